This design comes from an exercise in tuning for a short achievable clock period and few clock cycles on the open sky130 flow, not from production work. Where RTL was checked, it was by simulation tests only, not by an equivalence proof against the original. Order is by start time. A run may have started before the one above it ended, and the first run may already hold edits. Not every run is shown, and edits may drop behaviour that the tests do not exercise. Only the layout flow was run in run 1; the RTL was not checked for function there. The clock port is modelled as an ideal driver; clocking choices that lean on that would not hold on a real chip. Power and IR drop assume default switching activity.

`design/flow/run.sh`:
```
#!/bin/bash
# synth_recipe.tcl (not shown) runs the flow's synth.tcl, then flattens the netlist and writes it again
# the make line also repeats each setting of config.mk as NAME=value (left out here)
make -C /OpenROAD-flow-scripts/flow DESIGN_CONFIG=/design/flow/config.mk WORK_HOME=/design/flow/orfs CLKGATE_MAP_FILE= SYNTH_SCRIPT=/design/flow/synth_recipe.tcl finish
```
`design/flow/config.mk`:
```
export PLATFORM = sky130hd
export DESIGN_NAME = mips_multicycle_core
export DESIGN_NICKNAME = mips_multicycle_core
export VERILOG_FILES = /design/flow/design.v
export SDC_FILE = /design/flow/constraint.sdc
export NUM_CORES = 4
export LEC_CHECK = 0
export CAP_MARGIN = 20
export CORE_MARGIN = 2
export CORE_UTILIZATION = 40
export PLACE_DENSITY = 0.6
export SLEW_MARGIN = 20
```
`design/flow/constraint.sdc`:
```
create_clock -name core_clock -period 8.0 [get_ports {clk}]
set_input_delay 1.6000 -clock core_clock [delete_from_list [all_inputs] [get_ports {clk}]]
set_output_delay 1.6000 -clock core_clock [all_outputs]
set_load 0.01 [all_outputs]
```
`design/flow/design.v`:
```
package mips_pkg;
  localparam logic [5:0] OP_RTYPE = 6'h00;
  localparam logic [5:0] OP_J     = 6'h02;
  localparam logic [5:0] OP_BEQ   = 6'h04;
  localparam logic [5:0] OP_BNE   = 6'h05;
  localparam logic [5:0] OP_ADDI  = 6'h08;
  localparam logic [5:0] OP_SLTI  = 6'h0A;
  localparam logic [5:0] OP_ANDI  = 6'h0C;
  localparam logic [5:0] OP_ORI   = 6'h0D;
  localparam logic [5:0] OP_LW    = 6'h23;
  localparam logic [5:0] OP_SW    = 6'h2B;
  localparam logic [5:0] FN_SLL = 6'h00;
  localparam logic [5:0] FN_SRL = 6'h02;
  localparam logic [5:0] FN_ADD = 6'h20;
  localparam logic [5:0] FN_SUB = 6'h22;
  localparam logic [5:0] FN_AND = 6'h24;
  localparam logic [5:0] FN_OR  = 6'h25;
  localparam logic [5:0] FN_XOR = 6'h26;
  localparam logic [5:0] FN_NOR = 6'h27;
  localparam logic [5:0] FN_SLT = 6'h2A;
  typedef enum logic [2:0] {ST_FETCH, ST_DECODE, ST_EXEC, ST_MEM, ST_WB, ST_TRAP} state_t;
  typedef enum logic [3:0] {
    ALU_ADD, ALU_SUB, ALU_AND, ALU_OR, ALU_XOR, ALU_NOR, ALU_SLT, ALU_SLL, ALU_SRL
  } alu_op_t;
  typedef enum logic [1:0] {SRC_REG, SRC_SIMM, SRC_ZIMM} src_t;
  typedef struct packed {
    logic    valid;
    alu_op_t op;
    src_t    src;
    logic    wr_en;
    logic    wr_rt;
    logic    is_lw;
    logic    is_sw;
    logic    is_beq;
    logic    is_bne;
    logic    is_j;
  } ctrl_t;
  function automatic ctrl_t decode(input logic [5:0] opcode, input logic [5:0] funct);
    mips_pkg::ctrl_t c;
    c = '0;
    c.valid = 1'b1;
    c.op    = mips_pkg::ALU_ADD;
    c.src   = mips_pkg::SRC_REG;
    case (opcode)
      mips_pkg::OP_RTYPE: begin
        c.wr_en = 1'b1;
        case (funct)
          mips_pkg::FN_ADD:  c.op = mips_pkg::ALU_ADD;
          mips_pkg::FN_SUB:  c.op = mips_pkg::ALU_SUB;
          mips_pkg::FN_AND:  c.op = mips_pkg::ALU_AND;
          mips_pkg::FN_OR:   c.op = mips_pkg::ALU_OR;
          mips_pkg::FN_XOR:  c.op = mips_pkg::ALU_XOR;
          mips_pkg::FN_NOR:  c.op = mips_pkg::ALU_NOR;
          mips_pkg::FN_SLT:  c.op = mips_pkg::ALU_SLT;
          mips_pkg::FN_SLL:  c.op = mips_pkg::ALU_SLL;
          mips_pkg::FN_SRL:  c.op = mips_pkg::ALU_SRL;
          default: c.valid = 1'b0;
        endcase
      end
      mips_pkg::OP_ADDI: begin c.src = mips_pkg::SRC_SIMM; c.wr_en = 1'b1; c.wr_rt = 1'b1; end
      mips_pkg::OP_SLTI: begin c.op = mips_pkg::ALU_SLT; c.src = mips_pkg::SRC_SIMM; c.wr_en = 1'b1; c.wr_rt = 1'b1; end
      mips_pkg::OP_ANDI: begin c.op = mips_pkg::ALU_AND; c.src = mips_pkg::SRC_ZIMM; c.wr_en = 1'b1; c.wr_rt = 1'b1; end
      mips_pkg::OP_ORI:  begin c.op = mips_pkg::ALU_OR;  c.src = mips_pkg::SRC_ZIMM; c.wr_en = 1'b1; c.wr_rt = 1'b1; end
      mips_pkg::OP_LW:   begin c.src = mips_pkg::SRC_SIMM; c.wr_en = 1'b1; c.wr_rt = 1'b1; c.is_lw = 1'b1; end
      mips_pkg::OP_SW:   begin c.src = mips_pkg::SRC_SIMM; c.is_sw = 1'b1; end
      mips_pkg::OP_BEQ:  begin c.op = mips_pkg::ALU_SUB; c.is_beq = 1'b1; end
      mips_pkg::OP_BNE:  begin c.op = mips_pkg::ALU_SUB; c.is_bne = 1'b1; end
      mips_pkg::OP_J:    c.is_j = 1'b1;
      default: c.valid = 1'b0;
    endcase
    decode = c;
  endfunction
endpackage
module mips_alu
(
  input  logic signed [31:0] a,
  input  logic signed [31:0] b,
  input  mips_pkg::alu_op_t  op,
  input  logic        [4:0]  shamt,
  output logic signed [31:0] result,
  output logic               zero
);
  always_comb begin
    result = '0;
    case (op)
      mips_pkg::ALU_ADD: result = a + b;
      mips_pkg::ALU_SUB: result = a - b;
      mips_pkg::ALU_AND: result = a & b;
      mips_pkg::ALU_OR:  result = a | b;
      mips_pkg::ALU_XOR: result = a ^ b;
      mips_pkg::ALU_NOR: result = ~(a | b);
      mips_pkg::ALU_SLT: result = (a < b) ? 32'sd1 : 32'sd0;
      mips_pkg::ALU_SLL: result = $signed($unsigned(b) << shamt);
      mips_pkg::ALU_SRL: result = $signed($unsigned(b) >> shamt);
      default: result = '0;
    endcase
  end
  assign zero = (result == '0);
endmodule
module mips_multicycle_core
#(
  parameter int                ADDR_W   = 10,
  parameter logic [ADDR_W-1:0] RESET_PC = '0
) (
  input  logic              clk,
  input  logic              rst,
  input  logic              run,
  output logic              imem_req,
  output logic [ADDR_W-1:0] imem_addr,
  input  logic              imem_ready,
  input  logic [31:0]       imem_rdata,
  output logic              dmem_req,
  output logic              dmem_we,
  output logic [ADDR_W-1:0] dmem_addr,
  output logic [31:0]       dmem_wdata,
  input  logic              dmem_ready,
  input  logic [31:0]       dmem_rdata,
  input  logic [4:0]        dbg_sel,
  output logic [31:0]       dbg_reg,
  output logic [ADDR_W-1:0] dbg_pc,
  output logic              retire,
  output logic              halted
);
  mips_pkg::state_t             state;
  logic [ADDR_W-1:0]  pc;
  logic [31:0]        ir;
  logic [31:0]        rf [32];
  logic signed [31:0] a, b, simm, zimm, alu_out, mdr;
  logic signed [31:0] alu_b, alu_res;
  logic [4:0]         shamt, wr_idx;
  logic               alu_zero, take, fetch_pending;
  mips_pkg::ctrl_t              ctrl, dec;
  assign dec = mips_pkg::decode(ir[31:26], ir[5:0]);
  always_comb begin
    alu_b = b;
    case (ctrl.src)
      mips_pkg::SRC_SIMM: alu_b = simm;
      mips_pkg::SRC_ZIMM: alu_b = zimm;
      default:  alu_b = b;
    endcase
  end
  mips_alu u_alu (
    .a      (a),
    .b      (alu_b),
    .op     (ctrl.op),
    .shamt  (shamt),
    .result (alu_res),
    .zero   (alu_zero)
  );
  assign imem_req   = (state == mips_pkg::ST_FETCH) && (run || fetch_pending);
  assign imem_addr  = pc;
  assign dmem_req   = (state == mips_pkg::ST_MEM);
  assign dmem_we    = dmem_req && ctrl.is_sw;
  assign dmem_addr  = alu_out[ADDR_W-1:0];
  assign dmem_wdata = b;
  assign dbg_reg    = rf[dbg_sel];
  assign dbg_pc     = pc;
  assign retire     = (state == mips_pkg::ST_WB);
  assign halted     = (state == mips_pkg::ST_TRAP);
  always_ff @(posedge clk) begin
    if (rst) begin
      state         <= mips_pkg::ST_FETCH;
      pc            <= RESET_PC;
      fetch_pending <= 1'b0;
      for (int i = 0; i < 32; i++) rf[i] <= '0;
    end else begin
      case (state)
        mips_pkg::ST_FETCH: begin
          if (imem_req) begin
            if (imem_ready) begin
              ir            <= imem_rdata;
              pc            <= pc + ADDR_W'(1);
              fetch_pending <= 1'b0;
              state         <= mips_pkg::ST_DECODE;
            end else begin
              fetch_pending <= 1'b1;
            end
          end
        end
        mips_pkg::ST_DECODE: begin
          a      <= rf[ir[25:21]];
          b      <= rf[ir[20:16]];
          simm   <= {{16{ir[15]}}, ir[15:0]};
          zimm   <= {16'h0000, ir[15:0]};
          shamt  <= ir[10:6];
          ctrl   <= dec;
          wr_idx <= dec.wr_rt ? ir[20:16] : ir[15:11];
          state  <= dec.valid ? mips_pkg::ST_EXEC : mips_pkg::ST_TRAP;
        end
        mips_pkg::ST_EXEC: begin
          alu_out <= alu_res;
          take    <= (ctrl.is_beq && alu_zero) || (ctrl.is_bne && !alu_zero);
          state   <= (ctrl.is_lw || ctrl.is_sw) ? mips_pkg::ST_MEM : mips_pkg::ST_WB;
        end
        mips_pkg::ST_MEM: begin
          if (dmem_ready) begin
            mdr   <= dmem_rdata;
            state <= mips_pkg::ST_WB;
          end
        end
        mips_pkg::ST_WB: begin
          if (ctrl.wr_en && (wr_idx != 5'd0)) rf[wr_idx] <= ctrl.is_lw ? mdr : alu_out;
          if (ctrl.is_j)  pc <= ir[ADDR_W-1:0];
          else if (take)  pc <= pc + simm[ADDR_W-1:0];
          state <= mips_pkg::ST_FETCH;
        end
        default: state <= mips_pkg::ST_TRAP;
      endcase
    end
  end
endmodule
```
==> results.py, run 1 <==
metrics = {
    "grt": {
        "grt_start_max_net_pins": 111,
        "grt_pass1_wl_microns": 433000,
        "first_global_vias": 55100,
        "antenna_found_initial": 14,
        "grt_overflow": 0,
        "track_usage": 0.313,
    },
    "cts": {
        "cts_tree": "built",
        "clock_sinks": 1232,
        "holdBufCountCts": 0,
        "cts_setup_buffers": 0,
        "clock_latency_ns": 0.84,
        "clk_pin_slew_ns": 0.07,
        "cts_buffers": 141,
        "htreeDepth": 4,
        "cts_buffer_depth": 3,
        "cts_root_buf": "clkbuf_16",
        "ctsResizeCount": 0,
    },
    "logic_synthesis": {
        "ys_ff_latch": 1232,
        "synth_cell_types": 99,
        "synthFlopType": "edfxtp_1",
        "synthArstFlopShare": 0,
        "synth_compound_area_frac": 0.0597,
        "synth-simple-area-share": 0.0900,
        "muxShareOfSynthArea": 0.319,
        "synth_xor_area_frac": 0.00147,
        "synth_comb_area_leader": "multiplexers",
        "synth_edf_count": 1218,
        "yosys_warnings": 2,
        "synthCells": 5606,
        "synth-seq-area-share": 0.475,
        "synthesis.area_sq_um": 77500,
        "synthAdderAreaFrac": 0.0182,
        "syn_avg_cell_area_sq_um": 13.8,
    },
    "setup_path": {
        "slowest_stage": "ha_1",
        "cp.arrival_ns": 7.47,
        "crit_required_ns": 8.56,
        "endpoint_kind": "flip-flop",
        "crit_path_start_kind": "flip-flop",
        "r2r_end": "take",
        "cp_max_fo": 27,
        "rr_worst_depth": 18,
        "path_cells": "inv_1 > ha_1 > o21ai_0 > o21ai_1 > inv_1 > ha_1 > inv_1 > or3_1 > o21ai_1 > a21oi_1 > a21oi_1 > nor3_1 > a21o_1 > a2111oi_0 > o21ai_0 > or4_1 > nor2_1 > mux2_1",
        "crit_path_frequent_cell": "inv_1",
        "worstSetupPathType": "flip-flop to flip-flop",
        "reg2reg_setup_slack_ns": 1.08,
        "critPathMaxStageDelay_ns": 0.80,
        "r2r-start": "ctrl[8]",
    },
    "placed_design": {
        "gp_congestion": 0.972,
        "dp_hpwl_microns": 196000,
        "numPortBuffers": 172,
        "place_ws_ns": 1.34,
    },
    "timing": {
        "rsz0062_at_grt": "false",
        "period_needed_ns": 6.92,
        "whs_ns": 0.419,
        "finalSetupViolCount": 0,
        "clock_skew_ns": 0.0465,
        "finalWorstSetupSlack_ns": 1.08,
        "worstMarginPinSlew_ns": 1.17,
        "fin_crit_sh": 0.865,
        "tns_ns": 0,
        "slew_viol_final": 0,
        "fmax_ghz": 0.145,
        "hold_viol": 0,
        "max-slew-margin-rel": 0.219,
    },
    "finish": {
        "layout-drive-gt1-share": 0.293,
        "fin_nets": 5744,
        "syn_to_final_growth_pct": 12.5,
        "final_core_util": 0.453,
    },
    "die": {
        "fp-row-count": 161,
        "dieArea_sq_um": 197000,
        "design.core.area_sq_um": 193000,
        "die_w_microns": 444,
        "io_pins": 173,
        "initial_core_util": 0.403,
        "die_h_microns": 444,
    },
    "flow_run": {
        "maxCapViolCount": 0,
    },
    "routing": {
        "drc_errors": 0,
        "drt-vias-per-instance": 6.89,
        "num_vias": 56500,
        "routed_wl_microns": 312000,
        "postRouteAntennaNets": 0,
        "drt-pass1-iter-count": 6,
        "wl_per_cell_microns": 38.1,
        "drtIter0Drc": 8385,
    },
    "power_and_ir_drop": {
        "total_power_uw": 18300,
        "peakVddDrop_mv": 0.239,
        "leakagePower_uw": 0.0296,
        "power.density_nw_per_um2": 210,
    },
    "hold_path": {
        "hp-start": "ir[10]",
        "holdPathEnd": "zimm[10]",
        "min_path_type": "flip-flop to flip-flop",
        "hold_path_depth": 0,
    },
    "status": {
        "run_status": "finished clean",
    },
}
[how the worst max path moves through the flow]
stage | start | endpoint | cells past startpoint
2_1_floorplan | rst | a[0] | 2
3_3_place_gp | ctrl[8] | take | 19
3_5_place_dp | ctrl[8] | take | 18
4_1_cts | ctrl[8] | take | 18
5_1_grt | ctrl[8] | take | 18
6_report | ctrl[8] | take | 18
[sequential cells by signal, summed over array words and instances, names as in the netlist]
name / count
alu_out: 32
a: 32
fetch_pending: 1
mdr: 32
state: 3
ir: 32
wr_idx: 5
rf: 1024
zimm: 12
ctrl: 12
b: 32
shamt: 4
pc: 10
take: 1
[where the power goes]
part	switching (uW)	internal (uW)	leakage, uW	total, uW
combinational	2500	1670	0.0150	4160
sequential	290	7410	0.0124	7700
clock	2770	3680	0.00218	6450
[cells in the final DEF (no fill, tap or decap), types with 34 or more instances in the layout]
cell             count
nand2_1            164
clkbuf_16          147
clkinv_1            34
o21ai_0            143
inv_1              125
nor3_1              47
mux2_2             125
mux2i_1             42
mux4_2             994
ha_1               107
nor2_1            1154
a21oi_1            138
edfxtp_1          1218
nand3_1             40
clkdlybuf4s50_1    166
o211ai_1            48
buf_4              158
a211oi_1            43
[cell families (layout without fill, tap and decap cells)]
family / Yosys count / after routing
compound gates: 679 / 679
xor+xnor: 13 / 13
fa+ha+maj: 111 / 111
buf+inv: 715 / 742
flops: 1232 / 1232
mux: 1202 / 1202
other cells: 1 / 39
simple gates: 1653 / 1653
[area by class of cell]
class / instances / area, sq um
Multi-Input combinational cell: 3690 / 38500
Timing Repair Buffer: 364 / 3700
Clock inverter: 80 / 766
Fill cell: 16800 / 105000
Clock buffer: 168 / 3710
Inverter: 130 / 488
Tap cell: 2526 / 3160
Sequential cell: 1232 / 36900
Antenna cell: 7 / 17.5
[metrics by stage]
step                      instances  instance area (sq um)
final                          8197                  87200
after global routing           8192                  87200
after CTS                      8180                  87000
after detailed placement       7932                  82500
after global placement         7927                  82300
after floorplan                5637                  77700
[cell usage after synthesis, drive strengths merged, types with 56 or more instances]
| master | n | area [sq um] |
|---|---|---|
| edfxtp | 1218 | 36600 |
| nor2 | 1154 | 4330 |
| mux4 | 999 | 22500 |
| clkbuf | 450 | 1690 |
| nand2 | 190 | 713 |
| o21ai | 150 | 751 |
| a21oi | 138 | 691 |
| buf | 135 | 649 |
| inv | 127 | 477 |
| mux2 | 127 | 1430 |
| ha | 108 | 1350 |
| mux2i | 76 | 777 |
| nand2b | 56 | 350 |
[routing by layer]
layer | global-route usage | vias to the layer above | wire length, microns
li1 | - | 22100 | -
met1 | 0.387 | 29100 | 107000
met2 | 0.510 | 4267 | 149000
met3 | 0.0718 | 984 | 35000
met4 | 0.170 | 8 | 20500
met5 | 0 | - | 52
[worst max-delay path, delay by kind of cell, from the launching register on]
kind	cells	cell delay (ns)
adder cells (fa/ha/maj)	2	1.46
AND/OR/NAND/NOR	4	1.12
buffers and inverters	3	0.47
multiplexers	1	0.33
AO/OA/AOI/OAI	8	2.82
flip-flops	1	0.41
==> run 2, diff against run 1 <==
--- a/design/flow/design.v
+++ b/design/flow/design.v
@@ -121,91 +121,82 @@
   output logic              retire,
   output logic              halted
 );
-  mips_pkg::state_t             state;
-  logic [ADDR_W-1:0]  pc;
+  logic [ADDR_W-1:0]  pc, pc1, btgt, npc;
   logic [31:0]        ir;
-  logic [31:0]        rf [32];
-  logic signed [31:0] a, b, simm, zimm, alu_out, mdr;
-  logic signed [31:0] alu_b, alu_res;
-  logic [4:0]         shamt, wr_idx;
-  logic               alu_zero, take, fetch_pending;
-  mips_pkg::ctrl_t              ctrl, dec;
-  assign dec = mips_pkg::decode(ir[31:26], ir[5:0]);
+  logic               ir_v, halt_r, trap;
+  logic [31:0]        r [1:31];
+  logic [31:0]        rfv [32];
+  logic signed [31:0] va, vb, alu_b, alu_res, simm, zimm;
+  logic [ADDR_W-1:0]  maddr;
+  logic [4:0]         wr_idx;
+  logic               alu_zero, take, exec, is_mem, done, wen;
+  mips_pkg::ctrl_t    dec;
   always_comb begin
-    alu_b = b;
-    case (ctrl.src)
+    rfv[0] = '0;
+    for (int i = 1; i < 32; i++) rfv[i] = r[i];
+  end
+  assign dec    = mips_pkg::decode(ir[31:26], ir[5:0]);
+  assign va     = rfv[ir[25:21]];
+  assign vb     = rfv[ir[20:16]];
+  assign simm   = {{16{ir[15]}}, ir[15:0]};
+  assign zimm   = {16'h0000, ir[15:0]};
+  assign wr_idx = dec.wr_rt ? ir[20:16] : ir[15:11];
+  always_comb begin
+    alu_b = vb;
+    case (dec.src)
       mips_pkg::SRC_SIMM: alu_b = simm;
       mips_pkg::SRC_ZIMM: alu_b = zimm;
-      default:  alu_b = b;
+      default:            alu_b = vb;
     endcase
   end
   mips_alu u_alu (
-    .a      (a),
+    .a      (va),
     .b      (alu_b),
-    .op     (ctrl.op),
-    .shamt  (shamt),
+    .op     (dec.op),
+    .shamt  (ir[10:6]),
     .result (alu_res),
     .zero   (alu_zero)
   );
-  assign imem_req   = (state == mips_pkg::ST_FETCH) && (run || fetch_pending);
-  assign imem_addr  = pc;
-  assign dmem_req   = (state == mips_pkg::ST_MEM);
-  assign dmem_we    = dmem_req && ctrl.is_sw;
-  assign dmem_addr  = alu_out[ADDR_W-1:0];
-  assign dmem_wdata = b;
-  assign dbg_reg    = rf[dbg_sel];
+  assign maddr  = va[ADDR_W-1:0] + ir[ADDR_W-1:0];
+  assign pc1    = pc + ADDR_W'(1);
+  assign btgt   = pc1 + ir[ADDR_W-1:0];
+  assign take   = (dec.is_beq && (va == vb)) || (dec.is_bne && (va != vb));
+  assign npc    = dec.is_j ? ir[ADDR_W-1:0] : (take ? btgt : pc1);
+  assign exec   = ir_v && dec.valid;
+  assign is_mem = dec.is_lw || dec.is_sw;
+  assign done   = !is_mem || dmem_ready;
+  assign wen    = dec.wr_en && (wr_idx != 5'd0);
+  assign trap       = ir_v && !dec.valid;
+  assign halted     = halt_r;
+  assign retire     = exec && done;
+  assign dmem_req   = exec && is_mem;
+  assign dmem_we    = exec && dec.is_sw;
+  assign dmem_addr  = maddr;
+  assign dmem_wdata = vb;
+  assign imem_req   = run && !trap && (!ir_v || done);
+  assign imem_addr  = ir_v ? npc : pc;
+  assign dbg_reg    = rfv[dbg_sel];
   assign dbg_pc     = pc;
-  assign retire     = (state == mips_pkg::ST_WB);
-  assign halted     = (state == mips_pkg::ST_TRAP);
   always_ff @(posedge clk) begin
     if (rst) begin
-      state         <= mips_pkg::ST_FETCH;
-      pc            <= RESET_PC;
-      fetch_pending <= 1'b0;
-      for (int i = 0; i < 32; i++) rf[i] <= '0;
+      pc     <= RESET_PC;
+      ir_v   <= 1'b0;
+      halt_r <= 1'b0;
+      for (int i = 1; i < 32; i++) r[i] <= '0;
     end else begin
-      case (state)
-        mips_pkg::ST_FETCH: begin
-          if (imem_req) begin
-            if (imem_ready) begin
-              ir            <= imem_rdata;
-              pc            <= pc + ADDR_W'(1);
-              fetch_pending <= 1'b0;
-              state         <= mips_pkg::ST_DECODE;
-            end else begin
-              fetch_pending <= 1'b1;
-            end
-          end
-        end
-        mips_pkg::ST_DECODE: begin
-          a      <= rf[ir[25:21]];
-          b      <= rf[ir[20:16]];
-          simm   <= {{16{ir[15]}}, ir[15:0]};
-          zimm   <= {16'h0000, ir[15:0]};
-          shamt  <= ir[10:6];
-          ctrl   <= dec;
-          wr_idx <= dec.wr_rt ? ir[20:16] : ir[15:11];
-          state  <= dec.valid ? mips_pkg::ST_EXEC : mips_pkg::ST_TRAP;
-        end
-        mips_pkg::ST_EXEC: begin
-          alu_out <= alu_res;
-          take    <= (ctrl.is_beq && alu_zero) || (ctrl.is_bne && !alu_zero);
-          state   <= (ctrl.is_lw || ctrl.is_sw) ? mips_pkg::ST_MEM : mips_pkg::ST_WB;
-        end
-        mips_pkg::ST_MEM: begin
-          if (dmem_ready) begin
-            mdr   <= dmem_rdata;
-            state <= mips_pkg::ST_WB;
-          end
-        end
-        mips_pkg::ST_WB: begin
-          if (ctrl.wr_en && (wr_idx != 5'd0)) rf[wr_idx] <= ctrl.is_lw ? mdr : alu_out;
-          if (ctrl.is_j)  pc <= ir[ADDR_W-1:0];
-          else if (take)  pc <= pc + simm[ADDR_W-1:0];
-          state <= mips_pkg::ST_FETCH;
-        end
-        default: state <= mips_pkg::ST_TRAP;
-      endcase
+      if (trap && !halt_r) begin
+        halt_r <= 1'b1;
+        pc     <= pc1;
+      end
+      if (retire) begin
+        pc <= npc;
+        if (wen) r[wr_idx] <= dec.is_lw ? dmem_rdata : alu_res;
+      end
+      if (imem_req && imem_ready) ir_v <= 1'b1;
+      else if (retire)            ir_v <= 1'b0;
     end
   end
+  always_ff @(posedge clk) begin
+    if (imem_req && imem_ready) ir <= imem_rdata;
+  end
 endmodule
--- a/design/flow/config.mk
+++ b/design/flow/config.mk
@@ -5,8 +5,10 @@
 export SDC_FILE = /design/flow/constraint.sdc
 export NUM_CORES = 4
 export LEC_CHECK = 0
+export ABC_CLOCK_PERIOD_IN_PS = 3500
 export CAP_MARGIN = 20
 export CORE_MARGIN = 2
 export CORE_UTILIZATION = 40
 export PLACE_DENSITY = 0.6
+export SETUP_SLACK_MARGIN = 4.0
 export SLEW_MARGIN = 20
==> results.py, run 2 <==
metrics = {
    "logic_synthesis": {
        "synth_cell_types": 111,
        "synth_area_leaders": "edfxtp_1 (46%), a22oi_1 (10%), nor2_1 (6.1%)",
        "yosys.area.top_type_share": 0.459,
        "synthTopCellsByCount": "nor2_1 (1,094), edfxtp_1 (1,024), a22oi_1 (891)",
        "yosysMostFrequentCell": "nor2_1",
        "synth_area_leader_cell": "edfxtp_1",
        "yosys_warnings": 3,
        "syn_avg_cell_area_sq_um": 9.83,
        "synthFlopType": "edfxtp_1",
        "synthCells": 6816,
        "synthArstFlopShare": 0,
        "synth-seq-area-share": 0.462,
        "synthesis.area_sq_um": 67000,
        "synth_edf_count": 1024,
        "ys_ff_latch": 1036,
    },
    "cts": {
        "cts_buffer_depth": 3,
        "clock_sinks": 1036,
        "cts_root_buf": "clkbuf_16",
        "htreeDepth": 3,
        "cts_buffers": 120,
    },
    "placed_design": {
        "gp_congestion": 1.16,
        "post-place-cells": 9056,
        "numPortBuffers": 172,
        "dp_hpwl_microns": 391000,
    },
    "grt": {
        "grt_overflow": 4,
        "track_usage": 0.732,
        "grt_start_max_net_pins": 49,
    },
    "die": {
        "die_h_microns": 413,
        "io_pins": 173,
        "die_w_microns": 413,
        "initial_core_util": 0.402,
        "fp-row-count": 150,
    },
    "status": {
        "error": "[ERROR GRT-0232] Routing congestion too high. Check the congestion heatmap in the GUI.",
        "run_status": "did not finish",
        "stop_stage": "global routing (5_1_grt)",
    },
}
run 2: kinds of logic after synthesis:
logic type,share of synthesized area
muxes,0.0337
and+or+nand+nor,0.204
DFF,0.462
adders and majority gates,0.0268
xor gates and xnor gates,0.0101
buffers and inverters,0.0491
AOI/OAI and AO/OA,0.214
run 2: metal layers:
layer / GRT overflow / track usage
met5: 0 / 0.416
met2: 0 / 0.879
met3: 1 / 0.581
met4: 1 / 0.728
met1: 2 / 0.733
run 2: what timing repair did:
action                                   CTS
hold endpoints to repair                   0
pin swaps                                180
setup buffers                            307
hold buffers                               0
resized for setup                        506
gates cloned                              28
endpoints found under the setup margin  2082
run 2: stage by stage:
step	cell area [sq um]	setup slack, ns	TNS (ns)	util	hold slack, ns
2_1_floorplan	70000	2.49	0	-	0.513
3_3_place_gp	76300	-0.126	-0.587	0.457	0.506
3_5_place_dp	76400	-0.0486	-0.127	0.458	0.523
4_1_cts	86000	0.521	0	0.516	0.541
run 2: how the worst max path moves through the flow:
stage	from	end	slack [ns]	depth (start not counted)
after floorplan	ir[18]	imem_addr[8]	2.49	15
after global placement	ir[22]	imem_addr[8]	-0.13	19
after detailed placement	ir[18]	imem_addr[0]	-0.05	20
after CTS	ir[19]	imem_addr[8]	0.52	21
run 2: power groups by stage:
stage	combinational (uW)	clock, uW	sequential (uW)
after detailed placement	4020	0	6530
after global placement	4010	0	6550
after floorplan	2230	0	6360
after CTS	4620	6010	6420
Testbench counts for the RTL of run 2, summed over its fixed seeds: cycles 4,192.
==> run 3, diff against run 2 <==
--- a/design/flow/design.v
+++ b/design/flow/design.v
@@ -97,6 +97,24 @@
   end
   assign zero = (result == '0);
 endmodule
+module mips_rf_mux
+(
+  input  logic [31:0][31:0] d,
+  input  logic [4:0]  sel,
+  output logic [31:0] q
+);
+  logic [15:0][31:0] l1;
+  logic [7:0][31:0]  l2;
+  logic [3:0][31:0]  l3;
+  logic [1:0][31:0]  l4;
+  always_comb begin
+    for (int k = 0; k < 16; k++) l1[k] = sel[0] ? d[2*k+1] : d[2*k];
+    for (int k = 0; k < 8; k++)  l2[k] = sel[1] ? l1[2*k+1] : l1[2*k];
+    for (int k = 0; k < 4; k++)  l3[k] = sel[2] ? l2[2*k+1] : l2[2*k];
+    for (int k = 0; k < 2; k++)  l4[k] = sel[3] ? l3[2*k+1] : l3[2*k];
+    q = sel[4] ? l4[1] : l4[0];
+  end
+endmodule
 module mips_multicycle_core
 #(
   parameter int                ADDR_W   = 10,
@@ -121,82 +139,112 @@
   output logic              retire,
   output logic              halted
 );
-  logic [ADDR_W-1:0]  pc, pc1, btgt, npc;
-  logic [31:0]        ir;
-  logic               ir_v, halt_r, trap;
-  logic [31:0]        r [1:31];
+  logic [ADDR_W-1:0]  pc_f;       
+  logic [ADDR_W-1:0]  pc_arch;    
+  logic               halt_r;
   logic [31:0]        rfv [32];
-  logic signed [31:0] va, vb, alu_b, alu_res, simm, zimm;
-  logic [ADDR_W-1:0]  maddr;
-  logic [4:0]         wr_idx;
-  logic               alu_zero, take, exec, is_mem, done, wen;
-  mips_pkg::ctrl_t    dec;
-  always_comb begin
-    rfv[0] = '0;
-    for (int i = 1; i < 32; i++) rfv[i] = r[i];
-  end
-  assign dec    = mips_pkg::decode(ir[31:26], ir[5:0]);
-  assign va     = rfv[ir[25:21]];
-  assign vb     = rfv[ir[20:16]];
-  assign simm   = {{16{ir[15]}}, ir[15:0]};
-  assign zimm   = {16'h0000, ir[15:0]};
-  assign wr_idx = dec.wr_rt ? ir[20:16] : ir[15:11];
-  always_comb begin
-    alu_b = vb;
-    case (dec.src)
-      mips_pkg::SRC_SIMM: alu_b = simm;
-      mips_pkg::SRC_ZIMM: alu_b = zimm;
-      default:            alu_b = vb;
-    endcase
-  end
+  logic [31:0][31:0]  rfp;
+  logic               e_v;        
+  mips_pkg::ctrl_t    e_ctrl;
+  logic               e_wen;
+  logic [4:0]         e_widx;
+  logic [31:0]        e_we;       
+  logic signed [31:0] e_a, e_b, e_bop;
+  logic [4:0]         e_shamt;
+  logic [ADDR_W-1:0]  e_maddr, e_npc;
+  always_comb for (int i = 0; i < 32; i++) rfp[i] = rfv[i];
+  logic signed [31:0] alu_res, e_res;
+  logic               alu_zero, e_mem, e_done, trap;
   mips_alu u_alu (
-    .a      (va),
-    .b      (alu_b),
-    .op     (dec.op),
-    .shamt  (ir[10:6]),
+    .a      (e_a),
+    .b      (e_bop),
+    .op     (e_ctrl.op),
+    .shamt  (e_shamt),
     .result (alu_res),
     .zero   (alu_zero)
   );
-  assign maddr  = va[ADDR_W-1:0] + ir[ADDR_W-1:0];
-  assign pc1    = pc + ADDR_W'(1);
-  assign btgt   = pc1 + ir[ADDR_W-1:0];
-  assign take   = (dec.is_beq && (va == vb)) || (dec.is_bne && (va != vb));
-  assign npc    = dec.is_j ? ir[ADDR_W-1:0] : (take ? btgt : pc1);
-  assign exec   = ir_v && dec.valid;
-  assign is_mem = dec.is_lw || dec.is_sw;
-  assign done   = !is_mem || dmem_ready;
-  assign wen    = dec.wr_en && (wr_idx != 5'd0);
-  assign trap       = ir_v && !dec.valid;
+  assign e_res  = e_ctrl.is_lw ? dmem_rdata : alu_res;
+  assign e_mem  = e_ctrl.is_lw || e_ctrl.is_sw;
+  assign e_done = !e_mem || dmem_ready;
+  assign trap   = e_v && !e_ctrl.valid;
+  assign retire     = e_v && e_ctrl.valid && e_done;
   assign halted     = halt_r;
-  assign retire     = exec && done;
-  assign dmem_req   = exec && is_mem;
-  assign dmem_we    = exec && dec.is_sw;
-  assign dmem_addr  = maddr;
-  assign dmem_wdata = vb;
-  assign imem_req   = run && !trap && (!ir_v || done);
-  assign imem_addr  = ir_v ? npc : pc;
-  assign dbg_reg    = rfv[dbg_sel];
-  assign dbg_pc     = pc;
+  assign dmem_req   = e_v && e_ctrl.valid && e_mem;
+  assign dmem_we    = e_v && e_ctrl.valid && e_ctrl.is_sw;
+  assign dmem_addr  = e_maddr;
+  assign dmem_wdata = e_b;
+  mips_rf_mux u_dbg_mux (.d(rfp), .sel(dbg_sel), .q(dbg_reg));
+  assign dbg_pc     = pc_arch;
+  assign imem_req  = run && !trap && !halt_r && (!e_v || e_done);
+  assign imem_addr = pc_f;
+  logic [31:0]        fi;
+  logic               f_ok, fwd_a, fwd_b, take;
+  mips_pkg::ctrl_t    f_ctrl;
+  logic [4:0]         f_rs, f_rt, f_widx;
+  logic signed [31:0] f_a, f_b, f_simm, f_zimm, f_bop;
+  logic [ADDR_W-1:0]  f_pc1, f_btgt, f_npc;
+  assign fi     = imem_rdata;
+  assign f_ok   = imem_req && imem_ready;
+  assign f_ctrl = mips_pkg::decode(fi[31:26], fi[5:0]);
+  assign f_rs   = fi[25:21];
+  assign f_rt   = fi[20:16];
+  assign f_widx = f_ctrl.wr_rt ? fi[20:16] : fi[15:11];
+  assign f_simm = {{16{fi[15]}}, fi[15:0]};
+  assign f_zimm = {16'h0000, fi[15:0]};
+  assign fwd_a = e_v && e_wen && (e_widx == f_rs);
+  assign fwd_b = e_v && e_wen && (e_widx == f_rt);
+  logic [31:0] rd_a, rd_b;
+  mips_rf_mux u_rs_mux (.d(rfp), .sel(f_rs), .q(rd_a));
+  mips_rf_mux u_rt_mux (.d(rfp), .sel(f_rt), .q(rd_b));
+  assign f_a   = fwd_a ? e_res : rd_a;
+  assign f_b   = fwd_b ? e_res : rd_b;
+  always_comb begin
+    case (f_ctrl.src)
+      mips_pkg::SRC_SIMM: f_bop = f_simm;
+      mips_pkg::SRC_ZIMM: f_bop = f_zimm;
+      default:            f_bop = f_b;
+    endcase
+  end
+  assign f_pc1  = pc_f + ADDR_W'(1);
+  assign f_btgt = f_pc1 + fi[ADDR_W-1:0];
+  assign take   = (f_ctrl.is_beq && (f_a == f_b)) || (f_ctrl.is_bne && (f_a != f_b));
+  assign f_npc  = f_ctrl.is_j ? fi[ADDR_W-1:0] : (take ? f_btgt : f_pc1);
   always_ff @(posedge clk) begin
     if (rst) begin
-      pc     <= RESET_PC;
-      ir_v   <= 1'b0;
-      halt_r <= 1'b0;
-      for (int i = 1; i < 32; i++) r[i] <= '0;
+      pc_f    <= RESET_PC;
+      pc_arch <= RESET_PC;
+      halt_r  <= 1'b0;
+      e_v     <= 1'b0;
+      for (int i = 0; i < 32; i++) rfv[i] <= '0;
     end else begin
+      if (retire) begin
+        pc_arch <= e_npc;
+        for (int i = 1; i < 32; i++) if (e_we[i]) rfv[i] <= e_res;
+      end
       if (trap && !halt_r) begin
-        halt_r <= 1'b1;
-        pc     <= pc1;
-      end
-      if (retire) begin
-        pc <= npc;
-        if (wen) r[wr_idx] <= dec.is_lw ? dmem_rdata : alu_res;
-      end
-      if (imem_req && imem_ready) ir_v <= 1'b1;
-      else if (retire)            ir_v <= 1'b0;
+        halt_r  <= 1'b1;
+        pc_arch <= e_npc;
+      end
+      if (f_ok) begin
+        pc_f <= f_npc;
+        e_v  <= 1'b1;
+      end else if (retire) begin
+        e_v  <= 1'b0;
+      end
     end
   end
   always_ff @(posedge clk) begin
-    if (imem_req && imem_ready) ir <= imem_rdata;
+    if (f_ok) begin
+      e_ctrl  <= f_ctrl;
+      e_wen   <= f_ctrl.wr_en && (f_widx != 5'd0);
+      e_widx  <= f_widx;
+      for (int i = 0; i < 32; i++) e_we[i] <= f_ctrl.wr_en && (f_widx == 5'(i)) && (i != 0);
+      e_a     <= f_a;
+      e_b     <= f_b;
+      e_bop   <= f_bop;
+      e_shamt <= fi[10:6];
+      e_maddr <= f_a[ADDR_W-1:0] + fi[ADDR_W-1:0];
+      e_npc   <= f_npc;
+    end
   end
 endmodule
--- a/design/flow/config.mk
+++ b/design/flow/config.mk
@@ -5,10 +5,10 @@
 export SDC_FILE = /design/flow/constraint.sdc
 export NUM_CORES = 4
 export LEC_CHECK = 0
-export ABC_CLOCK_PERIOD_IN_PS = 3500
 export CAP_MARGIN = 20
 export CORE_MARGIN = 2
 export CORE_UTILIZATION = 40
 export PLACE_DENSITY = 0.6
-export SETUP_SLACK_MARGIN = 4.0
+export SETUP_SLACK_MARGIN = 3.5
 export SLEW_MARGIN = 20
+export TNS_END_PERCENT = 10
==> results.py, run 3 <==
metrics = {
    "logic_synthesis": {
        "synthTopCellsByCount": "nor2_1 (1,228), dfxtp_1 (1,014), a211oi_1 (824)",
        "synthArstFlopShare": 0,
        "yosys.area.top_type_share": 0.257,
        "ys_ff_latch": 1179,
        "yosys_warnings": 4,
        "synth_edf_count": 165,
        "synth-seq-area-share": 0.320,
        "synth_area_leaders": "dfxtp_1 (26%), mux4_2 (23%), a211oi_1 (7.8%)",
        "synthesis.area_sq_um": 79000,
        "yosysMostFrequentCell": "nor2_1",
        "synthCells": 8055,
        "synth_area_leader_cell": "dfxtp_1",
        "syn_avg_cell_area_sq_um": 9.81,
        "synth_cell_types": 112,
        "synthFlopType": "dfxtp_1",
    },
    "cts": {
        "cts_buffers": 139,
        "cts_tree": "built",
        "clk_pin_slew_ns": 0.06,
        "clock_sinks": 1179,
        "cts_root_buf": "clkbuf_16",
        "cts_buffer_depth": 3,
        "htreeDepth": 4,
        "holdBufCountCts": 0,
        "clock_latency_ns": 0.84,
    },
    "hold_path": {
        "min_path_type": "flip-flop to flip-flop",
    },
    "timing": {
        "tns_ns": 0,
        "hold_viol": 0,
        "clock_skew_ns": 0.0658,
        "period_needed_ns": 5.81,
        "fin_crit_sh": 0.726,
        "fmax_ghz": 0.172,
        "slew_viol_final": 0,
        "worstMarginPinSlew_ns": 1.33,
        "max-slew-margin-rel": 0.114,
        "finalSetupViolCount": 0,
        "rsz0062_at_grt": "true",
    },
    "routing": {
        "drt-pass1-iter-count": 9,
        "num_vias": 75200,
        "wl_per_cell_microns": 35.7,
        "drt-vias-per-instance": 6.96,
        "drtIter0Drc": 11300,
        "postRouteAntennaNets": 0,
        "routed_wl_microns": 385000,
        "drc_errors": 0,
    },
    "finish": {
        "fin_nets": 8239,
        "final_core_util": 0.480,
        "final_common_cell": "nor2_1",
        "final_area_sq_um": 94400,
        "layout-drive-gt1-share": 0.269,
        "mostFrequentLayoutCells": "nor2_1 (1,210), dfxtp_1 (1,014), a211oi_1 (809)",
        "regMostFlops": "rfv",
        "syn_to_final_growth_pct": 19.5,
        "largest_reg_flops": 992,
    },
    "die": {
        "initial_core_util": 0.401,
        "design.core.area_sq_um": 197000,
        "fp-row-count": 163,
        "die_w_microns": 448,
        "io_pins": 173,
        "die_h_microns": 448,
        "dieArea_sq_um": 201000,
    },
    "grt": {
        "grtUsageMet1": 0.451,
        "track_usage": 0.373,
        "antenna_found_initial": 21,
        "first_global_vias": 70600,
        "grt_start_max_net_pins": 209,
        "grt_overflow": 0,
        "grt_util_met2": 0.546,
        "use_met3": 0.119,
        "grt_pass1_wl_microns": 539000,
        "busiest_layer": "met2",
    },
    "power_and_ir_drop": {
        "leakagePower_uw": 0.0321,
        "power.density_nw_per_um2": 169,
        "peakVddDrop_mv": 0.195,
        "total_power_uw": 16000,
    },
    "placed_design": {
        "numPortBuffers": 172,
        "gp_congestion": 1.05,
        "placed_cell_area_sq_um": 83000,
        "dp_hpwl_microns": 245000,
    },
    "flow_run": {
        "maxCapViolCount": 0,
    },
    "setup_path": {
        "cp_max_fo": 5,
        "worstSetupPathType": "flip-flop to flip-flop",
        "crit_required_ns": 8.52,
        "cp.arrival_ns": 6.33,
        "endpoint_kind": "flip-flop",
        "crit_path_start_kind": "flip-flop",
    },
    "status": {
        "run_status": "finished clean",
    },
}
## run 3: cell types whose count changed after synthesis, moves of 418 or more
cell / change
dfxtp_1: +1002
edfxtp_1: -859
mux4_2: +739
nand2_1: +418
a22oi_1: -836
a211oi_1: +789
## run 3: path summary, 6_finish.rpt
kind              startpoint         end  slack, ns  cells after the start
setup reg to reg  e_shamt[1]    e_npc[2]       2.19                     18
hold / removal    rfv[22][4]  rfv[22][4]       0.48                      2
hold reg to reg   rfv[22][4]  rfv[22][4]       0.48                      2
setup / recovery  e_shamt[1]    e_npc[2]       2.19                     18
## run 3: power by group
group / internal [uW] / switching [uW]
sequential: 6110 / 99.0
combinational: 1120 / 1910
clock: 3900 / 2820
total: 11100 / 4830
## run 3: kinds of logic (layout without fill, tap and decap cells)
kind of cell / count (synthesis) / in the layout / share of synthesized area
and+or+nand+nor: 2446 / 2447 / 0.135
AOI/OAI and AO/OA: 2033 / 2033 / 0.182
muxes: 1201 / 1201 / 0.282
DFF: 1179 / 1179 / 0.320
buffers and inverters: 1007 / 1102 / 0.0543
adders and majority gates: 121 / 121 / 0.0195
xor gates and xnor gates: 68 / 68 / 0.00754
other: 0 / 13 / 0
## run 3: final cells by class
class | instances | area [sq um]
inverters | 136 | 536
fillers | 17900 | 102000
repair buffers | 718 | 8650
well taps | 2640 | 3300
clock buffers | 191 | 3990
clock inverters | 57 | 737
flip-flops and latches | 1179 | 25300
multi-input cells | 5870 | 51900
diodes | 13 | 32.5
## run 3: stage by stage
| stage | std cells | setup WS [ns] | hold slack (ns) |
|---|---|---|---|
| 2_1_floorplan | 8055 | 2.71 | 0.451 |
| 3_3_place_gp | 10300 | 0.592 | 0.464 |
| 3_5_place_dp | 10300 | 0.575 | 0.469 |
| 4_1_cts | 10700 | 2.22 | 0.477 |
| 5_1_grt | 10800 | 2.24 | 0.494 |
| 6_report | 10800 | 2.19 | 0.476 |
## run 3: routing by layer
layer  wire, microns  share of wire
met4           38000          0.099
met1          134000           0.35
met5             397         0.0010
met2          163000           0.42
met3           49700           0.13
## run 3: what timing repair did
action	CTS	global route
endpoints found under the hold margin	0	0
cloned	48	5
pin swaps	83	57
setup buffers	173	59
endpoints found under the setup margin	492	109
resized for setup	621	170
## run 3: worst max-delay path, stage by stage (launching register included)
cell and delay, ns:
edfxtp_1 0.34, buf_4 0.23, buf_4 0.19, mux2i_4 0.29
a2bb2oi_4 0.32, a21oi_1 0.23, a2111oi_4 0.77, o221ai_4 0.26
o21ai_2 0.25, mux2i_2 0.37, o2111ai_4 0.18, a2111oi_4 0.42
nand4_1 0.33, buf_4 0.25, or2_4 0.25, mux2i_4 0.25
buf_8 0.20, mux2i_2 0.25, a21oi_1 0.09
Testbench counts for the RTL of run 3, summed over its fixed seeds: cycles 4,192.
==> run 4, diff against run 3 <==
--- a/design/flow/design.v
+++ b/design/flow/design.v
@@ -139,22 +139,22 @@
   output logic              retire,
   output logic              halted
 );
-  logic [ADDR_W-1:0]  pc_f;       
-  logic [ADDR_W-1:0]  pc_arch;    
+  logic [ADDR_W-1:0]  pc;
   logic               halt_r;
   logic [31:0]        rfv [32];
   logic [31:0][31:0]  rfp;
-  logic               e_v;        
+  logic               e_v;
   mips_pkg::ctrl_t    e_ctrl;
   logic               e_wen;
   logic [4:0]         e_widx;
   logic [31:0]        e_we;       
   logic signed [31:0] e_a, e_b, e_bop;
   logic [4:0]         e_shamt;
-  logic [ADDR_W-1:0]  e_maddr, e_npc;
+  logic [ADDR_W-1:0]  e_maddr, e_pc1, e_btgt, e_jt;
   always_comb for (int i = 0; i < 32; i++) rfp[i] = rfv[i];
   logic signed [31:0] alu_res, e_res;
-  logic               alu_zero, e_mem, e_done, trap;
+  logic               alu_zero, e_mem, e_done, trap, take;
+  logic [ADDR_W-1:0]  e_npc;
   mips_alu u_alu (
     .a      (e_a),
     .b      (e_bop),
@@ -166,6 +166,8 @@
   assign e_res  = e_ctrl.is_lw ? dmem_rdata : alu_res;
   assign e_mem  = e_ctrl.is_lw || e_ctrl.is_sw;
   assign e_done = !e_mem || dmem_ready;
+  assign take   = (e_ctrl.is_beq && (e_a == e_b)) || (e_ctrl.is_bne && (e_a != e_b));
+  assign e_npc  = e_ctrl.is_j ? e_jt : (take ? e_btgt : e_pc1);
   assign trap   = e_v && !e_ctrl.valid;
   assign retire     = e_v && e_ctrl.valid && e_done;
   assign halted     = halt_r;
@@ -173,16 +175,16 @@
   assign dmem_we    = e_v && e_ctrl.valid && e_ctrl.is_sw;
   assign dmem_addr  = e_maddr;
   assign dmem_wdata = e_b;
-  mips_rf_mux u_dbg_mux (.d(rfp), .sel(dbg_sel), .q(dbg_reg));
-  assign dbg_pc     = pc_arch;
+  assign dbg_reg    = rfv[dbg_sel];
+  assign dbg_pc     = pc;
   assign imem_req  = run && !trap && !halt_r && (!e_v || e_done);
-  assign imem_addr = pc_f;
+  assign imem_addr = e_v ? e_npc : pc;
   logic [31:0]        fi;
-  logic               f_ok, fwd_a, fwd_b, take;
+  logic               f_ok, fwd_a, fwd_b;
   mips_pkg::ctrl_t    f_ctrl;
   logic [4:0]         f_rs, f_rt, f_widx;
-  logic signed [31:0] f_a, f_b, f_simm, f_zimm, f_bop;
-  logic [ADDR_W-1:0]  f_pc1, f_btgt, f_npc;
+  logic signed [31:0] f_a, f_b, f_simm, f_zimm, f_bop, rd_a, rd_b;
+  logic [ADDR_W-1:0]  f_pc1;
   assign fi     = imem_rdata;
   assign f_ok   = imem_req && imem_ready;
   assign f_ctrl = mips_pkg::decode(fi[31:26], fi[5:0]);
@@ -191,11 +193,11 @@
   assign f_widx = f_ctrl.wr_rt ? fi[20:16] : fi[15:11];
   assign f_simm = {{16{fi[15]}}, fi[15:0]};
   assign f_zimm = {16'h0000, fi[15:0]};
+  assign f_pc1  = imem_addr + ADDR_W'(1);
+  mips_rf_mux u_rs_mux (.d(rfp), .sel(f_rs), .q(rd_a));
+  mips_rf_mux u_rt_mux (.d(rfp), .sel(f_rt), .q(rd_b));
   assign fwd_a = e_v && e_wen && (e_widx == f_rs);
   assign fwd_b = e_v && e_wen && (e_widx == f_rt);
-  logic [31:0] rd_a, rd_b;
-  mips_rf_mux u_rs_mux (.d(rfp), .sel(f_rs), .q(rd_a));
-  mips_rf_mux u_rt_mux (.d(rfp), .sel(f_rt), .q(rd_b));
   assign f_a   = fwd_a ? e_res : rd_a;
   assign f_b   = fwd_b ? e_res : rd_b;
   always_comb begin
@@ -205,32 +207,23 @@
       default:            f_bop = f_b;
     endcase
   end
-  assign f_pc1  = pc_f + ADDR_W'(1);
-  assign f_btgt = f_pc1 + fi[ADDR_W-1:0];
-  assign take   = (f_ctrl.is_beq && (f_a == f_b)) || (f_ctrl.is_bne && (f_a != f_b));
-  assign f_npc  = f_ctrl.is_j ? fi[ADDR_W-1:0] : (take ? f_btgt : f_pc1);
   always_ff @(posedge clk) begin
     if (rst) begin
-      pc_f    <= RESET_PC;
-      pc_arch <= RESET_PC;
-      halt_r  <= 1'b0;
-      e_v     <= 1'b0;
+      pc     <= RESET_PC;
+      halt_r <= 1'b0;
+      e_v    <= 1'b0;
       for (int i = 0; i < 32; i++) rfv[i] <= '0;
     end else begin
       if (retire) begin
-        pc_arch <= e_npc;
+        pc <= e_npc;
         for (int i = 1; i < 32; i++) if (e_we[i]) rfv[i] <= e_res;
       end
       if (trap && !halt_r) begin
-        halt_r  <= 1'b1;
-        pc_arch <= e_npc;
+        halt_r <= 1'b1;
+        pc     <= e_pc1;
       end
-      if (f_ok) begin
-        pc_f <= f_npc;
-        e_v  <= 1'b1;
-      end else if (retire) begin
-        e_v  <= 1'b0;
-      end
+      if (f_ok)        e_v <= 1'b1;
+      else if (retire) e_v <= 1'b0;
     end
   end
   always_ff @(posedge clk) begin
@@ -244,7 +237,9 @@
       e_bop   <= f_bop;
       e_shamt <= fi[10:6];
       e_maddr <= f_a[ADDR_W-1:0] + fi[ADDR_W-1:0];
-      e_npc   <= f_npc;
+      e_pc1   <= f_pc1;
+      e_btgt  <= f_pc1 + fi[ADDR_W-1:0];
+      e_jt    <= fi[ADDR_W-1:0];
     end
   end
 endmodule
--- a/design/flow/config.mk
+++ b/design/flow/config.mk
@@ -7,8 +7,8 @@
 export LEC_CHECK = 0
 export CAP_MARGIN = 20
 export CORE_MARGIN = 2
-export CORE_UTILIZATION = 40
-export PLACE_DENSITY = 0.6
+export CORE_UTILIZATION = 35
+export PLACE_DENSITY = 0.55
 export SETUP_SLACK_MARGIN = 3.5
 export SLEW_MARGIN = 20
 export TNS_END_PERCENT = 10
==> results.py, run 4 <==
metrics = {
    "power_and_ir_drop": {
        "switchingPower_uw": 4450,
        "pwr-share-seq": 0.413,
        "combPwrFrac": 0.153,
        "power.density_nw_per_um2": 171,
        "swShare": 0.290,
        "p_int_uw": 10900,
        "clock_power_share": 0.434,
        "peakVddDrop_mv": 0.247,
        "total_power_uw": 15300,
        "leakagePower_uw": 0.0302,
    },
    "timing": {
        "fmax_ghz": 0.188,
        "fin_crit_sh": 0.666,
        "clock_skew_ns": 0.0467,
        "finalSetupViolCount": 0,
        "tns_ns": 0,
        "hold_viol": 0,
        "worstMarginPinSlew_ns": 1.17,
        "slew_viol_final": 0,
        "rsz0062_at_grt": "true",
        "period_needed_ns": 5.33,
        "max-slew-margin-rel": 0.219,
    },
    "logic_synthesis": {
        "ys_ff_latch": 1188,
        "synthFlopType": "dfxtp_1",
        "synthesis.area_sq_um": 74400,
        "synth_cell_types": 102,
        "yosys.area.top_type_share": 0.270,
        "synthArstFlopShare": 0,
        "synthCells": 7586,
        "yosysMostFrequentCell": "dfxtp_1",
        "synth-seq-area-share": 0.344,
        "synth_edf_count": 184,
        "yosys_warnings": 4,
        "syn_avg_cell_area_sq_um": 9.81,
        "synth_area_leader_cell": "dfxtp_1",
        "synthTopCellsByCount": "dfxtp_1 (1,004), nor2_1 (943), clkbuf_1 (642)",
        "synth_area_leaders": "dfxtp_1 (27%), mux4_2 (19%), edfxtp_1 (7.4%)",
    },
    "setup_path": {
        "crit_path_frequent_cell": "buf_6",
        "crit_path_start_kind": "primary input",
        "cp.arrival_ns": 3.73,
        "endpoint_kind": "output pin",
        "crit_family": "simple AND/OR/NAND/NOR gates",
        "critPathMaxStageDelay_ns": 0.62,
        "crit_required_ns": 6.40,
        "slowest_stage": "or4_4",
        "cp_max_fo": 8,
        "crit_buf_inv": 6,
        "path_cells": "buf_12 > nand3b_1 > buf_4 > buf_6 > nor2_4 > buf_12 > buf_6 > a22oi_1 > nand4_1 > or4_4 > buf_6",
        "worstSetupPathType": "primary input to output pin",
    },
    "die": {
        "die_h_microns": 465,
        "io_pins": 173,
        "die_w_microns": 465,
        "fp-row-count": 169,
        "initial_core_util": 0.352,
        "design.core.area_sq_um": 212000,
        "dieArea_sq_um": 216000,
    },
    "grt": {
        "track_usage": 0.338,
        "grt_start_max_net_pins": 206,
        "first_global_vias": 67800,
        "grt_pass1_wl_microns": 528000,
        "antenna_found_initial": 14,
        "grt_overflow": 0,
    },
    "finish": {
        "regMostFlops": "rfv",
        "syn_to_final_growth_pct": 20.4,
        "fillers": 19900,
        "final_core_util": 0.423,
        "largest_reg_flops": 992,
        "mostFrequentLayoutCells": "dfxtp_1 (1,004), nor2_1 (902), mux4_2 (621)",
        "layout-drive-gt1-share": 0.253,
        "final_common_cell": "dfxtp_1",
        "final_area_sq_um": 89600,
        "fin_nets": 7803,
    },
    "cts": {
        "clock_sinks": 1188,
        "clk_pin_slew_ns": 0.06,
        "cts_tree": "built",
        "cts_root_buf": "clkbuf_16",
        "holdBufCountCts": 0,
        "cts_buffer_depth": 3,
        "cts_buffers": 135,
        "clock_latency_ns": 0.84,
        "htreeDepth": 4,
    },
    "routing": {
        "drt-vias-per-instance": 6.90,
        "wl_per_cell_microns": 36.0,
        "postRouteAntennaNets": 0,
        "drtIter0Drc": 13200,
        "routed_wl_microns": 379000,
        "drt-pass1-iter-count": 11,
        "num_vias": 72700,
        "drc_errors": 0,
    },
    "status": {
        "run_status": "finished clean",
    },
    "flow_run": {
        "maxCapViolCount": 0,
    },
    "placed_design": {
        "gp_congestion": 1.02,
        "placed_cell_area_sq_um": 78800,
        "numPortBuffers": 172,
        "dp_hpwl_microns": 229000,
    },
    "hold_path": {
        "min_path_type": "flip-flop to flip-flop",
    },
}
run 4: per-layer routing:
layer  track usage  up-vias  share of wire
met5             0        -        0.00016
met4         0.212       10          0.077
met3         0.126     1530           0.14
met2         0.490     6147           0.41
met1         0.424    35600           0.36
li1              -    29500              -
run 4: cell families after synthesis:
kind of cell / synth area share
AND/OR/NAND/NOR: 0.135
multiplexers: 0.217
AO/OA/AOI/OAI: 0.221
adder cells (fa/ha/maj): 0.0208
XOR/XNOR: 0.00895
buffers and inverters: 0.0535
flip-flops: 0.344
run 4: stage by stage:
step	cells	hold slack [ns]	worst slack, ns
floorplan	7586	0.455	2.80
global placement	9947	0.470	1.03
detailed placement	9948	0.477	1.00
CTS	10500	0.485	2.68
global route	10500	0.509	2.57
finish	10500	0.486	2.67
run 4: tightest hold or removal path, cell delays in order, from the launching register on:
cell,delay [ns]
dfxtp_1,0.33
nand2_1,0.06
a21oi_1,0.05
run 4: path summary, 6_finish.rpt:
kind,startpoint,end,slack [ns],depth (start not counted)
max,dbg_sel[1],dbg_reg[29],2.67,11
min,rfv[15][19],rfv[15][19],0.49,2
max reg2reg,e_a[0],e_a[14],2.93,13
min reg2reg,rfv[15][19],rfv[15][19],0.49,2
run 4: timing repair:
action	4_1_cts	5_1_grt
endpoints found under the setup margin	591	418
pin swaps	184	106
setup buffers	259	54
gates resized for setup	686	84
gates cloned	26	3
run 4: cell type report:
| class | instances | area (sq um) | area share |
|---|---|---|---|
| Multi-Input combinational cell | 5406 | 46800 | 0.523 |
| Sequential cell | 1188 | 25600 | 0.286 |
| Timing Repair Buffer | 742 | 8440 | 0.0942 |
| Clock buffer | 180 | 3860 | 0.0431 |
| Tap cell | 2821 | 3530 | 0.0394 |
| Clock inverter | 63 | 774 | 0.00865 |
| Inverter | 135 | 517 | 0.00577 |
| Antenna cell | 7 | 17.5 | 0.000196 |
run 4: power groups by stage:
stage | Clock (uW) | Combinational [uW] | Sequential (uW)
floorplan | 0 | 1280 | 6390
global placement | 0 | 1970 | 6470
detailed placement | 0 | 1980 | 6470
CTS | 6680 | 2240 | 6330
global route | 6920 | 2420 | 6340
finish | 6650 | 2350 | 6340
Testbench counts for the RTL of run 4, summed over its fixed seeds: cycles 4,192.
==> run 5, diff against run 4 <==
--- a/design/flow/design.v
+++ b/design/flow/design.v
@@ -115,6 +115,65 @@
     q = sel[4] ? l4[1] : l4[0];
   end
 endmodule
+module mips_g_ao22n (input logic a, b, c, d, output logic y);
+  assign y = ~((a & b) | (c & d));
+endmodule
+module mips_g_nand2 (input logic a, b, output logic y);
+  assign y = ~(a & b);
+endmodule
+module mips_g_inv (input logic a, output logic y);
+  assign y = ~a;
+endmodule
+module mips_g_nand3 (input logic a, b, c, output logic y);
+  assign y = ~(a & b & c);
+endmodule
+module mips_g_nand4 (input logic a, b, c, d, output logic y);
+  assign y = ~(a & b & c & d);
+endmodule
+module mips_g_nor2 (input logic a, b, output logic y);
+  assign y = ~(a | b);
+endmodule
+module mips_dbg_read
+(
+  input  logic [31:0][31:0] d,
+  input  logic [4:0]        sel,
+  output logic [31:0]       q
+);
+  logic [4:0]  sel_n;
+  logic [3:0]  lo_n;    
+  logic [7:0]  hi_n;    
+  logic [31:0] oh;
+  for (genvar i = 0; i < 5; i++) begin : g_inv
+    mips_g_inv u_i (.a(sel[i]), .y(sel_n[i]));
+  end
+  for (genvar j = 0; j < 4; j++) begin : g_lo
+    mips_g_nand2 u_l (.a((j % 2 == 1) ? sel[0] : sel_n[0]), .b((j / 2 == 1) ? sel[1] : sel_n[1]), .y(lo_n[j]));
+  end
+  for (genvar k = 0; k < 8; k++) begin : g_hi
+    mips_g_nand3 u_h (.a((k % 2 == 1) ? sel[2] : sel_n[2]), .b(((k / 2) % 2 == 1) ? sel[3] : sel_n[3]),
+                      .c((k / 4 == 1) ? sel[4] : sel_n[4]), .y(hi_n[k]));
+  end
+  assign oh[0] = 1'b0;
+  for (genvar i = 1; i < 32; i++) begin : g_oh
+    mips_g_nor2 u_o (.a(lo_n[i % 4]), .b(hi_n[i / 4]), .y(oh[i]));
+  end
+  for (genvar b = 0; b < 32; b++) begin : g_bit
+    logic [15:0] l1;    
+    logic [3:0]  l2;    
+    logic [1:0]  l3;    
+    mips_g_nand2 u_a0 (.a(oh[1]), .b(d[1][b]), .y(l1[0]));
+    for (genvar k = 1; k < 16; k++) begin : g_l1
+      mips_g_ao22n u_a (.a(oh[2*k]), .b(d[2*k][b]), .c(oh[2*k+1]), .d(d[2*k+1][b]), .y(l1[k]));
+    end
+    for (genvar k = 0; k < 4; k++) begin : g_l2
+      mips_g_nand4 u_b (.a(l1[4*k]), .b(l1[4*k+1]), .c(l1[4*k+2]), .d(l1[4*k+3]), .y(l2[k]));
+    end
+    for (genvar k = 0; k < 2; k++) begin : g_l3
+      mips_g_nor2 u_c (.a(l2[2*k]), .b(l2[2*k+1]), .y(l3[k]));
+    end
+    mips_g_nand2 u_d (.a(l3[0]), .b(l3[1]), .y(q[b]));
+  end
+endmodule
 module mips_multicycle_core
 #(
   parameter int                ADDR_W   = 10,
@@ -150,7 +209,7 @@
   logic [31:0]        e_we;       
   logic signed [31:0] e_a, e_b, e_bop;
   logic [4:0]         e_shamt;
-  logic [ADDR_W-1:0]  e_maddr, e_pc1, e_btgt, e_jt;
+  logic [ADDR_W-1:0]  e_off, e_pc1, e_btgt;
   always_comb for (int i = 0; i < 32; i++) rfp[i] = rfv[i];
   logic signed [31:0] alu_res, e_res;
   logic               alu_zero, e_mem, e_done, trap, take;
@@ -167,15 +226,15 @@
   assign e_mem  = e_ctrl.is_lw || e_ctrl.is_sw;
   assign e_done = !e_mem || dmem_ready;
   assign take   = (e_ctrl.is_beq && (e_a == e_b)) || (e_ctrl.is_bne && (e_a != e_b));
-  assign e_npc  = e_ctrl.is_j ? e_jt : (take ? e_btgt : e_pc1);
+  assign e_npc  = e_ctrl.is_j ? e_off : (take ? e_btgt : e_pc1);
   assign trap   = e_v && !e_ctrl.valid;
   assign retire     = e_v && e_ctrl.valid && e_done;
   assign halted     = halt_r;
   assign dmem_req   = e_v && e_ctrl.valid && e_mem;
   assign dmem_we    = e_v && e_ctrl.valid && e_ctrl.is_sw;
-  assign dmem_addr  = e_maddr;
+  assign dmem_addr  = e_a[ADDR_W-1:0] + e_off;
   assign dmem_wdata = e_b;
-  assign dbg_reg    = rfv[dbg_sel];
+  mips_dbg_read u_dbg (.d(rfp), .sel(dbg_sel), .q(dbg_reg));
   assign dbg_pc     = pc;
   assign imem_req  = run && !trap && !halt_r && (!e_v || e_done);
   assign imem_addr = e_v ? e_npc : pc;
@@ -236,10 +295,9 @@
       e_b     <= f_b;
       e_bop   <= f_bop;
       e_shamt <= fi[10:6];
-      e_maddr <= f_a[ADDR_W-1:0] + fi[ADDR_W-1:0];
+      e_off   <= fi[ADDR_W-1:0];
       e_pc1   <= f_pc1;
       e_btgt  <= f_pc1 + fi[ADDR_W-1:0];
-      e_jt    <= fi[ADDR_W-1:0];
-    end
-  end
-endmodule
+    end
+  end
+endmodule
--- a/design/flow/config.mk
+++ b/design/flow/config.mk
@@ -9,6 +9,8 @@
 export CORE_MARGIN = 2
 export CORE_UTILIZATION = 35
 export PLACE_DENSITY = 0.55
-export SETUP_SLACK_MARGIN = 3.5
+export SETUP_SLACK_MARGIN = 4.5
 export SLEW_MARGIN = 20
-export TNS_END_PERCENT = 10
+export SYNTH_HIERARCHICAL = 1
+export SYNTH_MINIMUM_KEEP_SIZE = 0
+export TNS_END_PERCENT = 100
==> results.py, run 5 <==
metrics = {
    "status": {
        "run_status": "finished with violations",
        "so_faults": "slew limit",
    },
    "finish": {
        "mostFrequentLayoutCells": "nor2_1 (1,199), mux2i_1 (1,088), dfxtp_1 (1,003)",
        "largest_reg_flops": 992,
        "regMostFlops": "rfv",
        "fin_nets": 9579,
        "final_common_cell": "nor2_1",
        "layout-drive-gt1-share": 0.342,
        "syn_to_final_growth_pct": 37.0,
        "final_core_util": 0.483,
    },
    "setup_path": {
        "worstSetupPathType": "primary input to output pin",
        "endpoint_kind": "output pin",
        "cp_max_fo": 6,
        "cp.arrival_ns": 3.43,
        "crit_required_ns": 6.40,
        "crit_path_start_kind": "primary input",
    },
    "logic_synthesis": {
        "yosys_warnings": 10,
        "synthesis.area_sq_um": 77600,
        "syn_avg_cell_area_sq_um": 8.82,
        "synthCells": 8798,
    },
    "cts": {
        "holdBufCountCts": 0,
        "clock_latency_ns": 0.84,
        "htreeDepth": 4,
        "cts_buffers": 143,
        "cts_root_buf": "clkbuf_16",
        "clk_pin_slew_ns": 0.06,
        "clock_sinks": 1178,
        "cts_tree": "built",
        "cts_buffer_depth": 3,
    },
    "grt": {
        "antenna_found_initial": 36,
        "grt_start_max_net_pins": 203,
        "grt_overflow": 0,
        "track_usage": 0.362,
        "grt_pass1_wl_microns": 593000,
        "first_global_vias": 76700,
    },
    "routing": {
        "num_vias": 84300,
        "drtIter0Drc": 12100,
        "drt-pass1-iter-count": 9,
        "postRouteAntennaNets": 0,
        "drt-vias-per-instance": 6.76,
        "wl_per_cell_microns": 35.0,
        "drc_errors": 0,
        "routed_wl_microns": 437000,
    },
    "placed_design": {
        "gp_congestion": 1.02,
        "dp_hpwl_microns": 258000,
        "numPortBuffers": 172,
    },
    "power_and_ir_drop": {
        "leakagePower_uw": 0.0378,
        "peakVddDrop_mv": 0.245,
        "power.density_nw_per_um2": 172,
        "total_power_uw": 18300,
    },
    "timing": {
        "fin_crit_sh": 0.629,
        "period_needed_ns": 5.03,
        "whs_ns": 0.497,
        "finalSetupViolCount": 0,
        "worstMarginPinSlew_ns": 1.59,
        "hold_viol": 0,
        "tns_ns": 0,
        "max-slew-margin-rel": -0.0627,
        "rsz0062_at_grt": "true",
        "clock_skew_ns": 0.0658,
        "slew_viol_final": 142,
        "fmax_ghz": 0.199,
    },
    "die": {
        "fp-row-count": 172,
        "initial_core_util": 0.353,
        "design.core.area_sq_um": 220000,
        "die_w_microns": 475,
        "die_h_microns": 475,
        "dieArea_sq_um": 226000,
        "io_pins": 173,
    },
    "hold_path": {
        "min_path_type": "flip-flop to flip-flop",
    },
    "flow_run": {
        "maxCapViolCount": 0,
    },
}
## run 5: changes by cell type in the layout (fill, tap and decap cells not counted), moves of 119 or more
cell	change
a211oi_1	-423
a211oi_2	+802
nand3_1	+119
mux4_2	-571
mux2i_1	+1009
buf_12	+139
a22oi_2	+446
nand3b_1	-156
buf_6	+158
nor2_1	+297
## run 5: path summary, 6_finish.rpt
path	startpoint	endpoint	slack, ns	depth (start not counted)
worst max-delay path	dbg_sel[1]	dbg_reg[29]	2.97	13
worst min-delay path	halt_r	halt_r	0.50	2
worst max register to register	e_a[1]	rfv[2][30]	3.15	21
worst min register to register	halt_r	halt_r	0.50	2
## run 5: timing repair
item                                     CTS  global route
resized for setup                       1540           788
endpoints found under the setup margin  1183          1320
gates cloned                              91            29
pin swaps                                323           271
endpoints found under the hold margin      0             0
setup buffers                            504           141
## run 5: layout make-up
type,instances,area (sq um)
fill,20100,114000
antenna,13,32.5
tap,2958,3700
clock buffer,189,4000
sequential,1178,25300
inverter,135,542
multi-input combinational,6715,55900
clock inverter,69,888
timing repair buffer,1211,15900
## run 5: report_power, final
| group | switching, uW | total, uW | internal, uW |
|---|---|---|---|
| Sequential | 240 | 6440 | 6200 |
| Clock | 2940 | 6950 | 4010 |
| Combinational | 2930 | 4920 | 2000 |
| Total | 6100 | 18300 | 12200 |
## run 5: through the flow
stage | worst slack, ns | instances | instance area, sq um
global placement | 1.49 | 11400 | 83400
global route | 2.91 | 12500 | 106000
CTS | 3.02 | 12300 | 101000
finish | 2.97 | 12500 | 106000
floorplan | 3.44 | 8861 | 78800
detailed placement | 1.39 | 11400 | 83400
## run 5: routing by layer
| metal | share of wire | global-route usage | vias to the layer above |
|---|---|---|---|
| met5 | 0.0011 | 0.00800 | - |
| met4 | 0.082 | 0.236 | 30 |
| met3 | 0.13 | 0.123 | 1806 |
| met2 | 0.41 | 0.525 | 6527 |
| met1 | 0.37 | 0.454 | 41500 |
| li1 | - | - | 34400 |
## run 5: critical path, cell delays in order
cell and delay, ns:
buf_12 0.09, clkinvlp_4 0.13, buf_6 0.16, nand2_8 0.11, nor2_4 0.07, buf_6 0.14
buf_6 0.13, buf_6 0.13, a22oi_2 0.14, nand4_1 0.24, nor2_2 0.24, nand2_2 0.11
buf_6 0.13
Testbench counts for the RTL of run 5, summed over its fixed seeds: cycles 4,192.
==> run 6, diff against run 5 <==
--- a/design/flow/design.v
+++ b/design/flow/design.v
@@ -174,6 +174,16 @@
     mips_g_nand2 u_d (.a(l3[0]), .b(l3[1]), .y(q[b]));
   end
 endmodule
+module mips_next_sums #(parameter int W = 10)
+(
+  input  logic [W-1:0] x,
+  input  logic [W-1:0] off,
+  output logic [W-1:0] p1,
+  output logic [W-1:0] pt
+);
+  assign p1 = x + W'(1);
+  assign pt = x + W'(1) + off;
+endmodule
 module mips_multicycle_core
 #(
   parameter int                ADDR_W   = 10,
@@ -243,7 +253,7 @@
   mips_pkg::ctrl_t    f_ctrl;
   logic [4:0]         f_rs, f_rt, f_widx;
   logic signed [31:0] f_a, f_b, f_simm, f_zimm, f_bop, rd_a, rd_b;
-  logic [ADDR_W-1:0]  f_pc1;
+  logic [ADDR_W-1:0]  f_pc1, f_btgt;
   assign fi     = imem_rdata;
   assign f_ok   = imem_req && imem_ready;
   assign f_ctrl = mips_pkg::decode(fi[31:26], fi[5:0]);
@@ -252,7 +262,28 @@
   assign f_widx = f_ctrl.wr_rt ? fi[20:16] : fi[15:11];
   assign f_simm = {{16{fi[15]}}, fi[15:0]};
   assign f_zimm = {16'h0000, fi[15:0]};
-  assign f_pc1  = imem_addr + ADDR_W'(1);
+  logic [ADDR_W-1:0] off_f;
+  assign off_f = fi[ADDR_W-1:0];
+  logic [ADDR_W-1:0] s1_pc, st_pc, s1_j, st_j, s1_b, st_b, s1_s, st_s;
+  mips_next_sums #(.W(ADDR_W)) u_ns_pc (.x(pc),     .off(off_f), .p1(s1_pc), .pt(st_pc));
+  mips_next_sums #(.W(ADDR_W)) u_ns_j  (.x(e_off),  .off(off_f), .p1(s1_j),  .pt(st_j));
+  mips_next_sums #(.W(ADDR_W)) u_ns_b  (.x(e_btgt), .off(off_f), .p1(s1_b),  .pt(st_b));
+  mips_next_sums #(.W(ADDR_W)) u_ns_s  (.x(e_pc1),  .off(off_f), .p1(s1_s),  .pt(st_s));
+  always_comb begin
+    if (!e_v) begin
+      f_pc1  = s1_pc;
+      f_btgt = st_pc;
+    end else if (e_ctrl.is_j) begin
+      f_pc1  = s1_j;
+      f_btgt = st_j;
+    end else if (take) begin
+      f_pc1  = s1_b;
+      f_btgt = st_b;
+    end else begin
+      f_pc1  = s1_s;
+      f_btgt = st_s;
+    end
+  end
   mips_rf_mux u_rs_mux (.d(rfp), .sel(f_rs), .q(rd_a));
   mips_rf_mux u_rt_mux (.d(rfp), .sel(f_rt), .q(rd_b));
   assign fwd_a = e_v && e_wen && (e_widx == f_rs);
@@ -297,7 +328,7 @@
       e_shamt <= fi[10:6];
       e_off   <= fi[ADDR_W-1:0];
       e_pc1   <= f_pc1;
-      e_btgt  <= f_pc1 + fi[ADDR_W-1:0];
+      e_btgt  <= f_btgt;
     end
   end
 endmodule
==> results.py, run 6 <==
metrics = {
    "setup_path": {
        "r2r_end": "e_bop[30]",
        "crit_required_ns": 6.40,
        "r2r-start": "e_a[0]",
        "crit_path_start_kind": "primary input",
        "rr_worst_depth": 22,
        "cp_max_fo": 8,
        "endpoint_kind": "output pin",
        "cp.arrival_ns": 3.48,
        "reg2reg_setup_slack_ns": 3.09,
        "worstSetupPathType": "primary input to output pin",
    },
    "timing": {
        "max-slew-margin-rel": 0.184,
        "hold_viol": 0,
        "whs_ns": 0.549,
        "finalSetupViolCount": 0,
        "fin_crit_sh": 0.635,
        "rsz0062_at_grt": "true",
        "worstMarginPinSlew_ns": 1.22,
        "tns_ns": 0,
        "period_needed_ns": 5.08,
        "clock_skew_ns": 0.0639,
        "fmax_ghz": 0.197,
        "slew_viol_final": 0,
    },
    "grt": {
        "grt_overflow": 0,
        "track_usage": 0.364,
        "grt_pass1_wl_microns": 624000,
        "antenna_found_initial": 36,
        "grt_start_max_net_pins": 219,
        "first_global_vias": 81100,
    },
    "hold_path": {
        "hold_path_depth": 2,
        "holdPathEnd": "rfv[17][12]",
        "hp-start": "rfv[17][12]",
        "min_path_type": "flip-flop to flip-flop",
    },
    "power_and_ir_drop": {
        "peakVddDrop_mv": 0.247,
        "power.density_nw_per_um2": 167,
        "leakagePower_uw": 0.0392,
    },
    "finish": {
        "mostFrequentLayoutCells": "nor2_1 (1,266), mux2i_1 (1,085), dfxtp_1 (999)",
        "fin_nets": 10000,
        "final_common_cell": "nor2_1",
        "syn_to_final_growth_pct": 35.9,
        "multi_input_area_sq_um": 59300,
        "largest_reg_flops": 992,
        "fillers": 21200,
        "layout-drive-gt1-share": 0.335,
        "final_core_util": 0.478,
        "regMostFlops": "rfv",
        "seq_area_sq_um": 25300,
        "final_area_sq_um": 110000,
    },
    "die": {
        "dieArea_sq_um": 235000,
        "die_w_microns": 485,
        "io_pins": 173,
        "design.core.area_sq_um": 230000,
        "die_h_microns": 485,
        "fp-row-count": 176,
        "initial_core_util": 0.352,
    },
    "logic_synthesis": {
        "synthesis.area_sq_um": 80900,
        "synthCells": 9248,
        "yosys_warnings": 10,
        "syn_avg_cell_area_sq_um": 8.75,
    },
    "routing": {
        "drt-vias-per-instance": 6.79,
        "wl_per_cell_microns": 35.2,
        "routed_wl_microns": 455000,
        "num_vias": 87800,
        "postRouteAntennaNets": 0,
        "drtIter0Drc": 13100,
        "drt-pass1-iter-count": 7,
        "drc_errors": 0,
    },
    "placed_design": {
        "placed_cell_area_sq_um": 86100,
        "dp_hpwl_microns": 261000,
        "numPortBuffers": 172,
        "gp_congestion": 0.992,
    },
    "cts": {
        "cts_tree": "built",
        "htreeDepth": 4,
        "cts_root_buf": "clkbuf_16",
        "clock_sinks": 1178,
        "clock_latency_ns": 0.84,
        "cts_buffers": 140,
        "cts_buffer_depth": 3,
        "holdBufCountCts": 0,
        "clk_pin_slew_ns": 0.06,
    },
    "flow_run": {
        "maxCapViolCount": 0,
    },
    "status": {
        "run_status": "finished clean",
    },
}
run 6: worst max path at each step:
| stage | start | endpoint | slack [ns] | depth (start not counted) |
|---|---|---|---|---|
| 2_1_floorplan | dbg_sel[2] | dbg_reg[4] | 3.44 | 7 |
| 3_3_place_gp | dbg_sel[2] | dbg_reg[22] | 1.32 | 11 |
| 3_5_place_dp | dbg_sel[2] | dbg_reg[22] | 1.26 | 11 |
| 4_1_cts | dbg_sel[2] | dbg_reg[25] | 3.00 | 12 |
| 5_1_grt | dbg_sel[4] | dbg_reg[21] | 2.96 | 12 |
| 6_report | dbg_sel[4] | dbg_reg[19] | 2.92 | 11 |
run 6: stage by stage:
| stage | cells | total power (uW) | worst slack (ns) |
|---|---|---|---|
| finish | 12900 | 18400 | 2.92 |
| global route | 12900 | 18700 | 2.96 |
| CTS | 12800 | 17700 | 3.00 |
| detailed placement | 11900 | 9740 | 1.26 |
| global placement | 11900 | 9710 | 1.32 |
| floorplan | 9311 | 8490 | 3.44 |
run 6: final cells by class:
cell class / count / share of cell area
Clock inverter: 42 / 0.00568
Inverter: 166 / 0.00595
Multi-Input combinational cell: 7110 / 0.540
Clock buffer: 204 / 0.0360
Sequential cell: 1178 / 0.230
Timing Repair Buffer: 1202 / 0.148
Tap cell: 3026 / 0.0344
Antenna cell: 13 / 0.000296
run 6: routing by layer:
metal  share of wire  track usage  up-vias
li1                -            -    35900
met1            0.38        0.464    43500
met2            0.41        0.514     6602
met3            0.14        0.143     1743
met4           0.070        0.215       30
met5         0.00045            0        -
run 6: what timing repair did:
item                                     CTS  global route
pin swaps                                356           236
gates resized for setup                 1927           620
setup buffers                            507           120
endpoints found under the setup margin  1314          1162
gates cloned                             124            11
run 6: worst max-delay path: stages:
cell and delay (ns):
buf_12 0.10, clkinvlp_4 0.20, nand3_4 0.21, nor2_4 0.07, buf_12 0.15, buf_12 0.16, a22oi_2 0.15, nand4_1 0.27
nor2_2 0.28, nand2_2 0.12, buf_6 0.13
run 6: report_power, final:
part | switching, uW | internal (uW)
combinational | 3180 | 2140
sequential | 232 | 6190
clock | 2820 | 3800
total | 6230 | 12100
Testbench counts for the RTL of run 6, summed over its fixed seeds: cycles 4,192.
==> run 7, diff against run 6 <==
--- a/design/flow/design.v
+++ b/design/flow/design.v
@@ -80,16 +80,21 @@
   output logic signed [31:0] result,
   output logic               zero
 );
+  logic [31:0] sum, diff;
+  logic        slt;
+  mips_ks_add u_add (.a(a), .b(b),  .cin(1'b0), .s(sum));
+  mips_ks_add u_sub (.a(a), .b(~b), .cin(1'b1), .s(diff));
+  assign slt = (a[31] ^ b[31]) ? a[31] : diff[31];
   always_comb begin
     result = '0;
     case (op)
-      mips_pkg::ALU_ADD: result = a + b;
-      mips_pkg::ALU_SUB: result = a - b;
+      mips_pkg::ALU_ADD: result = sum;
+      mips_pkg::ALU_SUB: result = diff;
       mips_pkg::ALU_AND: result = a & b;
       mips_pkg::ALU_OR:  result = a | b;
       mips_pkg::ALU_XOR: result = a ^ b;
       mips_pkg::ALU_NOR: result = ~(a | b);
-      mips_pkg::ALU_SLT: result = (a < b) ? 32'sd1 : 32'sd0;
+      mips_pkg::ALU_SLT: result = {31'd0, slt};
       mips_pkg::ALU_SLL: result = $signed($unsigned(b) << shamt);
       mips_pkg::ALU_SRL: result = $signed($unsigned(b) >> shamt);
       default: result = '0;
@@ -97,6 +102,35 @@
   end
   assign zero = (result == '0);
 endmodule
+module mips_ks_add
+(
+  input  logic [31:0] a,
+  input  logic [31:0] b,
+  input  logic        cin,
+  output logic [31:0] s
+);
+  logic [31:0] g [6];
+  logic [31:0] p [6];
+  logic [31:0] c;
+  always_comb begin
+    g[0] = a & b;
+    p[0] = a ^ b;
+    g[0][0] = (a[0] & b[0]) | ((a[0] ^ b[0]) & cin);
+    for (int l = 0; l < 5; l++) begin
+      for (int i = 0; i < 32; i++) begin
+        if (i >= (1 << l)) begin
+          g[l+1][i] = g[l][i] | (p[l][i] & g[l][i - (1 << l)]);
+          p[l+1][i] = p[l][i] & p[l][i - (1 << l)];
+        end else begin
+          g[l+1][i] = g[l][i];
+          p[l+1][i] = p[l][i];
+        end
+      end
+    end
+    c = {g[5][30:0], cin};
+    s = p[0] ^ c;
+  end
+endmodule
 module mips_rf_mux
 (
   input  logic [31:0][31:0] d,
@@ -211,6 +245,7 @@
   logic [ADDR_W-1:0]  pc;
   logic               halt_r;
   logic [31:0]        rfv [32];
+  logic [31:0]        rf_ok;
   logic [31:0][31:0]  rfp;
   logic               e_v;
   mips_pkg::ctrl_t    e_ctrl;
@@ -220,7 +255,7 @@
   logic signed [31:0] e_a, e_b, e_bop;
   logic [4:0]         e_shamt;
   logic [ADDR_W-1:0]  e_off, e_pc1, e_btgt;
-  always_comb for (int i = 0; i < 32; i++) rfp[i] = rfv[i];
+  always_comb for (int i = 0; i < 32; i++) rfp[i] = rfv[i] & {32{rf_ok[i]}};
   logic signed [31:0] alu_res, e_res;
   logic               alu_zero, e_mem, e_done, trap, take;
   logic [ADDR_W-1:0]  e_npc;
@@ -302,11 +337,11 @@
       pc     <= RESET_PC;
       halt_r <= 1'b0;
       e_v    <= 1'b0;
-      for (int i = 0; i < 32; i++) rfv[i] <= '0;
+      rf_ok  <= '0;
     end else begin
       if (retire) begin
         pc <= e_npc;
-        for (int i = 1; i < 32; i++) if (e_we[i]) rfv[i] <= e_res;
+        for (int i = 1; i < 32; i++) if (e_we[i]) rf_ok[i] <= 1'b1;
       end
       if (trap && !halt_r) begin
         halt_r <= 1'b1;
@@ -317,6 +352,10 @@
     end
   end
   always_ff @(posedge clk) begin
+    if (retire)
+      for (int i = 1; i < 32; i++) if (e_we[i]) rfv[i] <= e_res;
+  end
+  always_ff @(posedge clk) begin
     if (f_ok) begin
       e_ctrl  <= f_ctrl;
       e_wen   <= f_ctrl.wr_en && (f_widx != 5'd0);
--- a/design/flow/config.mk
+++ b/design/flow/config.mk
@@ -5,12 +5,12 @@
 export SDC_FILE = /design/flow/constraint.sdc
 export NUM_CORES = 4
 export LEC_CHECK = 0
-export CAP_MARGIN = 20
+export CAP_MARGIN = 30
 export CORE_MARGIN = 2
 export CORE_UTILIZATION = 35
 export PLACE_DENSITY = 0.55
 export SETUP_SLACK_MARGIN = 4.5
-export SLEW_MARGIN = 20
+export SLEW_MARGIN = 30
 export SYNTH_HIERARCHICAL = 1
 export SYNTH_MINIMUM_KEEP_SIZE = 0
 export TNS_END_PERCENT = 100
==> results.py, run 7 <==
metrics = {
    "status": {
        "run_status": "finished clean",
    },
    "die": {
        "die_w_microns": 496,
        "initial_core_util": 0.352,
        "die_h_microns": 496,
        "dieArea_sq_um": 246000,
        "design.core.area_sq_um": 240000,
        "io_pins": 173,
        "fp-row-count": 180,
    },
    "setup_path": {
        "critPathMaxStageDelay_ns": 0.50,
        "r2r_end": "e_bop[24]",
        "r2r-start": "e_a[0]",
        "crit_path_start_kind": "primary input",
        "slowest_stage": "nand4_1",
        "reg2reg_setup_slack_ns": 2.88,
        "cp_max_fo": 7,
        "crit_required_ns": 6.40,
        "crit_end": "dbg_reg[30]",
        "rr_worst_depth": 23,
        "crit_path_start": "dbg_sel[1]",
        "worstSetupPathType": "primary input to output pin",
        "endpoint_kind": "output pin",
        "cp.arrival_ns": 3.73,
        "path_cells": "buf_12 > clkinvlp_4 > nand2_8 > buf_6 > nor2_4 > buf_12 > a22oi_2 > nand4_1 > nor2_2 > nand2_2 > buf_6",
    },
    "finish": {
        "syn_to_final_growth_pct": 24.5,
        "final_common_cell": "edfxtp_1",
        "regMostFlops": "rfv",
        "largest_reg_flops": 992,
        "fin_nets": 8791,
        "mostFrequentLayoutCells": "edfxtp_1 (1,166), mux2i_1 (1,100), and2_1 (1,003)",
        "layout-drive-gt1-share": 0.252,
    },
    "routing": {
        "routed_wl_microns": 394000,
        "drt-pass1-iter-count": 6,
        "drtIter0Drc": 10500,
        "wl_per_cell_microns": 33.3,
        "num_vias": 74500,
        "drc_errors": 0,
        "postRouteAntennaNets": 0,
        "drt-vias-per-instance": 6.29,
    },
    "cts": {
        "clk_pin_slew_ns": 0.06,
        "cts_tree": "built",
        "cts_buffer_depth": 3,
        "cts_root_buf": "clkbuf_16",
        "clock_sinks": 1209,
        "holdBufCountCts": 0,
        "clock_latency_ns": 0.82,
        "cts_buffers": 139,
        "htreeDepth": 4,
    },
    "grt": {
        "grt_start_max_net_pins": 134,
        "first_global_vias": 70200,
        "grt_pass1_wl_microns": 541000,
        "grt_util_met2": 0.472,
        "grtUsageMet1": 0.410,
        "track_usage": 0.306,
        "use_met3": 0.0718,
        "grt_overflow": 0,
        "antenna_found_initial": 30,
        "busiest_layer": "met2",
    },
    "timing": {
        "whs_ns": 0.468,
        "period_needed_ns": 5.33,
        "rsz0062_at_grt": "true",
        "fin_crit_sh": 0.666,
        "worstMarginPinSlew_ns": 1.08,
        "fmax_ghz": 0.188,
        "clock_skew_ns": 0.0403,
        "slew_viol_final": 0,
        "tns_ns": 0,
        "max-slew-margin-rel": 0.278,
        "finalSetupViolCount": 0,
        "hold_viol": 0,
    },
    "placed_design": {
        "numPortBuffers": 172,
        "dp_hpwl_microns": 248000,
        "gp_congestion": 1.03,
    },
    "power_and_ir_drop": {
        "power.density_nw_per_um2": 167,
        "total_power_uw": 17600,
        "peakVddDrop_mv": 0.240,
        "leakagePower_uw": 0.0391,
    },
    "logic_synthesis": {
        "yosys_warnings": 45,
        "synthCells": 7869,
        "syn_avg_cell_area_sq_um": 10.7,
        "synthesis.area_sq_um": 84600,
    },
    "flow_run": {
        "maxCapViolCount": 0,
    },
    "hold_path": {
        "min_path_type": "flip-flop to flip-flop",
    },
}
[run 7: worst min-delay path by stage]
| stage | startpoint | to | slack [ns] | cells past startpoint |
|---|---|---|---|---|
| 2_1_floorplan | rf_ok[10] | rf_ok[10] | 0.51 | 1 |
| 5_1_grt | rf_ok[13] | rf_ok[13] | 0.48 | 1 |
| 3_3_place_gp | rf_ok[20] | rf_ok[20] | 0.45 | 1 |
| 6_report | rf_ok[20] | rf_ok[20] | 0.47 | 1 |
| 3_5_place_dp | rf_ok[20] | rf_ok[20] | 0.46 | 1 |
| 4_1_cts | rf_ok[20] | rf_ok[20] | 0.47 | 1 |
[run 7: metal layers]
metal / share of wire / wire length [microns]
met1: 0.40 / 157000
met2: 0.44 / 174000
met3: 0.11 / 43200
met4: 0.051 / 20100
met5: 0.00034 / 134
[run 7: stage by stage]
stage / std cells / setup slack, ns / util / instance area, sq um
floorplan: 7932 / 3.44 / - / 85300
global placement: 11000 / 1.26 / 0.378 / 90700
detailed placement: 11000 / 1.19 / 0.378 / 90800
CTS: 11700 / 2.85 / 0.428 / 103000
global route: 11800 / 2.71 / 0.438 / 105000
finish: 11800 / 2.67 / 0.438 / 105000
[run 7: final cells by class]
cell class / count / area (sq um)
Fill cell: 22300 / 135000
Multi-Input combinational cell: 6052 / 49000
Sequential cell: 1209 / 35900
Timing Repair Buffer: 942 / 10700
Tap cell: 3185 / 3990
Clock buffer: 180 / 3850
Inverter: 183 / 1040
Clock inverter: 74 / 684
Timing Repair inverter: 6 / 73.8
Antenna cell: 17 / 42.5
[run 7: what timing repair did]
item / 4_1_cts / 5_1_grt
gates cloned: 47 / 16
gates resized for setup: 1103 / 288
setup endpoints to repair: 1195 / 1168
setup buffers: 374 / 113
pin swaps: 310 / 205
[run 7: power by group]
group | internal, uW | total (uW) | leakage [uW] | switching (uW)
Sequential | 7190 | 7310 | 0.0110 | 122
Combinational | 1440 | 3800 | 0.0259 | 2360
Clock | 3730 | 6500 | 0.00220 | 2770
[run 7: critical path: cells and delay by family]
family / cells / cell delay [ns]
AND/OR/NAND/NOR: 5 / 1.22
buffers and inverters: 5 / 0.70
AO/OA/AOI/OAI: 1 / 0.18
Testbench counts for the RTL of run 7, summed over its fixed seeds: cycles 4,192.
==> run 8, diff against run 7 <==
--- a/design/flow/config.mk
+++ b/design/flow/config.mk
@@ -7,9 +7,9 @@
 export LEC_CHECK = 0
 export CAP_MARGIN = 30
 export CORE_MARGIN = 2
-export CORE_UTILIZATION = 35
-export PLACE_DENSITY = 0.55
-export SETUP_SLACK_MARGIN = 4.5
+export CORE_UTILIZATION = 40
+export PLACE_DENSITY = 0.65
+export SETUP_SLACK_MARGIN = 4.0
 export SLEW_MARGIN = 30
 export SYNTH_HIERARCHICAL = 1
 export SYNTH_MINIMUM_KEEP_SIZE = 0
==> results.py, run 8 <==
metrics = {
    "status": {
        "run_status": "finished clean",
    },
    "routing": {
        "drtIter0Drc": 11400,
        "postRouteAntennaNets": 0,
        "drt-pass1-iter-count": 9,
        "routed_wl_microns": 379000,
        "drc_errors": 0,
        "num_vias": 75200,
        "drt-vias-per-instance": 6.59,
        "wl_per_cell_microns": 33.2,
    },
    "setup_path": {
        "crit_path_start_kind": "primary input",
        "crit_required_ns": 6.40,
        "endpoint_kind": "output pin",
        "cp_max_fo": 5,
        "worstSetupPathType": "primary input to output pin",
        "cp.arrival_ns": 3.67,
    },
    "logic_synthesis": {
        "syn_avg_cell_area_sq_um": 10.7,
        "synthesis.area_sq_um": 84600,
        "yosys_warnings": 45,
        "synthCells": 7869,
    },
    "placed_design": {
        "numPortBuffers": 172,
        "dp_hpwl_microns": 240000,
        "gp_congestion": 0.981,
        "placed_cell_area_sq_um": 90100,
    },
    "cts": {
        "clock_sinks": 1209,
        "htreeDepth": 4,
        "cts_buffers": 139,
        "clock_latency_ns": 0.85,
        "cts_root_buf": "clkbuf_16",
        "cts_tree": "built",
        "clk_pin_slew_ns": 0.06,
        "cts_buffer_depth": 3,
    },
    "die": {
        "design.core.area_sq_um": 210000,
        "io_pins": 173,
        "dieArea_sq_um": 215000,
        "die_w_microns": 464,
        "die_h_microns": 464,
        "initial_core_util": 0.403,
        "fp-row-count": 168,
    },
    "power_and_ir_drop": {
        "clock_power_share": 0.373,
        "pwr-share-seq": 0.415,
        "combPwrFrac": 0.212,
        "power.density_nw_per_um2": 169,
        "switchingPower_uw": 5230,
        "p_int_uw": 12400,
        "leakagePower_uw": 0.0387,
        "swShare": 0.297,
        "peakVddDrop_mv": 0.169,
    },
    "finish": {
        "layout-drive-gt1-share": 0.246,
        "final_area_sq_um": 105000,
        "mostFrequentLayoutCells": "edfxtp_1 (1,166), mux2i_1 (1,104), and2_1 (1,003)",
        "largest_reg_flops": 992,
        "syn_to_final_growth_pct": 23.6,
        "final_common_cell": "edfxtp_1",
        "fin_nets": 8739,
        "regMostFlops": "rfv",
    },
    "timing": {
        "worstMarginPinSlew_ns": 1.15,
        "tns_ns": 0,
        "clock_skew_ns": 0.0578,
        "hold_viol": 0,
        "fmax_ghz": 0.190,
        "rsz0062_at_grt": "true",
        "fin_crit_sh": 0.659,
        "slew_viol_final": 0,
        "period_needed_ns": 5.27,
        "finalSetupViolCount": 0,
        "max-slew-margin-rel": 0.231,
    },
    "grt": {
        "first_global_vias": 70500,
        "grt_pass1_wl_microns": 524000,
        "track_usage": 0.332,
        "antenna_found_initial": 19,
        "grt_overflow": 0,
        "grt_start_max_net_pins": 139,
    },
    "hold_path": {
        "min_path_type": "flip-flop to flip-flop",
    },
    "flow_run": {
        "maxCapViolCount": 0,
    },
}
==> run 8: path summary, 6_finish.rpt <==
path | endpoint | depth (start not counted) | start | slack [ns]
max | dbg_reg[25] | 12 | dbg_sel[3] | 2.73
min | rf_ok[20] | 1 | rf_ok[20] | 0.47
max reg2reg | rfv[8][18] | 21 | e_a[0] | 3.04
min reg2reg | rf_ok[20] | 1 | rf_ok[20] | 0.47
==> run 8: worst max-delay path, stage by stage <==
cell and delay, ns:
buf_12 0.09, clkinvlp_4 0.17, nand3_4 0.22, buf_12 0.13
nor2_4 0.04, buf_6 0.13, buf_6 0.12, a22oi_2 0.14
nand4_1 0.38, nor2_1 0.29, nand2_1 0.16, buf_2 0.18
==> run 8: final cells by class <==
cell class | count | area, sq um
Inverter | 183 | 1010
Clock inverter | 86 | 902
Sequential cell | 1209 | 35900
Tap cell | 2805 | 3510
Multi-Input combinational cell | 6052 | 49000
Antenna cell | 4 | 10.0
Timing Repair inverter | 14 | 166
Timing Repair Buffer | 882 | 10300
Fill cell | 18600 | 105000
Clock buffer | 166 | 3690
==> run 8: power groups by stage <==
stage / clock (uW) / sequential [uW] / combinational (uW)
after floorplan: 0 / 7400 / 1720
after global placement: 0 / 7500 / 2700
after detailed placement: 0 / 7500 / 2750
after CTS: 6600 / 7320 / 3320
after global routing: 6840 / 7320 / 3860
final: 6570 / 7320 / 3740
==> run 8: stage by stage <==
stage	setup slack, ns	total power (uW)	utilization	hold WS, ns	cells
6_report	2.73	17600	0.498	0.467	11400
5_1_grt	2.76	18000	0.498	0.487	11400
4_1_cts	2.93	17200	0.484	0.469	11300
3_5_place_dp	1.32	10200	0.429	0.456	10600
3_3_place_gp	1.35	10200	0.429	0.448	10600
2_1_floorplan	3.42	9120	-	0.506	7932
==> run 8: repair_timing <==
item / CTS / global route
pin swaps: 370 / 327
gates cloned: 38 / 19
setup buffers: 345 / 115
gates resized for setup: 960 / 394
hold buffers: 0 / 0
setup endpoints to repair: 1150 / 1266
==> run 8: per-layer routing <==
metal,up-vias,GRT usage,share of wire
met5,-,0,0.00031
li1,31000,-,-
met4,18,0.156,0.059
met2,5574,0.514,0.44
met3,1280,0.0749,0.12
met1,37200,0.440,0.39
==> run 9, diff against run 8 <==
--- a/design/flow/design.v
+++ b/design/flow/design.v
@@ -102,35 +102,67 @@
   end
   assign zero = (result == '0);
 endmodule
-module mips_ks_add
+module mips_ks_add #(parameter int W = 32)
 (
-  input  logic [31:0] a,
-  input  logic [31:0] b,
-  input  logic        cin,
-  output logic [31:0] s
-);
-  logic [31:0] g [6];
-  logic [31:0] p [6];
-  logic [31:0] c;
+  input  logic [W-1:0] a,
+  input  logic [W-1:0] b,
+  input  logic         cin,
+  output logic [W-1:0] s
+);
+  logic [W-1:0] g, p, c;
+  mips_ks_pg   #(.W(W)) u_pg   (.a(a), .b(b), .cin(cin), .g(g), .p(p));
+  mips_ks_tree #(.W(W)) u_tree (.g(g), .p(p), .cin(cin), .c(c));
+  mips_ks_sum  #(.W(W)) u_sum  (.p(p), .c(c), .s(s));
+endmodule
+module mips_ks_pg #(parameter int W = 32)
+(
+  input  logic [W-1:0] a,
+  input  logic [W-1:0] b,
+  input  logic         cin,
+  output logic [W-1:0] g,
+  output logic [W-1:0] p
+);
+  always_comb begin
+    g = a & b;
+    p = a ^ b;
+    g[0] = (a[0] & b[0]) | ((a[0] | b[0]) & cin);
+  end
+endmodule
+module mips_ks_tree #(parameter int W = 32)
+(
+  input  logic [W-1:0] g,
+  input  logic [W-1:0] p,
+  input  logic         cin,
+  output logic [W-1:0] c
+);
+  localparam int L = (W > 16) ? 5 : (W > 8) ? 4 : (W > 4) ? 3 : 2;
+  logic [W-1:0] gl [L+1];
+  logic [W-1:0] pl [L+1];
   always_comb begin
-    g[0] = a & b;
-    p[0] = a ^ b;
-    g[0][0] = (a[0] & b[0]) | ((a[0] ^ b[0]) & cin);
-    for (int l = 0; l < 5; l++) begin
-      for (int i = 0; i < 32; i++) begin
+    gl[0] = g;
+    pl[0] = p;
+    for (int l = 0; l < L; l++) begin
+      for (int i = 0; i < W; i++) begin
         if (i >= (1 << l)) begin
-          g[l+1][i] = g[l][i] | (p[l][i] & g[l][i - (1 << l)]);
-          p[l+1][i] = p[l][i] & p[l][i - (1 << l)];
+          gl[l+1][i] = gl[l][i] | (pl[l][i] & gl[l][i - (1 << l)]);
+          pl[l+1][i] = pl[l][i] & pl[l][i - (1 << l)];
         end else begin
-          g[l+1][i] = g[l][i];
-          p[l+1][i] = p[l][i];
+          gl[l+1][i] = gl[l][i];
+          pl[l+1][i] = pl[l][i];
         end
       end
     end
-    c = {g[5][30:0], cin};
-    s = p[0] ^ c;
+    c = {gl[L][W-2:0], cin};
   end
 endmodule
+module mips_ks_sum #(parameter int W = 32)
+(
+  input  logic [W-1:0] p,
+  input  logic [W-1:0] c,
+  output logic [W-1:0] s
+);
+  assign s = p ^ c;
+endmodule
 module mips_rf_mux
 (
   input  logic [31:0][31:0] d,
@@ -277,7 +309,7 @@
   assign halted     = halt_r;
   assign dmem_req   = e_v && e_ctrl.valid && e_mem;
   assign dmem_we    = e_v && e_ctrl.valid && e_ctrl.is_sw;
-  assign dmem_addr  = e_a[ADDR_W-1:0] + e_off;
+  mips_ks_add #(.W(ADDR_W)) u_maddr (.a(e_a[ADDR_W-1:0]), .b(e_off), .cin(1'b0), .s(dmem_addr));
   assign dmem_wdata = e_b;
   mips_dbg_read u_dbg (.d(rfp), .sel(dbg_sel), .q(dbg_reg));
   assign dbg_pc     = pc;
==> design/flow/flow/run.sh (new file) <==
#!/bin/bash
# Layout flow: the standard flow (standard.sh: the standard synthesis,
# floorplan, placement, CTS, routing and finishing), with one extra step after
# CTS that gives the debug read port's output-side gates drive strength 4.
# Each step writes its full output to its own log file in the work folder.
set -euo pipefail
bash standard.sh synth > 1_synth.log 2>&1
bash standard.sh cts > 2_to_cts.log 2>&1
openroad -no_init -exit flow/post_cts.tcl > 3_post_cts.log 2>&1
bash standard.sh > 4_finish.log 2>&1
test -s out/final.def
==> design/flow/flow/post_cts.tcl (new file) <==
# After CTS: upsize the debug read tree, re-legalize, and write the CTS
# result back for the standard flow to route.
set R orfs/results/$::env(FLOW_PLATFORM)/mips_multicycle_core/base
set P $::env(FLOW_HOME)/platforms/$::env(FLOW_PLATFORM)
read_liberty $P/lib/sky130_fd_sc_hd__tt_025C_1v80.lib
read_db $R/4_cts.odb
read_sdc $R/4_cts.sdc
source $P/setRC.tcl
estimate_parasitics -placement
set_propagated_clock [all_clocks]
report_worst_slack -max
source [file dirname [info script]]/upsize_dbg.tcl
detailed_placement
check_placement
estimate_parasitics -placement
report_worst_slack -max
report_worst_slack -min
write_db $R/4_cts.odb
==> design/flow/flow/upsize_dbg.tcl (new file) <==
# Upsize the debug read tree: walk back from each dbg_reg output through the
# output buffer and the tree's NAND2, NOR2 and NAND4 levels (skipping any
# buffers the resizer put between them) and give those gates drive 4.
proc drv_inst {net} {
  foreach it [$net getITerms] {
    if {[$it isOutputSignal]} { return [$it getInst] }
  }
  return ""
}
proc skip_bufs {inst} {
  while {$inst ne "" && [string match "sky130_fd_sc_hd__buf_*" [[$inst getMaster] getName]]} {
    set in ""
    foreach it [$inst getITerms] { if {[$it isInputSignal]} { set in [$it getNet] } }
    if {$in eq "" || $in eq "NULL"} { return "" }
    set inst [drv_inst $in]
  }
  return $inst
}
proc in_drivers {inst} {
  set r {}
  foreach it [$inst getITerms] {
    if {[$it isInputSignal] && [$it getNet] ne "NULL"} {
      set d [skip_bufs [drv_inst [$it getNet]]]
      if {$d ne ""} { lappend r $d }
    }
  }
  return $r
}
proc upsize {inst fam} {
  set m [[$inst getMaster] getName]
  if {![regexp "^sky130_fd_sc_hd__${fam}_(\[0-9\]+)\$" $m -> d]} { return 0 }
  if {$d >= 4} { return 0 }
  replace_cell [$inst getName] sky130_fd_sc_hd__${fam}_4
  return 1
}
set block [ord::get_db_block]
set n 0
foreach bt [$block getBTerms] {
  if {![string match "dbg_reg*" [$bt getName]]} { continue }
  set ob [drv_inst [$bt getNet]]
  if {$ob eq ""} { continue }
  set g4 [skip_bufs [lindex [in_drivers $ob] 0]]
  if {$g4 eq "" || ![string match "*nand2_*" [[$g4 getMaster] getName]]} { puts "skip [$bt getName]"; continue }
  incr n [upsize $g4 nand2]
  foreach g3 [in_drivers $g4] {
    if {![string match "*nor2_*" [[$g3 getMaster] getName]]} { continue }
    incr n [upsize $g3 nor2]
    foreach g2 [in_drivers $g3] {
      if {![string match "*nand4_*" [[$g2 getMaster] getName]]} { continue }
      incr n [upsize $g2 nand4]
    }
  }
}
puts "upsized $n debug read gates"
==> design/flow/standard.sh (new file) <==
#!/bin/bash
# synth_recipe.tcl (not shown) runs the flow's synth.tcl, then flattens the netlist and writes it again
# the make line also repeats each setting of config.mk as NAME=value (left out here)
make -C /OpenROAD-flow-scripts/flow DESIGN_CONFIG=/design/flow/config.mk WORK_HOME=/design/flow/orfs CLKGATE_MAP_FILE= SYNTH_SCRIPT=/design/flow/synth_recipe.tcl "${@:-finish}"
--- a/design/flow/config.mk
+++ b/design/flow/config.mk
@@ -7,9 +7,9 @@
 export LEC_CHECK = 0
 export CAP_MARGIN = 30
 export CORE_MARGIN = 2
-export CORE_UTILIZATION = 40
-export PLACE_DENSITY = 0.65
-export SETUP_SLACK_MARGIN = 4.0
+export CORE_UTILIZATION = 35
+export PLACE_DENSITY = 0.55
+export SETUP_SLACK_MARGIN = 4.5
 export SLEW_MARGIN = 30
 export SYNTH_HIERARCHICAL = 1
 export SYNTH_MINIMUM_KEEP_SIZE = 0
removed: design/flow/run.sh
==> results.py, run 9 <==
metrics = {
    "cts": {
        "clock_latency_ns": 0.83,
        "cts_root_buf": "clkbuf_16",
        "cts_buffer_depth": 3,
        "htreeDepth": 4,
        "cts_buffers": 144,
        "holdBufCountCts": 0,
        "clock_sinks": 1209,
        "clk_pin_slew_ns": 0.06,
        "cts_tree": "built",
    },
    "placed_design": {
        "dp_hpwl_microns": 245000,
        "place_ws_ns": 1.16,
        "placed_cell_area_sq_um": 90700,
        "gp_congestion": 0.978,
        "numPortBuffers": 172,
    },
    "die": {
        "fp-row-count": 180,
        "io_pins": 173,
        "design.core.area_sq_um": 240000,
        "die_w_microns": 495,
        "die_h_microns": 495,
        "dieArea_sq_um": 245000,
        "initial_core_util": 0.351,
    },
    "routing": {
        "drtIter0Drc": 9718,
        "drt-vias-per-instance": 6.22,
        "drt-pass1-iter-count": 6,
        "num_vias": 73200,
        "wl_per_cell_microns": 33.6,
        "drc_errors": 0,
        "postRouteAntennaNets": 0,
        "routed_wl_microns": 395000,
    },
    "power_and_ir_drop": {
        "swShare": 0.299,
        "clock_power_share": 0.374,
        "switchingPower_uw": 5280,
        "p_int_uw": 12400,
        "peakVddDrop_mv": 0.154,
        "pwr-share-seq": 0.413,
        "combPwrFrac": 0.213,
        "leakagePower_uw": 0.0401,
        "power.density_nw_per_um2": 163,
    },
    "timing": {
        "finalWorstSetupSlack_ns": 2.89,
        "clock_skew_ns": 0.0427,
        "max-slew-margin-rel": 0.240,
        "rsz0062_at_grt": "true",
        "fmax_ghz": 0.196,
        "period_needed_ns": 5.11,
        "worstMarginPinSlew_ns": 1.14,
        "fin_crit_sh": 0.639,
        "slew_viol_final": 0,
        "finalSetupViolCount": 0,
        "tns_ns": 0,
        "hold_viol": 0,
    },
    "finish": {
        "mostFrequentLayoutCells": "edfxtp_1 (1,166), mux2i_1 (1,100), and2_1 (1,004)",
        "final_core_util": 0.451,
        "final_area_sq_um": 108000,
        "syn_to_final_growth_pct": 28.4,
        "largest_reg_flops": 992,
        "final_common_cell": "edfxtp_1",
        "layout-drive-gt1-share": 0.275,
        "regMostFlops": "rfv",
        "fin_nets": 8721,
    },
    "grt": {
        "track_usage": 0.309,
        "grt_start_max_net_pins": 137,
        "first_global_vias": 70300,
        "grt_overflow": 0,
        "antenna_found_initial": 28,
        "grt_pass1_wl_microns": 544000,
    },
    "setup_path": {
        "crit_required_ns": 6.40,
        "path_cells": "buf_12 > clkinvlp_4 > buf_6 > nand3_4 > buf_12 > nor2_4 > buf_12 > buf_6 > buf_8 > a22oi_2 > nand4_4 > nor2_4 > nand2_4 > buf_6",
        "cp.arrival_ns": 3.51,
        "worstSetupPathType": "primary input to output pin",
        "endpoint_kind": "output pin",
        "cp_max_fo": 7,
        "critPathMaxStageDelay_ns": 0.22,
        "slowest_stage": "nand4_4",
        "crit_path_start_kind": "primary input",
    },
    "hold_path": {
        "min_path_type": "flip-flop to flip-flop",
    },
    "logic_synthesis": {
        "yosys_warnings": 51,
        "synthesis.area_sq_um": 84300,
        "syn_avg_cell_area_sq_um": 10.8,
        "synthCells": 7798,
    },
    "flow_run": {
        "maxCapViolCount": 0,
    },
    "status": {
        "run_status": "finished clean",
    },
}
[run 9: power by group through the flow]
stage | logic [uW] | registers (uW) | clock network (uW)
after floorplan | 1700 | 7400 | 0
after global placement | 2730 | 7490 | 0
after detailed placement | 2760 | 7480 | 0
after CTS | 3410 | 7300 | 6690
after global routing | 3890 | 7310 | 6920
final | 3760 | 7300 | 6610
[run 9: final timing paths]
| check | start | to | slack [ns] | cells after the start |
|---|---|---|---|---|
| max | dbg_sel[3] | dbg_reg[30] | 2.89 | 14 |
| min | rf_ok[21] | rf_ok[21] | 0.47 | 1 |
| max reg2reg | e_a[0] | rfv[2][26] | 3.07 | 27 |
| min reg2reg | rf_ok[21] | rf_ok[21] | 0.47 | 1 |
[run 9: what timing repair did]
action,in CTS,in global routing
setup buffers,382,108
gates resized for setup,1134,299
gates cloned,43,16
endpoints found under the setup margin,1202,1162
pin swaps,357,225
[run 9: area by class of cell]
| type | instances | area [sq um] |
|---|---|---|
| Multi-Input combinational cell | 5976 | 51200 |
| Sequential cell | 1209 | 35900 |
| Timing Repair Buffer | 923 | 11000 |
| Tap cell | 3185 | 3990 |
| Timing Repair inverter | 18 | 254 |
| Fill cell | 22100 | 132000 |
| Antenna cell | 10 | 25.0 |
| Clock buffer | 190 | 3920 |
| Clock inverter | 71 | 691 |
| Inverter | 188 | 1190 |
[run 9: metrics by stage]
stage               instances  power [uW]  hold slack (ns)
floorplan                7865        9100            0.506
global placement        10900       10200            0.447
detailed placement      10900       10200            0.457
CTS                     11600       17400            0.470
global route            11800       18100            0.501
finish                  11800       17700            0.468
[run 9: worst max-delay path: cells and delay by family]
kind | cells | cell delay (ns)
AND/OR/NAND/NOR | 5 | 0.65
AO/OA/AOI/OAI | 1 | 0.21
buffers and inverters | 8 | 1.00
[run 9: metal layers]
metal | GRT usage | wire length [microns]
met4 | 0.145 | 21000
met2 | 0.481 | 176000
met5 | 0 | 199
met1 | 0.410 | 160000
met3 | 0.0629 | 38800
Testbench counts for the RTL of run 9, summed over its fixed seeds: cycles 4,192.
==> run 10, diff against run 9 <==
--- a/design/flow/config.mk
+++ b/design/flow/config.mk
@@ -7,8 +7,8 @@
 export LEC_CHECK = 0
 export CAP_MARGIN = 30
 export CORE_MARGIN = 2
-export CORE_UTILIZATION = 35
-export PLACE_DENSITY = 0.55
+export CORE_UTILIZATION = 45
+export PLACE_DENSITY = 0.7
 export SETUP_SLACK_MARGIN = 4.5
 export SLEW_MARGIN = 30
 export SYNTH_HIERARCHICAL = 1
==> results.py, run 10 <==
metrics = {
    "grt": {
        "grt_overflow": 0,
        "grt_pass1_wl_microns": 527000,
        "first_global_vias": 72000,
        "grt_start_max_net_pins": 176,
        "track_usage": 0.380,
        "antenna_found_initial": 27,
    },
    "logic_synthesis": {
        "synthCells": 7798,
        "synthesis.area_sq_um": 84300,
        "syn_avg_cell_area_sq_um": 10.8,
        "yosys_warnings": 51,
    },
    "cts": {
        "cts_buffers": 141,
        "clk_pin_slew_ns": 0.06,
        "cts_tree": "built",
        "clock_latency_ns": 0.84,
        "cts_root_buf": "clkbuf_16",
        "cts_buffer_depth": 3,
        "htreeDepth": 4,
        "clock_sinks": 1209,
    },
    "finish": {
        "fin_nets": 8817,
        "final_common_cell": "edfxtp_1",
        "fillers": 14800,
        "mostFrequentLayoutCells": "edfxtp_1 (1,166), mux2i_1 (1,100), and2_1 (1,004)",
        "layout-drive-gt1-share": 0.282,
        "syn_to_final_growth_pct": 28.1,
        "largest_reg_flops": 992,
        "regMostFlops": "rfv",
    },
    "setup_path": {
        "crit_path_frequent_cell": "buf_6",
        "r2r-start": "e_a[0]",
        "slowest_stage": "edfxtp_1",
        "critPathMaxStageDelay_ns": 0.41,
        "rr_worst_depth": 30,
        "cp.arrival_ns": 5.84,
        "cp_max_fo": 5,
        "endpoint_kind": "flip-flop",
        "worstSetupPathType": "flip-flop to flip-flop",
        "r2r_end": "e_bop[26]",
        "reg2reg_setup_slack_ns": 2.73,
        "crit_path_start_kind": "flip-flop",
        "crit_required_ns": 8.57,
    },
    "timing": {
        "rsz0062_at_grt": "true",
        "fin_crit_sh": 0.658,
        "max-slew-margin-rel": 0.227,
        "worstMarginPinSlew_ns": 1.16,
        "slew_viol_final": 0,
        "whs_ns": 0.466,
        "clock_skew_ns": 0.0527,
        "period_needed_ns": 5.27,
        "hold_viol": 0,
        "tns_ns": 0,
        "fmax_ghz": 0.190,
        "finalSetupViolCount": 0,
    },
    "hold_path": {
        "holdPathEnd": "rf_ok[17]",
        "min_path_type": "flip-flop to flip-flop",
        "hold_path_depth": 1,
        "hp-start": "rf_ok[17]",
    },
    "power_and_ir_drop": {
        "peakVddDrop_mv": 0.180,
        "leakagePower_uw": 0.0405,
        "power.density_nw_per_um2": 164,
    },
    "routing": {
        "wl_per_cell_microns": 34.8,
        "drtIter0Drc": 11200,
        "routed_wl_microns": 389000,
        "drc_errors": 0,
        "postRouteAntennaNets": 0,
        "num_vias": 76600,
        "drt-vias-per-instance": 6.87,
        "drt-pass1-iter-count": 8,
    },
    "die": {
        "dieArea_sq_um": 191000,
        "design.core.area_sq_um": 186000,
        "fp-row-count": 158,
        "io_pins": 173,
        "die_w_microns": 437,
        "die_h_microns": 437,
        "initial_core_util": 0.454,
    },
    "flow_run": {
        "maxCapViolCount": 0,
    },
    "placed_design": {
        "numPortBuffers": 172,
        "dp_hpwl_microns": 229000,
        "gp_congestion": 1.02,
    },
    "status": {
        "run_status": "finished clean",
    },
}
==> run 10: cell count changes in the layout (fill, tap and decap cells not counted), sizes merged, moves of 2 or more <==
cell and change:
dlymetal6s2s +4, dlygate4sd2 -3, bufinv +2, diode +3, clkbuf +2, inv -22
clkinvlp +17, buf +87, and2b +2, bufbuf +3
==> run 10: layer usage <==
metal | global-route usage | vias to the layer above | part of all wire
met5 | 0 | - | 0.00028
met4 | 0.267 | 16 | 0.089
met3 | 0.121 | 1776 | 0.13
met2 | 0.564 | 6378 | 0.42
met1 | 0.469 | 37500 | 0.35
li1 | - | 31000 | -
==> run 10: worst max path at each step <==
stage                       to  startpoint  cells after the start
finish               e_bop[26]      e_a[0]                     30
global route         e_bop[26]      e_a[0]                     30
CTS                 dbg_reg[6]  dbg_sel[0]                     10
detailed placement  dbg_reg[9]  dbg_sel[3]                     10
global placement    dbg_reg[9]  dbg_sel[2]                     10
floorplan           dbg_reg[4]  dbg_sel[2]                      7
==> run 10: power breakdown <==
part / switching (uW) / internal (uW) / leakage (uW)
Combinational: 2330 / 1440 / 0.0272
Sequential: 125 / 7190 / 0.0110
Clock: 2830 / 3760 / 0.00222
Total: 5280 / 12400 / 0.0405
==> run 10: layout make-up <==
class	count	area, sq um	share of cell area
Multi-Input combinational cell	5977	51200	0.474
Sequential cell	1209	35900	0.332
Timing Repair Buffer	1029	12100	0.112
Clock buffer	177	3790	0.0351
Tap cell	2480	3100	0.0287
Inverter	188	962	0.00891
Clock inverter	75	807	0.00747
Timing Repair inverter	10	72.6	0.000672
Antenna cell	13	32.5	0.000301
==> run 10: timing repair <==
item,4_1_cts,5_1_grt
pin swaps,277,275
setup buffers,451,137
gates cloned,50,32
hold buffers,0,0
gates resized for setup,1063,395
endpoints found under the setup margin,1182,1346
==> run 10: metrics by stage <==
stage / total power, uW / cells / utilization / setup slack, ns / instance area (sq um)
final: 17700 / 11200 / 0.581 / 2.73 / 108000
after global routing: 18000 / 11200 / 0.581 / 2.66 / 108000
after CTS: 17200 / 11000 / 0.549 / 2.81 / 102000
after detailed placement: 10200 / 10200 / 0.481 / 1.32 / 89400
after global placement: 10100 / 10200 / 0.481 / 1.38 / 89300
after floorplan: 9100 / 7865 / - / 3.44 / 85100
==> run 10: worst max-delay path, delay by kind of cell (launching register included) <==
family | cells | cell delay [ns]
AO/OA/AOI/OAI | 13 | 2.18
buffers and inverters | 11 | 1.32
multiplexers | 2 | 0.48
flip-flops | 1 | 0.41
AND/OR/NAND/NOR | 2 | 0.35
adder cells (fa/ha/maj) | 1 | 0.14
XOR/XNOR | 1 | 0.13

-- re-timing with driven ports --
How much do the figures lean on ideal ports? The routed layouts below were timed once more, with nothing changed but the port constraints.
Step 1 sets driving cells, clkbuf_16 on the clock port and buf_2 on the other inputs (assumed; they add their load-dependent delay and slew).
Step 2 adds t to the input delays and takes it off the output delays; t is the mean of the earliest and latest rising clock arrival at the registers after step 1. Input paths then give back, and output paths get back, about the clock's delay inside the block.
Three values: no drivers, after step 1, after step 2; two values: the first two.
run	shift t [ns]	setup WS [ns]	cell pins on the clock port's net
run 1	0.898	1.083 / 1.083 / 1.083	1
run 3	0.902	2.194 / 1.794 / 0.998	1
run 4	0.905	2.673 / 2.510 / 1.756	1
run 5	0.908	2.971 / 2.757 / 2.757	1
run 6	0.900	2.919 / 2.859 / 2.859	1
run 7	0.885	2.671 / 2.605 / 2.605	1
run 8	0.909	2.727 / 2.629 / 2.629	1
run 9	0.893	2.887 / 2.776 / 2.672	1
run 10	0.906	2.733 / 2.733 / 2.657	1
For run 3, which loses most, drivers alone change the setup slack by -0.400 ns; drivers and shift together by -1.196 ns.
